Source: an optimization exercise on an open RTL-to-GDS flow (aim: small area). Production flows keep margins and buffers that such runs may drop. At most, simulation tests tie the RTL to the original design; equivalence was not proved. Order is by start time. A run may have started before the one above it ended, and the first run may already hold edits. Not every run is shown, and edits may drop behaviour that the tests do not exercise. No functional check of the RTL was part of run 9. Power and IR drop assume default switching activity.

===== flow/config.mk =====
export PLATFORM = sky130hd
export DESIGN_NAME = memory_writer
export DESIGN_NICKNAME = memory_writer
export VERILOG_FILES = /design/flow/design.v
export SDC_FILE = /design/flow/constraint.sdc
export NUM_CORES = 4
export LEC_CHECK = 0
export CAP_MARGIN = 20
export CORE_MARGIN = 2
export CORE_UTILIZATION = 40
export SLEW_MARGIN = 20

===== flow/design.v =====
package mw_pkg;
    typedef logic [32-1:0] addr_t;
    typedef logic [32-1:0] word_t;
    typedef logic [31:0]               bytes_t;
    typedef logic [31:0]               words_t;
    typedef logic [8:0]                beats_t;    
    typedef logic [7:0]                axlen_t;
    localparam int BYTES_PER_WORD = 32 / 8;
    localparam logic [2:0] AXI_AWSIZE = 3'($clog2(BYTES_PER_WORD));
    localparam logic [1:0] AXI_AWBURST_INCR = 2'b01;
    localparam logic [BYTES_PER_WORD-1:0] AXI_WSTRB_ALL = '1;
    typedef struct packed {
        addr_t  base_addr;
        addr_t  high_addr;     
        bytes_t portion_size;
    } mem_cfg_t;
    typedef struct packed {
        addr_t  awaddr;
        axlen_t awlen;
    } aw_beat_t;
    typedef struct packed {
        word_t wdata;
        logic  wlast;
    } w_beat_t;
    typedef struct packed {
        words_t fifo_words;
        words_t remain_words;
        addr_t  cur_addr;
    } plan_in_t;
    typedef enum logic [2:0] {
        IDLE,
        WAIT_DATA,
        PLAN,
        WRITE,
        WAIT_B
    } engine_state_e;
endpackage
`timescale 1ns/10ps
module stream_fifo #(
    parameter int DEPTH = 32
) (
    input  logic          CLK,
    input  logic          RESET,
    input  logic          flush,
    input  mw_pkg::word_t s_tdata,
    input  logic          s_tvalid,
    output logic          s_tready,
    input  logic          accept_en,
    input  logic          pop,
    output mw_pkg::word_t rd_word,
    output mw_pkg::words_t fifo_words
);
    localparam int PTR_W = $clog2(DEPTH);
    localparam int CNT_W = $clog2(DEPTH + 1);
    mw_pkg::word_t            mem [0:DEPTH-1];
    logic [PTR_W-1:0] wr_ptr;
    logic [PTR_W-1:0] rd_ptr;
    logic [CNT_W-1:0] count;
    logic             push;
    logic             full;
    function automatic logic [PTR_W-1:0] next_ptr(input logic [PTR_W-1:0] ptr);
        next_ptr = (ptr == PTR_W'(DEPTH - 1)) ? '0 : ptr + 1'b1;
    endfunction
    always_comb begin
        full       = (count == CNT_W'(DEPTH));
        s_tready   = accept_en && !full;
        push       = s_tvalid && s_tready;
        rd_word    = mem[rd_ptr];     
        fifo_words = mw_pkg::words_t'(count);
    end
    always_ff @(posedge CLK) begin
        if (push) begin
            mem[wr_ptr] <= s_tdata;
        end
    end
    always_ff @(posedge CLK) begin
        if (RESET || flush) begin
            wr_ptr <= '0;
            rd_ptr <= '0;
            count  <= '0;
        end else begin
            if (push) begin
                wr_ptr <= next_ptr(wr_ptr);
            end
            if (pop) begin
                rd_ptr <= next_ptr(rd_ptr);
            end
            case ({push, pop})
                2'b10:   count <= count + 1'b1;
                2'b01:   count <= count - 1'b1;
                default: count <= count;
            endcase
        end
    end
endmodule
`timescale 1ns/10ps
module burst_planner (
    input  logic              CLK,
    input  logic              RESET,
    input  logic              plan_req,
    input  mw_pkg::plan_in_t  plan_in,
    input  mw_pkg::mem_cfg_t  cfg,
    output logic              plan_ack,
    output mw_pkg::beats_t    plan_beats
);
    localparam int PAGE_SHIFT = $clog2(4096);
    mw_pkg::words_t page_words;
    mw_pkg::words_t high_words;
    logic   cmp_valid;
    mw_pkg::beats_t fifo_c;
    mw_pkg::beats_t remain_c;
    mw_pkg::beats_t page_c;
    mw_pkg::beats_t high_c;
    logic   f_le_r;
    logic   f_le_p;
    logic   f_le_h;
    logic   r_le_p;
    logic   r_le_h;
    logic   p_le_h;
    function automatic mw_pkg::beats_t clip(input mw_pkg::words_t n);
        clip = (n > mw_pkg::words_t'(16)) ? mw_pkg::beats_t'(16) : mw_pkg::beats_t'(n);
    endfunction
    always_comb begin
        page_words = (mw_pkg::words_t'(4096)
                     - mw_pkg::words_t'(plan_in.cur_addr[PAGE_SHIFT-1:0])) >> mw_pkg::AXI_AWSIZE;
        high_words = mw_pkg::words_t'(cfg.high_addr - plan_in.cur_addr) >> mw_pkg::AXI_AWSIZE;
    end
    always_ff @(posedge CLK) begin
        if (plan_req) begin     
            fifo_c   <= clip(plan_in.fifo_words);
            remain_c <= clip(plan_in.remain_words);
            page_c   <= clip(page_words);
            high_c   <= clip(high_words);
            f_le_r   <= plan_in.fifo_words <= plan_in.remain_words;
            f_le_p   <= plan_in.fifo_words <= page_words;
            f_le_h   <= plan_in.fifo_words <= high_words;
            r_le_p   <= plan_in.remain_words <= page_words;
            r_le_h   <= plan_in.remain_words <= high_words;
            p_le_h   <= page_words <= high_words;
        end
    end
    always_ff @(posedge CLK) begin
        if (cmp_valid) begin
            if (f_le_r && f_le_p && f_le_h) begin
                plan_beats <= fifo_c;
            end else if (r_le_p && r_le_h) begin
                plan_beats <= remain_c;
            end else if (p_le_h) begin
                plan_beats <= page_c;
            end else begin
                plan_beats <= high_c;
            end
        end
    end
    always_ff @(posedge CLK) begin
        if (RESET) begin
            cmp_valid <= 1'b0;
            plan_ack  <= 1'b0;
        end else begin
            cmp_valid <= plan_req && !plan_ack && !cmp_valid;
            if (cmp_valid) begin
                plan_ack <= 1'b1;
            end else if (!plan_req) begin
                plan_ack <= 1'b0;
            end
        end
    end
endmodule
`timescale 1ns/10ps
module write_engine (
    input  logic              CLK,
    input  logic              RESET,
    input  logic              run,
    input  logic              stop,
    input  mw_pkg::mem_cfg_t  cfg,
    input  mw_pkg::words_t    fifo_words,
    input  mw_pkg::word_t     rd_word,
    input  logic              s_beat,
    output logic              pop,
    output logic              flush,
    output logic              accept_en,
    output logic              plan_req,
    output mw_pkg::plan_in_t  plan_in,
    input  logic              plan_ack,
    input  mw_pkg::beats_t    plan_beats,
    output mw_pkg::aw_beat_t  aw,
    output logic              awvalid,
    input  logic              awready,
    output mw_pkg::w_beat_t   w,
    output logic              wvalid,
    input  logic              wready,
    input  logic              bvalid,
    output logic              bready,
    output logic              status,
    output logic              done,
    output mw_pkg::bytes_t    transmitted_bytes,
    output mw_pkg::addr_t     current_address
);
    localparam int TIMER_W = $clog2(64 + 1);
    mw_pkg::engine_state_e      state;
    mw_pkg::beats_t             beats;        
    mw_pkg::beats_t             beat_cnt;
    mw_pkg::words_t             remain_words;
    mw_pkg::addr_t              next_addr;
    logic               stop_seen;
    logic [TIMER_W-1:0] accum_timer;
    logic               accum_done;
    logic               burst_due;
    logic               w_hs;
    logic               b_hs;
    mw_pkg::words_t             run_words;
    mw_pkg::addr_t              run_addr;
    mw_pkg::addr_t              addr_sum;
    mw_pkg::bytes_t             burst_bytes;
    mw_pkg::words_t             remain_after;
    always_comb begin
        run_words = mw_pkg::words_t'(cfg.portion_size >> mw_pkg::AXI_AWSIZE)
                  + mw_pkg::words_t'((cfg.portion_size & mw_pkg::bytes_t'(mw_pkg::BYTES_PER_WORD - 1)) != '0);
        if (next_addr >= cfg.base_addr && next_addr < cfg.high_addr) begin
            run_addr = next_addr;
        end else begin
            run_addr = cfg.base_addr;
        end
        burst_bytes  = mw_pkg::bytes_t'(beats) << mw_pkg::AXI_AWSIZE;
        addr_sum     = next_addr + mw_pkg::addr_t'(burst_bytes);
        remain_after = remain_words - mw_pkg::words_t'(beats);
        w_hs         = wvalid && wready;
        b_hs         = bvalid && bready;
        accum_done   = (accum_timer == TIMER_W'(64));
        burst_due    = !plan_ack && ((fifo_words > mw_pkg::words_t'(16))
                                    || (fifo_words != '0 && accum_done));
    end
    always_comb begin
        pop     = w_hs;
        flush   = run && (state == mw_pkg::IDLE);
        w.wdata = rd_word;
        w.wlast = (beat_cnt == mw_pkg::beats_t'(beats - 1'b1));
    end
    always_ff @(posedge CLK) begin
        if (RESET || s_beat || state != mw_pkg::WAIT_DATA || fifo_words == '0) begin
            accum_timer <= '0;
        end else if (!accum_done) begin
            accum_timer <= accum_timer + 1'b1;
        end
    end
    always_ff @(posedge CLK) begin
        if (state == mw_pkg::WAIT_DATA && burst_due) begin
            plan_in.fifo_words   <= fifo_words;
            plan_in.remain_words <= remain_words;
            plan_in.cur_addr     <= next_addr;
        end
        if (state == mw_pkg::PLAN && plan_ack) begin
            beats     <= plan_beats;
            aw.awaddr <= next_addr;
            aw.awlen  <= mw_pkg::axlen_t'(plan_beats - 1'b1);
        end
    end
    always_ff @(posedge CLK) begin
        if (RESET) begin
            state             <= mw_pkg::IDLE;
            status            <= 1'b0;
            done              <= 1'b0;
            accept_en         <= 1'b0;
            plan_req          <= 1'b0;
            awvalid           <= 1'b0;
            wvalid            <= 1'b0;
            bready            <= 1'b0;
            stop_seen         <= 1'b0;
            beat_cnt          <= '0;
            remain_words      <= '0;
            next_addr         <= '0;
            transmitted_bytes <= '0;
            current_address   <= '0;
        end else begin
            done <= 1'b0;
            if (awvalid && awready) begin
                awvalid <= 1'b0;
            end
            if (stop && state != mw_pkg::IDLE) begin
                stop_seen <= 1'b1;     
            end
            case (state)
                mw_pkg::IDLE: begin
                    if (run) begin
                        state             <= mw_pkg::WAIT_DATA;
                        status            <= 1'b1;
                        accept_en         <= 1'b1;
                        stop_seen         <= 1'b0;
                        remain_words      <= run_words;
                        next_addr         <= run_addr;
                        current_address   <= run_addr;
                        transmitted_bytes <= '0;
                    end
                end
                mw_pkg::WAIT_DATA: begin
                    if (stop || stop_seen) begin
                        state     <= mw_pkg::IDLE;    
                        status    <= 1'b0;
                        accept_en <= 1'b0;
                    end else if (burst_due) begin
                        state    <= mw_pkg::PLAN;
                        plan_req <= 1'b1;
                    end
                end
                mw_pkg::PLAN: begin
                    if (plan_ack) begin
                        plan_req <= 1'b0;
                        awvalid  <= 1'b1;
                        wvalid   <= 1'b1;
                        beat_cnt <= '0;
                        state    <= mw_pkg::WRITE;
                    end
                end
                mw_pkg::WRITE: begin
                    if (w_hs) begin
                        beat_cnt <= beat_cnt + 1'b1;
                        if (w.wlast) begin
                            wvalid <= 1'b0;
                            bready <= 1'b1;
                            state  <= mw_pkg::WAIT_B;
                        end
                    end
                end
                mw_pkg::WAIT_B: begin
                    if (b_hs) begin
                        bready            <= 1'b0;
                        remain_words      <= remain_after;
                        transmitted_bytes <= transmitted_bytes + burst_bytes;
                        next_addr         <= (addr_sum >= cfg.high_addr) ? cfg.base_addr
                                                                         : addr_sum;
                        if (remain_after == '0) begin
                            state     <= mw_pkg::IDLE;
                            status    <= 1'b0;
                            accept_en <= 1'b0;
                            done      <= 1'b1;
                        end else if (stop_seen || stop) begin
                            state     <= mw_pkg::IDLE;
                            status    <= 1'b0;
                            accept_en <= 1'b0;
                        end else begin
                            state <= mw_pkg::WAIT_DATA;
                        end
                    end
                end
                default: state <= mw_pkg::IDLE;
            endcase
        end
    end
endmodule
`timescale 1ns/10ps
module memory_writer (
    input  logic                                CLK,
    input  logic                                RESET,
    input  mw_pkg::word_t                       s_tdata,
    input  logic                                s_tvalid,
    output logic                                s_tready,
    output mw_pkg::aw_beat_t                    aw,
    output logic                                awvalid,
    input  logic                                awready,
    output logic [2:0]                          awsize,
    output logic [1:0]                          awburst,
    output mw_pkg::w_beat_t                     w,
    output logic                                wvalid,
    input  logic                                wready,
    output logic [mw_pkg::BYTES_PER_WORD-1:0]   wstrb,
    input  logic                                bvalid,
    output logic                                bready,
    input  mw_pkg::mem_cfg_t                    cfg,
    input  logic                                run,
    input  logic                                stop,
    output logic                                status,
    output logic                                done,
    output mw_pkg::bytes_t                      transmitted_bytes,
    output mw_pkg::addr_t                       current_address
);
    logic     pop;
    logic     flush;
    logic     accept_en;
    logic     s_beat;
    mw_pkg::word_t    rd_word;
    mw_pkg::words_t   fifo_words;
    logic     plan_req;
    logic     plan_ack;
    mw_pkg::plan_in_t plan_in;
    mw_pkg::beats_t   plan_beats;
    assign awsize  = mw_pkg::AXI_AWSIZE;
    assign awburst = mw_pkg::AXI_AWBURST_INCR;
    assign wstrb   = mw_pkg::AXI_WSTRB_ALL;     
    assign s_beat  = s_tvalid && s_tready;
    stream_fifo #(
        .DEPTH (32)
    ) stream_fifo_i (
        .CLK        (CLK),
        .RESET      (RESET),
        .flush      (flush),
        .s_tdata    (s_tdata),
        .s_tvalid   (s_tvalid),
        .s_tready   (s_tready),
        .accept_en  (accept_en),
        .pop        (pop),
        .rd_word    (rd_word),
        .fifo_words (fifo_words)
    );
    burst_planner burst_planner_i (
        .CLK        (CLK),
        .RESET      (RESET),
        .plan_req   (plan_req),
        .plan_in    (plan_in),
        .cfg        (cfg),
        .plan_ack   (plan_ack),
        .plan_beats (plan_beats)
    );
    write_engine write_engine_i (
        .CLK               (CLK),
        .RESET             (RESET),
        .run               (run),
        .stop              (stop),
        .cfg               (cfg),
        .fifo_words        (fifo_words),
        .rd_word           (rd_word),
        .s_beat            (s_beat),
        .pop               (pop),
        .flush             (flush),
        .accept_en         (accept_en),
        .plan_req          (plan_req),
        .plan_in           (plan_in),
        .plan_ack          (plan_ack),
        .plan_beats        (plan_beats),
        .aw                (aw),
        .awvalid           (awvalid),
        .awready           (awready),
        .w                 (w),
        .wvalid            (wvalid),
        .wready            (wready),
        .bvalid            (bvalid),
        .bready            (bready),
        .status            (status),
        .done              (done),
        .transmitted_bytes (transmitted_bytes),
        .current_address   (current_address)
    );
endmodule

===== flow/run.sh =====
#!/bin/bash
# synth_recipe.tcl (not shown) runs the flow's synth.tcl, then flattens the netlist and writes it again
# the make line also repeats each setting of config.mk as NAME=value (left out here)
make -C /OpenROAD-flow-scripts/flow DESIGN_CONFIG=/design/flow/config.mk WORK_HOME=/design/flow/orfs CLKGATE_MAP_FILE= SYNTH_SCRIPT=/design/flow/synth_recipe.tcl finish

===== flow/constraint.sdc =====
create_clock -name core_clock -period 6.0 [get_ports {CLK}]
set_input_delay 1.2000 -clock core_clock [delete_from_list [all_inputs] [get_ports {CLK}]]
set_output_delay 1.2000 -clock core_clock [all_outputs]
set_load 0.01 [all_outputs]

==> impl_metrics.json, run 1 <==
{
  "status": "timing/DRC/antenna clean",
  "synthFlopType": "edfxtp_1",
  "setup_viol": 0,
  "cp.buffers_inverters": 3,
  "ys_seq_area_frac": 0.6449,
  "rsz0062_at_grt": "no",
  "hold_viol_final": 0,
  "synthArstFlopShare": 0,
  "yosysTopAreaCellShare": 0.5871,
  "clk_latency_ps": 810,
  "syn_area_um2": 60920,
  "cellLeakagePower_nw": 24.02,
  "die_area_um2": 155400,
  "core-area_um2": 151500,
  "nets": 4661,
  "hp-class": "flip-flop to flip-flop",
  "slowest_stage": "edfxtp_1",
  "maxCapViolCount": 0,
  "final_util": 0.4728,
  "yosys-top-cells-area": "edfxtp_1, mux4_2, dfxtp_1",
  "cts_buffers": 146,
  "p_comb_frac": 0.080,
  "most-common-layout-cells": "edfxtp_1, mux4_2, clkdlybuf4s50_1, ha_1, nor2_1",
  "internal-power_mw": 16.05,
  "p_clk_frac": 0.415,
  "start_kind": "flip-flop",
  "pin_count": 288,
  "reg2reg_depth": 22,
  "clk_pin_slew_worst_paths_ps": 60,
  "grt-ovfl-total": 0,
  "critPathKind": "flip-flop to flip-flop",
  "synth_area_per_cell_um2": 15.56,
  "p_sw_mw": 5.131,
  "ctsHoldBuffers": 0,
  "grt_usage": 0.2098,
  "setup_tns_ps": 0,
  "synth_edf_count": 1191,
  "drive_gt1_frac": 0.1672,
  "switching_share": 0.2423,
  "rr_startpoint": "write_engine_i.beats[0]",
  "port_buffers": 276,
  "grt_pass1_wl_mm": 242.8,
  "synth-seq-cells": 1367,
  "seqPwrFrac": 0.505,
  "grt_max_degree": 69,
  "drc_errors": 0,
  "min_period_ps": 5328,
  "grt_pass1_vias": 36020,
  "cts_sinks": 1367,
  "yosys_warnings": 3,
  "drt-initial-drc-count": 2945,
  "max_slew.worst_pin.slew_ps": 1096,
  "crit_chain": "ha_1, inv_1, fa_1, nor2b_1, o21a_1, o21ai_0, a21oi_1, o21a_1, nand3_1, xnor2_1, ha_1, or2_2, a21oi_1, a21oi_1, a31oi_1, nor2_1, a211o_1, buf_4, a2bb2oi_1, buf_4, nor2_1, a211oi_1",
  "timing.fmax_mhz": 187.7,
  "initial_core_util": 0.4020,
  "netlist_instances": 3914,
  "cts_max_level": 4,
  "power_density_nw_per_um2": 295.6,
  "regToRegSetupSlack_ps": 670,
  "syn_to_final_growth_pct": 17.62,
  "final_antenna_net_count": 0,
  "grt_antenna_before_repair": 16,
  "gp_congestion": 0.9027,
  "post_cts_resized": 0,
  "crit_end": "write_engine_i.next_addr[19]",
  "die_h_um": 394.2,
  "setup_ws_ps": 671.6,
  "crit_fanout": 20,
  "num_vias": 35850,
  "max_stage_delay_ps": 550,
  "hpwl_mm": 106.8,
  "viasPerCell": 5.576,
  "relSlewSlack": 0.2668,
  "slew_viol_final": 0,
  "yosysTopAreaCell": "edfxtp_1",
  "finalCritPeriodShare": 0.8881,
  "cp-end-kind": "flip-flop",
  "pre_cts_ws_ps": 457.5,
  "max-vdd-ir-drop_v": 0.0002802,
  "cp.depth": 22,
  "postCtsSetupBuffers": 0,
  "die_w_um": 394.2,
  "dr.pass1.iters": 6,
  "cp-startpoint": "write_engine_i.beats[0]",
  "rows": 143,
  "crit_family": "compound AO/OA/AOI/OAI gates",
  "cts_tree": "built",
  "cp_common_cell": "a21oi_1",
  "ys_types": 84,
  "final_common_cell": "edfxtp_1",
  "clk_path_buf_depth": 3,
  "regToRegEndpoint": "write_engine_i.next_addr[19]",
  "finClkSkew_ps": 73.29,
  "cts-root-buf": "clkbuf_16",
  "wl_per_cell_um": 25.61,
  "wl_mm": 164.7,
  "cp.required_ps": 6660,
  "critPathArrivalTime_ps": 5990
}
## registers in the layout (all words and copies together), names as in the netlist, 30 cells and up, named ones only
name                              flops
write_engine_i.remain_words          32
write_engine_i.aw                    40
write_engine_i.current_address       32
stream_fifo_i.mem                  1024
write_engine_i.transmitted_bytes     30
write_engine_i.plan_in               70
write_engine_i.next_addr             32
## per-stage QoR
| stage | instances | hold WS [ps] | area, um2 | power (mW) |
|---|---|---|---|---|
| 6_report | 6429 | 416.8 | 71650 | 21.18 |
| 5_1_grt | 6426 | 421.0 | 71650 | 21.91 |
| 4_1_cts | 6425 | 418.6 | 71680 | 21.36 |
| 3_5_place_dp | 6163 | 407.4 | 66960 | 12.58 |
| 3_3_place_gp | 6163 | 402.6 | 66960 | 12.56 |
| 2_1_floorplan | 3936 | 400.3 | 61000 | 11.78 |
## power by group through the flow
stage               logic (mW)  clock network (mW)  registers [mW]
CTS                       1.69                8.97            10.7
global route              1.86                9.34            10.7
floorplan                0.960                   0            10.8
global placement          1.66                   0            10.9
detailed placement        1.68                   0            10.9
finish                    1.69                8.80            10.7
## synth_stat cells, drive strengths merged (68+ instances only)
| cell type | count |
|---|---|
| edfxtp | 1191 |
| mux4 | 320 |
| nor2 | 266 |
| ha | 240 |
| a21oi | 188 |
| inv | 181 |
| dfxtp | 176 |
| nand2 | 158 |
| clkbuf | 119 |
| o21ai | 107 |
| xnor2 | 96 |
| nand3 | 75 |
| a21o | 68 |
## how the worst min path moves through the flow
stage	start	endpoint	slack [ps]	cells after the start
finish	burst_planner_i.plan_beats[8]	write_engine_i.beats[8]	420	0
global route	burst_planner_i.plan_beats[8]	write_engine_i.beats[8]	420	0
detailed placement	burst_planner_i.plan_beats[8]	write_engine_i.beats[8]	410	0
floorplan	burst_planner_i.plan_beats[8]	write_engine_i.beats[8]	400	0
CTS	burst_planner_i.plan_beats[8]	write_engine_i.beats[8]	420	0
global placement	burst_planner_i.plan_beats[8]	write_engine_i.beats[8]	400	0
## cell type report
| cell class | instances | area (um2) |
|---|---|---|
| tap | 2030 | 2540 |
| timing repair buffer | 364 | 3761 |
| clock buffer | 185 | 3880 |
| clock inverter | 77 | 834.6 |
| sequential | 1367 | 39310 |
| antenna | 4 | 10.01 |
| fill | 12980 | 79890 |
| multi-input combinational | 2220 | 20640 |
| inverter | 182 | 683.2 |
## routing by layer
metal | track usage | part of all wire
met1 | 0.2867 | 0.43
met2 | 0.3465 | 0.49
met3 | 0.03827 | 0.061
met4 | 0.05309 | 0.021
met5 | 0 | 0.00044
## cell families after synthesis
group           Yosys count  synth area share
simple gates            807           0.06505
buf+inv                 349           0.02231
xor+xnor                153           0.02200
other cells               2         0.0001233
flops                  1367            0.6449
mux                     404            0.1328
fa+ha+maj               244           0.05061
compound gates          588           0.06221
==> run 2: changes to the inputs <==
==> flow/design.v (replaced) <==
package mw_pkg;
    typedef logic [32-1:0] addr_t;
    typedef logic [32-1:0] word_t;
    typedef logic [31:0]               bytes_t;
    typedef logic [31:0]               words_t;
    typedef logic [8:0]                beats_t;    
    typedef logic [7:0]                axlen_t;
    localparam int BYTES_PER_WORD = 32 / 8;
    localparam logic [2:0] AXI_AWSIZE = 3'($clog2(BYTES_PER_WORD));
    localparam logic [1:0] AXI_AWBURST_INCR = 2'b01;
    localparam logic [BYTES_PER_WORD-1:0] AXI_WSTRB_ALL = '1;
    typedef struct packed {
        addr_t  base_addr;
        addr_t  high_addr;     
        bytes_t portion_size;
    } mem_cfg_t;
    typedef struct packed {
        addr_t  awaddr;
        axlen_t awlen;
    } aw_beat_t;
    typedef struct packed {
        word_t wdata;
        logic  wlast;
    } w_beat_t;
    typedef struct packed {
        words_t fifo_words;
        words_t remain_words;
        addr_t  cur_addr;
    } plan_in_t;
    typedef enum logic [2:0] {
        IDLE,
        WAIT_DATA,
        PLAN,
        WRITE,
        WAIT_B
    } engine_state_e;
endpackage
`timescale 1ns/10ps
module stream_fifo (
    input  logic          CLK,
    input  logic          RESET,
    input  logic          flush,
    input  mw_pkg::word_t s_tdata,
    input  logic          s_tvalid,
    output logic          s_tready,
    input  logic          accept_en,
    input  logic          pop,
    output mw_pkg::word_t rd_word,
    output logic [5:0]    cm1         
);
    logic [31:0][31:0] q;
    logic              push;
    logic              full;
    always_comb begin
        full     = (cm1 == 6'd31);
        s_tready = accept_en && !full;
        push     = s_tvalid && s_tready;
        rd_word  = q[cm1[4:0]];
    end
    always_ff @(posedge CLK) begin
        if (push) begin
            q <= {q[30:0], s_tdata};
        end
    end
    always_ff @(posedge CLK) begin
        if (RESET || flush) begin
            cm1 <= 6'h3F;
        end else if (push && !pop) begin
            cm1 <= cm1 + 1'b1;
        end else if (pop && !push) begin
            cm1 <= cm1 - 1'b1;
        end
    end
endmodule
`timescale 1ns/10ps
module burst_planner (
    input  logic [3:0] f_m1,
    input  logic [3:0] r_m1,
    input  logic [3:0] p_m1,
    input  logic [3:0] h_m1,
    output logic [3:0] len_m1
);
    logic [3:0] a;
    logic [3:0] b;
    always_comb begin
        a      = (f_m1 < r_m1) ? f_m1 : r_m1;
        b      = (p_m1 < h_m1) ? p_m1 : h_m1;
        len_m1 = (a < b) ? a : b;
    end
endmodule
`timescale 1ns/10ps
module write_engine (
    input  logic              CLK,
    input  logic              RESET,
    input  logic              run,
    input  logic              stop,
    input  mw_pkg::mem_cfg_t  cfg,
    input  logic [5:0]        cm1,
    input  logic              s_beat,
    output logic              pop,
    output logic              flush,
    output logic              accept_en,
    output logic [39:0]       aw,
    output logic              awvalid,
    input  logic              awready,
    output logic              wlast,
    output logic              wvalid,
    input  logic              wready,
    input  logic              bvalid,
    output logic              bready,
    output logic              status,
    output logic              done,
    output logic [31:0]       transmitted_bytes,
    output logic [31:0]       current_address
);
    localparam logic [2:0] S_IDLE  = 3'd0;
    localparam logic [2:0] S_WAIT  = 3'd1;
    localparam logic [2:0] S_P1    = 3'd2;
    localparam logic [2:0] S_P2    = 3'd3;
    localparam logic [2:0] S_P3    = 3'd4;
    localparam logic [2:0] S_WRITE = 3'd5;
    localparam logic [2:0] S_WAITB = 3'd6;
    logic [2:0]  state;
    logic [29:0] next_w;       
    logic [29:0] awaddr_w;     
    logic [29:0] tx_w;         
    logic [29:0] cur_w;        
    logic [3:0]  len_m1;       
    logic [3:0]  fill_m1;      
    logic [3:0]  beat_cnt;
    logic [6:0]  accum_timer;
    logic        stop_seen;
    logic        accum_done;
    logic        burst_due;
    logic        w_hs;
    logic        b_hs;
    logic [31:0] rem_m1;       
    logic        rem_small;    
    logic [30:0] high_m1;      
    logic        high_small;   
    logic [3:0]  r_m1;
    logic [3:0]  p_m1;
    logic [3:0]  h_m1;
    logic [3:0]  plan_m1;
    logic        in_ring;
    logic [29:0] run_w;
    logic        last_burst;
    logic        wraps;
    logic [4:0]  beats;
    always_comb begin
        status     = (state != S_IDLE);
        accept_en  = status;
        wvalid     = (state == S_WRITE);
        bready     = (state == S_WAITB);
        w_hs       = wvalid && wready;
        b_hs       = bvalid && bready;
        pop        = w_hs;
        flush      = run && (state == S_IDLE);
        wlast      = (beat_cnt == len_m1);
        accum_done = accum_timer[6];
        burst_due  = !cm1[5] && (cm1[4] || accum_done);
        rem_m1     = cfg.portion_size + ~{tx_w, 2'b00};
        rem_small  = (rem_m1[31:6] == '0);
        r_m1       = rem_small ? rem_m1[5:2] : 4'hF;
        high_m1    = {1'b0, cfg.high_addr[31:2]} + {1'b0, ~next_w};
        high_small = (high_m1[29:4] == '0);
        h_m1       = high_small ? high_m1[3:0] : 4'hF;
        p_m1       = (next_w[9:4] == 6'h3F) ? ~next_w[3:0] : 4'hF;
        in_ring    = (next_w >= cfg.base_addr[31:2]) && high_m1[30];
        run_w      = in_ring ? next_w : cfg.base_addr[31:2];
        last_burst = rem_small && (rem_m1[5:2] == len_m1);
        wraps      = high_small && (high_m1[3:0] == len_m1);
        beats      = {1'b0, len_m1} + 5'd1;
        aw         = {awaddr_w, 2'b00, 4'h0, len_m1};
        transmitted_bytes = {tx_w, 2'b00};
        current_address   = {cur_w, 2'b00};
    end
    burst_planner burst_planner_i (
        .f_m1   (fill_m1),
        .r_m1   (r_m1),
        .p_m1   (p_m1),
        .h_m1   (h_m1),
        .len_m1 (plan_m1)
    );
    always_ff @(posedge CLK) begin
        if (RESET || s_beat || state != S_WAIT || cm1[5]) begin
            accum_timer <= '0;
        end else if (!accum_done) begin
            accum_timer <= accum_timer + 1'b1;
        end
    end
    always_ff @(posedge CLK) begin
        if (state == S_WAIT) begin
            fill_m1 <= cm1[4] ? 4'hF : cm1[3:0];
        end
        if (state == S_P3) begin
            len_m1   <= plan_m1;
            awaddr_w <= next_w;
        end
    end
    always_ff @(posedge CLK) begin
        if (RESET) begin
            state     <= S_IDLE;
            done      <= 1'b0;
            awvalid   <= 1'b0;
            stop_seen <= 1'b0;
            beat_cnt  <= '0;
            next_w    <= '0;
            tx_w      <= '0;
            cur_w     <= '0;
        end else begin
            done <= 1'b0;
            if (awvalid && awready) begin
                awvalid <= 1'b0;
            end
            if (stop && state != S_IDLE) begin
                stop_seen <= 1'b1;
            end
            case (state)
                S_IDLE: begin
                    if (run) begin
                        state     <= S_WAIT;
                        stop_seen <= 1'b0;
                        next_w    <= run_w;
                        cur_w     <= run_w;
                        tx_w      <= '0;
                    end
                end
                S_WAIT: begin
                    if (stop || stop_seen) begin
                        state <= S_IDLE;
                    end else if (burst_due) begin
                        state <= S_P1;
                    end
                end
                S_P1: state <= S_P2;
                S_P2: state <= S_P3;
                S_P3: begin
                    awvalid  <= 1'b1;
                    beat_cnt <= '0;
                    state    <= S_WRITE;
                end
                S_WRITE: begin
                    if (w_hs) begin
                        beat_cnt <= beat_cnt + 1'b1;
                        if (wlast) begin
                            state <= S_WAITB;
                        end
                    end
                end
                S_WAITB: begin
                    if (b_hs) begin
                        tx_w   <= tx_w + 30'(beats);
                        next_w <= wraps ? cfg.base_addr[31:2] : next_w + 30'(beats);
                        if (last_burst) begin
                            state <= S_IDLE;
                            done  <= 1'b1;
                        end else if (stop_seen || stop) begin
                            state <= S_IDLE;
                        end else begin
                            state <= S_WAIT;
                        end
                    end
                end
                default: state <= S_IDLE;
            endcase
        end
    end
endmodule
`timescale 1ns/10ps
module memory_writer (
    input  logic                                CLK,
    input  logic                                RESET,
    input  mw_pkg::word_t                       s_tdata,
    input  logic                                s_tvalid,
    output logic                                s_tready,
    output mw_pkg::aw_beat_t                    aw,
    output logic                                awvalid,
    input  logic                                awready,
    output logic [2:0]                          awsize,
    output logic [1:0]                          awburst,
    output mw_pkg::w_beat_t                     w,
    output logic                                wvalid,
    input  logic                                wready,
    output logic [mw_pkg::BYTES_PER_WORD-1:0]   wstrb,
    input  logic                                bvalid,
    output logic                                bready,
    input  mw_pkg::mem_cfg_t                    cfg,
    input  logic                                run,
    input  logic                                stop,
    output logic                                status,
    output logic                                done,
    output mw_pkg::bytes_t                      transmitted_bytes,
    output mw_pkg::addr_t                       current_address
);
    logic          pop;
    logic          flush;
    logic          accept_en;
    logic          s_beat;
    logic          wlast;
    logic [39:0]   aw_bits;
    logic [5:0]    cm1;
    mw_pkg::word_t rd_word;
    assign awsize  = mw_pkg::AXI_AWSIZE;
    assign awburst = mw_pkg::AXI_AWBURST_INCR;
    assign wstrb   = mw_pkg::AXI_WSTRB_ALL;     
    assign s_beat  = s_tvalid && s_tready;
    assign aw      = aw_bits;
    assign w       = {rd_word, wlast};
    stream_fifo stream_fifo_i (
        .CLK       (CLK),
        .RESET     (RESET),
        .flush     (flush),
        .s_tdata   (s_tdata),
        .s_tvalid  (s_tvalid),
        .s_tready  (s_tready),
        .accept_en (accept_en),
        .pop       (pop),
        .rd_word   (rd_word),
        .cm1       (cm1)
    );
    write_engine write_engine_i (
        .CLK               (CLK),
        .RESET             (RESET),
        .run               (run),
        .stop              (stop),
        .cfg               (cfg),
        .cm1               (cm1),
        .s_beat            (s_beat),
        .pop               (pop),
        .flush             (flush),
        .accept_en         (accept_en),
        .aw                (aw_bits),
        .awvalid           (awvalid),
        .awready           (awready),
        .wlast             (wlast),
        .wvalid            (wvalid),
        .wready            (wready),
        .bvalid            (bvalid),
        .bready            (bready),
        .status            (status),
        .done              (done),
        .transmitted_bytes (transmitted_bytes),
        .current_address   (current_address)
    );
endmodule
==> run 2 against run 1 <==
  * Final cell count shrank 16%
  * Highest routed layer unchanged
  * Core utilization grew 2.2 points
  * Die area shrank 16%
  * Largest cell class unchanged
  * Critical path depth grew 7
  * Still clean
  * Register-to-register slack lost 250 ps
  * Setup slack lost 570 ps
  * Worst hold slack gained 17 ps
  * Clock skew shrank 45 ps
  * Non-clock buffer count grew 228
  * Sequential power shrank 7%
  * Combinational power grew 63%
  * Clock-buffer cell count shrank 10
==> impl_metrics.json, run 2 <==
{
  "status": "timing/DRC/antenna clean",
  "max_stage_delay_ps": 440,
  "syn_to_final_growth_pct": 22.97,
  "grt_pass1_vias": 29340,
  "syn_area_um2": 51250,
  "core-area_um2": 127400,
  "maxCapViolCount": 0,
  "start_kind": "primary input",
  "critPathKind": "primary input to flip-flop",
  "clk_pin_slew_worst_paths_ps": 60,
  "synth-seq-cells": 1175,
  "hp-class": "flip-flop to flip-flop",
  "max-vdd-ir-drop_v": 0.0003104,
  "crit_fanout": 4,
  "most-common-layout-cells": "edfxtp_1, mux4_2, buf_4, clkdlybuf4s50_1, nor2_1",
  "cts-root-buf": "clkbuf_16",
  "drive_gt1_frac": 0.2669,
  "wl_mm": 117.2,
  "synthArstFlopShare": 0,
  "synth_common_cells": "edfxtp_1, mux4_2, nor2_1",
  "ys_types": 94,
  "yosysTopAreaCellShare": 0.6223,
  "power_density_nw_per_um2": 330.1,
  "cts_sinks": 1175,
  "top_register": "stream_fifo_i.q",
  "yosysMostFrequentCell": "edfxtp_1",
  "finClkSkew_ps": 28.22,
  "grt-ovfl-total": 0,
  "num_vias": 29920,
  "grt_usage": 0.1769,
  "die_area_um2": 131000,
  "drt-initial-drc-count": 3008,
  "cp.required_ps": 6590,
  "rows": 131,
  "cellLeakagePower_nw": 21.91,
  "port_buffers": 264,
  "netlist_instances": 3067,
  "yosys_warnings": 3,
  "yosysTopAreaCell": "edfxtp_1",
  "dr.pass1.iters": 6,
  "grt_pass1_wl_mm": 179.3,
  "layout.cells.non_filler": 5417,
  "cts_max_level": 4,
  "cts_buffers": 131,
  "grt_antenna_before_repair": 9,
  "final_common_cell": "edfxtp_1",
  "pin_count": 288,
  "viasPerCell": 5.523,
  "hold_viol_final": 0,
  "cp-end-kind": "flip-flop",
  "max_slew.worst_pin.slew_ps": 1044,
  "timing.fmax_mhz": 169.5,
  "die_w_um": 361.9,
  "finalCritPeriodShare": 0.9834,
  "min_period_ps": 5900,
  "wl_per_cell_um": 21.63,
  "ys_seq_area_frac": 0.6664,
  "slowest_stage": "clkdlybuf4s50_1",
  "slew_viol_final": 0,
  "clk_latency_ps": 760,
  "initial_core_util": 0.4024,
  "gp_congestion": 0.9017,
  "cp_common_cell": "buf_4",
  "drc_errors": 0,
  "nets": 3900,
  "setup_viol": 0,
  "hpwl_mm": 74.69,
  "die_h_um": 361.9,
  "final_antenna_net_count": 0,
  "synth_edf_count": 1062,
  "yosys-top-cells-area": "edfxtp_1, mux4_2, dfxtp_1",
  "synthFlopType": "edfxtp_1",
  "critPathArrivalTime_ps": 6490,
  "cts_tree": "built",
  "ctsHoldBuffers": 0,
  "synth_area_per_cell_um2": 16.71,
  "clk_path_buf_depth": 3,
  "finalPower_mw": 20.80,
  "dp_cells": 5157,
  "relSlewSlack": 0.3042,
  "grt_max_degree": 182,
  "largest_reg_flops": 1024
}
run 2: cell types whose count changed after synthesis, sizes merged, moves of 36 or more:
| cell | change |
|---|---|
| edfxtp | -129 |
| nand2 | -43 |
| inv | -56 |
| a21oi | -48 |
| ha | -123 |
| o21ai | -36 |
| xnor2 | -41 |
| dfxtp | -63 |
| nor2 | -78 |
| nand3 | -41 |
run 2: repair_timing:
item                                    in CTS  in global routing
setup buffers                                3                 12
pin swaps                                   11                 40
endpoints found under the setup margin       3                  3
gates resized for setup                     22                 98
run 2: worst paths after layout:
kind / startpoint / endpoint / slack (ps) / depth (start not counted)
worst max-delay path: cfg[3] / write_engine_i.len_m1[2] / 100 / 29
worst max register to register: write_engine_i.next_w[0] / write_engine_i.len_m1[2] / 420 / 30
worst min-delay path: stream_fifo_i.q[965] / stream_fifo_i.q[997] / 430 / 0
worst min register to register: stream_fifo_i.q[965] / stream_fifo_i.q[997] / 430 / 0
run 2: cell type report:
type / instances / area, um2
repair buffers: 592 / 5304
clock buffers: 175 / 3576
fillers: 10640 / 64330
clock inverters: 66 / 759.5
multi-input cells: 1617 / 16650
flip-flops and latches: 1175 / 34170
inverters: 126 / 473.0
well taps: 1662 / 2079
diodes: 4 / 10.01
run 2: power by group:
group | leakage (nW) | internal [mW] | switching, mW | total, mW
clock network | 2.11 | 4.72 | 3.34 | 8.05
logic | 9.07 | 1.36 | 1.40 | 2.76
registers | 10.7 | 9.66 | 0.326 | 9.99
run 2: per-stage QoR:
stage	setup WS, ps	area, um2	utilization	hold slack [ps]	setup TNS, ps
after floorplan	-4415	51390	-	420.7	-2804100
after global placement	-937.8	57940	0.4549	422.1	-3173
after detailed placement	-1106	57940	0.4549	427.0	-3707
after CTS	0.4001	62380	0.4898	428.3	0
after global routing	-82.75	63020	0.4949	443.9	-193.8
final	99.72	63020	0.4949	434.1	0
run 2: cells by family (layout without fill, tap and decap cells):
group                      count (synthesis)  count (layout)  share of synthesized area
AOI/OAI and AO/OA                        475             475                    0.06240
xor gates and xnor gates                  83              83                    0.01418
adders and majority gates                121             121                    0.03013
buffers and inverters                    292             959                    0.02346
DFF                                     1175            1175                     0.6664
muxes                                    375             375                     0.1522
other                                      2              23                  0.0001465
and+or+nand+nor                          544             544                    0.05105
run 2: layer usage:
metal,part of all wire,vias to the layer above,global-route usage
li1,-,13480,-
met1,0.47,15340,0.2687
met2,0.44,902,0.2529
met3,0.059,187,0.03420
met4,0.028,6,0.06225
met5,0.00041,-,0
run 2: critical path: cells and delay by family:
kind | cells | cell delay, ps
multiplexers | 2 | 340
buffers and inverters | 6 | 1130
AO/OA/AOI/OAI | 10 | 1830
adder cells (fa/ha/maj) | 3 | 590
AND/OR/NAND/NOR | 8 | 1390
==> run 3: changes to the inputs <==
==> flow/design.v (replaced) <==
package mw_pkg;
    typedef logic [32-1:0] addr_t;
    typedef logic [32-1:0] word_t;
    typedef logic [31:0]               bytes_t;
    typedef logic [31:0]               words_t;
    typedef logic [8:0]                beats_t;    
    typedef logic [7:0]                axlen_t;
    localparam int BYTES_PER_WORD = 32 / 8;
    localparam logic [2:0] AXI_AWSIZE = 3'($clog2(BYTES_PER_WORD));
    localparam logic [1:0] AXI_AWBURST_INCR = 2'b01;
    localparam logic [BYTES_PER_WORD-1:0] AXI_WSTRB_ALL = '1;
    typedef struct packed {
        addr_t  base_addr;
        addr_t  high_addr;     
        bytes_t portion_size;
    } mem_cfg_t;
    typedef struct packed {
        addr_t  awaddr;
        axlen_t awlen;
    } aw_beat_t;
    typedef struct packed {
        word_t wdata;
        logic  wlast;
    } w_beat_t;
    typedef struct packed {
        words_t fifo_words;
        words_t remain_words;
        addr_t  cur_addr;
    } plan_in_t;
    typedef enum logic [2:0] {
        IDLE,
        WAIT_DATA,
        PLAN,
        WRITE,
        WAIT_B
    } engine_state_e;
endpackage
`timescale 1ns/10ps
module mw_aoi222 (
    input  logic [2:0] s,
    input  logic [2:0] d,
    output logic       y
);
    assign y = ~|(s & d);
endmodule
`timescale 1ns/10ps
module memory_writer (
    input  logic                                CLK,
    input  logic                                RESET,
    input  mw_pkg::word_t                       s_tdata,
    input  logic                                s_tvalid,
    output logic                                s_tready,
    output mw_pkg::aw_beat_t                    aw,
    output logic                                awvalid,
    input  logic                                awready,
    output logic [2:0]                          awsize,
    output logic [1:0]                          awburst,
    output mw_pkg::w_beat_t                     w,
    output logic                                wvalid,
    input  logic                                wready,
    output logic [mw_pkg::BYTES_PER_WORD-1:0]   wstrb,
    input  logic                                bvalid,
    output logic                                bready,
    input  mw_pkg::mem_cfg_t                    cfg,
    input  logic                                run,
    input  logic                                stop,
    output logic                                status,
    output logic                                done,
    output mw_pkg::bytes_t                      transmitted_bytes,
    output mw_pkg::addr_t                       current_address
);
    logic [31:0][31:0] q;
    logic [5:0]        cm1;
    logic              push;
    logic              pop;
    logic              flush;
    logic              full;
    logic [32:0]       sel;
    logic [10:0]       nterm [0:31];
    mw_pkg::word_t     rd_word;
    for (genvar b = 0; b < 32; b++) begin : g_bit
        for (genvar g = 0; g < 11; g++) begin : g_grp
            mw_aoi222 aoi_i (
                .s ({sel[3*g+2], sel[3*g+1], sel[3*g]}),
                .d ({(3*g+2 < 32) ? q[(3*g+2) % 32][b] : 1'b0, q[3*g+1][b], q[3*g][b]}),
                .y (nterm[b][g])
            );
        end
    end
    always_comb begin
        full     = (cm1 == 6'd31);
        s_tready = status && !full;
        push     = s_tvalid && s_tready;
        for (int i = 0; i < 33; i++) begin
            sel[i] = (i < 32) && (cm1[4:0] == 5'(i));
        end
        for (int b = 0; b < 32; b++) begin
            rd_word[b] = ~&nterm[b];
        end
    end
    always_ff @(posedge CLK) begin
        if (push) begin
            q <= {q[30:0], s_tdata};
        end
    end
    always_ff @(posedge CLK) begin
        if (RESET || flush) begin
            cm1 <= 6'h3F;
        end else if (push && !pop) begin
            cm1 <= cm1 + 1'b1;
        end else if (pop && !push) begin
            cm1 <= cm1 - 1'b1;
        end
    end
    localparam logic [2:0] S_IDLE  = 3'd0;
    localparam logic [2:0] S_WAIT  = 3'd1;
    localparam logic [2:0] S_P1    = 3'd2;
    localparam logic [2:0] S_P2    = 3'd3;
    localparam logic [2:0] S_P3    = 3'd4;
    localparam logic [2:0] S_WRITE = 3'd5;
    localparam logic [2:0] S_WAITB = 3'd6;
    logic [2:0]  state;
    logic [29:0] next_w;       
    logic [29:0] awaddr_w;     
    logic [29:0] tx_w;         
    logic [29:0] cur_w;        
    logic [3:0]  len_m1;       
    logic [3:0]  fill_m1;      
    logic [3:0]  beat_cnt;
    logic [6:0]  accum_timer;
    logic        stop_seen;
    logic        accum_done;
    logic        burst_due;
    logic        w_hs;
    logic        b_hs;
    logic        wlast;
    logic [4:0]  rem_lo;       
    logic        rem_small;    
    logic [4:0]  high_lo;      
    logic        high_small;   
    logic [3:0]  r_m1;
    logic [3:0]  p_m1;
    logic [3:0]  h_m1;
    logic [3:0]  min_a;
    logic [3:0]  min_b;
    logic [3:0]  plan_m1;
    logic        in_ring;
    logic [29:0] run_w;
    logic        last_burst;
    logic        wraps;
    logic [30:0] tx_sum;
    logic [30:0] next_sum;
    function automatic logic [30:0] add30(input logic [29:0] a, input logic [29:0] b,
                                          input logic ci);
        logic c;
        c = ci;
        for (int i = 0; i < 30; i++) begin
            add30[i] = a[i] ^ b[i] ^ c;
            c        = (a[i] & b[i]) | (c & (a[i] ^ b[i]));
        end
        add30[30] = c;
    endfunction
    function automatic logic sum_hi_zero(input logic [29:0] a, input logic [29:0] b,
                                         input logic c4);
        logic z;
        z = ((a[4] ^ b[4]) == c4);
        for (int i = 5; i < 30; i++) begin
            z = z & ((a[i] ^ b[i]) == (a[i-1] | b[i-1]));
        end
        sum_hi_zero = z;
    endfunction
    function automatic logic ge30(input logic [29:0] a, input logic [29:0] b);
        logic c;
        c = 1'b1;
        for (int i = 0; i < 30; i++) begin
            c = (a[i] & ~b[i]) | (c & (a[i] | ~b[i]));
        end
        ge30 = c;
    endfunction
    always_comb begin
        status     = (state != S_IDLE);
        wvalid     = (state == S_WRITE);
        bready     = (state == S_WAITB);
        w_hs       = wvalid && wready;
        b_hs       = bvalid && bready;
        pop        = w_hs;
        flush      = run && (state == S_IDLE);
        wlast      = (beat_cnt == len_m1);
        accum_done = accum_timer[6];
        burst_due  = !cm1[5] && (cm1[4] || accum_done);
        rem_lo     = {1'b0, cfg.portion_size[5:2]} + {1'b0, ~tx_w[3:0]}
                   + 5'(|cfg.portion_size[1:0]);
        rem_small  = sum_hi_zero(cfg.portion_size[31:2], ~tx_w, rem_lo[4]);
        r_m1       = rem_small ? rem_lo[3:0] : 4'hF;
        high_lo    = {1'b0, cfg.high_addr[5:2]} + {1'b0, ~next_w[3:0]};
        high_small = sum_hi_zero(cfg.high_addr[31:2], ~next_w, high_lo[4]);
        h_m1       = high_small ? high_lo[3:0] : 4'hF;
        p_m1       = (next_w[9:4] == 6'h3F) ? ~next_w[3:0] : 4'hF;
        min_a      = (fill_m1 < r_m1) ? fill_m1 : r_m1;
        min_b      = (p_m1 < h_m1) ? p_m1 : h_m1;
        plan_m1    = (min_a < min_b) ? min_a : min_b;
        in_ring    = ge30(next_w, cfg.base_addr[31:2]) && !ge30(next_w, cfg.high_addr[31:2]);
        run_w      = in_ring ? next_w : cfg.base_addr[31:2];
        last_burst = rem_small && (rem_lo[3:0] == len_m1);
        wraps      = high_small && (high_lo[3:0] == len_m1);
        tx_sum     = add30(tx_w, {26'd0, len_m1}, 1'b1);
        next_sum   = add30(next_w, {26'd0, len_m1}, 1'b1);
    end
    assign awsize            = mw_pkg::AXI_AWSIZE;
    assign awburst           = mw_pkg::AXI_AWBURST_INCR;
    assign wstrb             = mw_pkg::AXI_WSTRB_ALL;     
    assign aw                = {awaddr_w, 2'b00, 4'h0, len_m1};
    assign w                 = {rd_word, wlast};
    assign transmitted_bytes = {tx_w, 2'b00};
    assign current_address   = {cur_w, 2'b00};
    always_ff @(posedge CLK) begin
        if (RESET || push || state != S_WAIT || cm1[5]) begin
            accum_timer <= '0;
        end else if (!accum_done) begin
            accum_timer <= accum_timer + 1'b1;
        end
    end
    always_ff @(posedge CLK) begin
        if (state == S_WAIT) begin
            fill_m1 <= cm1[4] ? 4'hF : cm1[3:0];
        end
        if (state == S_P3) begin
            len_m1   <= plan_m1;
            awaddr_w <= next_w;
        end
    end
    always_ff @(posedge CLK) begin
        if (RESET) begin
            state     <= S_IDLE;
            done      <= 1'b0;
            awvalid   <= 1'b0;
            stop_seen <= 1'b0;
            beat_cnt  <= '0;
            next_w    <= '0;
            tx_w      <= '0;
            cur_w     <= '0;
        end else begin
            done <= 1'b0;
            if (awvalid && awready) begin
                awvalid <= 1'b0;
            end
            if (stop && state != S_IDLE) begin
                stop_seen <= 1'b1;     
            end
            case (state)
                S_IDLE: begin
                    if (run) begin
                        state     <= S_WAIT;
                        stop_seen <= 1'b0;
                        next_w    <= run_w;
                        cur_w     <= run_w;
                        tx_w      <= '0;
                    end
                end
                S_WAIT: begin
                    if (stop || stop_seen) begin
                        state <= S_IDLE;     
                    end else if (burst_due) begin
                        state <= S_P1;
                    end
                end
                S_P1: state <= S_P2;
                S_P2: state <= S_P3;
                S_P3: begin
                    awvalid  <= 1'b1;
                    beat_cnt <= '0;
                    state    <= S_WRITE;
                end
                S_WRITE: begin
                    if (w_hs) begin
                        beat_cnt <= beat_cnt + 1'b1;
                        if (wlast) begin
                            state <= S_WAITB;
                        end
                    end
                end
                S_WAITB: begin
                    if (b_hs) begin
                        tx_w   <= tx_sum[29:0];
                        next_w <= wraps ? cfg.base_addr[31:2] : next_sum[29:0];
                        if (last_burst) begin
                            state <= S_IDLE;
                            done  <= 1'b1;
                        end else if (stop_seen || stop) begin
                            state <= S_IDLE;
                        end else begin
                            state <= S_WAIT;
                        end
                    end
                end
                default: state <= S_IDLE;
            endcase
        end
    end
endmodule
--- a/flow/config.mk
+++ b/flow/config.mk
@@ -9,3 +9,5 @@
 export CORE_MARGIN = 2
 export CORE_UTILIZATION = 40
 export SLEW_MARGIN = 20
+export SYNTH_HIERARCHICAL = 1
+export SYNTH_MINIMUM_KEEP_SIZE = 0
==> run 3 against run 2 <==
  * Now fails the layout checks on setup timing
  * Worst hold slack got worse by 27 ps
  * Clock power decreased by 9.8%
  * Global-route usage increased by 3.0 points
  * Critical path depth increased by 5
  * Critical endpoint is now next_w[28]
  * Fmax decreased by 5.8%
  * Synthesized cell count decreased by 13%
==> impl_metrics.json, run 3 <==
{
  "nets": 3446,
  "cts-root-buf": "clkbuf_16",
  "grt_max_degree": 211,
  "setup_ws_ps": -266.0,
  "hold_viol_final": 0,
  "cp-end-kind": "flip-flop",
  "cp.required_ps": 6570,
  "cts_buffers": 119,
  "regToRegEndpoint": "next_w[28]",
  "crit_end": "next_w[28]",
  "relSlewSlack": 0.1958,
  "clk_latency_ps": 730,
  "die_w_um": 341.9,
  "synthFlopType": "edfxtp_1",
  "die_h_um": 341.9,
  "synth_common_cells": "edfxtp_1, a222oi_1, nor2_1",
  "cp_common_cell": "ha_4",
  "hpwl_mm": 74.33,
  "clk_pin_slew_worst_paths_ps": 60,
  "yosysTopAreaCell": "edfxtp_1",
  "cts_tree": "built",
  "top_register": "q",
  "drt-initial-drc-count": 4909,
  "start_kind": "flip-flop",
  "checkFailReasons": "setup timing",
  "cp-startpoint": "len_m1[0]",
  "slew_viol_final": 0,
  "cts_sinks": 1175,
  "synth-seq-cells": 1175,
  "ys_seq_area_frac": 0.7478,
  "drive_gt1_frac": 0.1165,
  "grt.busiest_layer": "met2",
  "wl_mm": 124.2,
  "most-common-layout-cells": "edfxtp_1, a222oi_1, clkdlybuf4s50_1, nor2_1, clkbuf_16",
  "min_period_ps": 6266,
  "critPathKind": "flip-flop to flip-flop",
  "viasPerCell": 6.044,
  "stdcell_area_um2": 55610,
  "gp_congestion": 0.8492,
  "port_buffers": 264,
  "status": "failed layout checks",
  "setup_viol": 5,
  "syn_area_um2": 45670,
  "rsz0062_at_grt": "yes",
  "largest_reg_flops": 1024,
  "reg2reg_depth": 34,
  "critPathArrivalTime_ps": 6830,
  "wl_per_cell_um": 26.17,
  "setup_tns_ps": -541.1,
  "max_slew.worst_pin.slew_ps": 1206,
  "yosysMostFrequentCell": "edfxtp_1",
  "netlist_instances": 2658,
  "maxCapViolCount": 0,
  "hp-class": "flip-flop to flip-flop",
  "regToRegSetupSlack_ps": -270,
  "ys_types": 63,
  "yosys-top-cells-area": "edfxtp_1, a222oi_1, dfxtp_1",
  "grt-ovfl-total": 0,
  "timing.fmax_mhz": 159.6,
  "clk_path_buf_depth": 3,
  "initial_core_util": 0.4048,
  "synth_area_per_cell_um2": 17.18,
  "grt_pass1_vias": 28670,
  "grt_util_met3": 0.04372,
  "drc_errors": 0,
  "synth_edf_count": 1062,
  "final_antenna_net_count": 0,
  "cts_max_level": 3,
  "core-area_um2": 112800,
  "synthArstFlopShare": 0,
  "num_vias": 28680,
  "place_area_um2": 51400,
  "finClkSkew_ps": 55.61,
  "power_density_nw_per_um2": 337.0,
  "slowest_stage": "edfxtp_1",
  "die_area_um2": 116900,
  "crit_fanout": 2,
  "grt_pass1_wl_mm": 182.9,
  "max_stage_delay_ps": 400,
  "pin_count": 288,
  "syn_to_final_growth_pct": 21.76,
  "dp_cells": 4516,
  "final_util": 0.4930,
  "final_common_cell": "edfxtp_1",
  "rr_startpoint": "len_m1[0]",
  "grt_use_met2": 0.3371,
  "layout.cells.non_filler": 4745,
  "max-vdd-ir-drop_v": 0.0002511,
  "cellLeakagePower_nw": 18.63,
  "yosys_warnings": 8,
  "grt_antenna_before_repair": 4,
  "grt_usage": 0.2070,
  "use_met1": 0.2776,
  "finalCritPeriodShare": 1.044,
  "dr.pass1.iters": 7,
  "whs_ps": 407.2,
  "rows": 123,
  "yosysTopAreaCellShare": 0.6983
}
## run 3: cell families (layout without fill, tap and decap cells)
group / count (synthesis) / in the layout / share of synthesized area
adder cells (fa/ha/maj): 172 / 172 / 0.04858
AND/OR/NAND/NOR: 435 / 435 / 0.04997
flip-flops: 1175 / 1175 / 0.7478
buffers and inverters: 195 / 700 / 0.01819
AO/OA/AOI/OAI: 565 / 565 / 0.1124
other: 2 / 84 / 0.0001644
multiplexers: 34 / 34 / 0.007534
XOR/XNOR: 80 / 80 / 0.01534
## run 3: routing by layer
metal | wire (um) | share of wire
met1 | 48890 | 0.39
met2 | 58990 | 0.48
met3 | 12720 | 0.10
met4 | 3534 | 0.028
met5 | 34 | 0.00027
## run 3: worst min-delay path by stage
| stage | slack, ps | to | startpoint | cells after the start |
|---|---|---|---|---|
| 6_report | 410 | q[955] | q[923] | 0 |
| 5_1_grt | 430 | q[955] | q[923] | 0 |
| 4_1_cts | 400 | q[955] | q[923] | 0 |
| 3_5_place_dp | 430 | q[364] | q[332] | 0 |
| 3_3_place_gp | 430 | q[220] | q[188] | 0 |
| 2_1_floorplan | 430 | q[1000] | q[968] | 0 |
## run 3: where the power goes
group | switching [mW] | total (mW) | internal (mW) | leakage (nW)
registers | 0.348 | 10.0 | 9.69 | 10.7
logic | 0.910 | 1.45 | 0.540 | 6.05
clock network | 3.20 | 7.26 | 4.06 | 1.86
## run 3: critical path, delay by kind of cell, from the launching register on
kind | cells | cell delay (ps)
flip-flops | 1 | 400
AO/OA/AOI/OAI | 1 | 270
multiplexers | 1 | 120
adder cells (fa/ha/maj) | 29 | 5160
AND/OR/NAND/NOR | 1 | 50
buffers and inverters | 2 | 130
## run 3: area by class of cell
cell class | instances | area [um2]
clock inverters | 85 | 726.9
inverters | 125 | 469.2
clock buffers | 138 | 3102
fillers | 9331 | 57200
well taps | 1500 | 1877
repair buffers | 352 | 3388
diodes | 1 | 2.502
flip-flops and latches | 1175 | 34150
multi-input cells | 1369 | 11890
## run 3: through the flow
step	setup WS [ps]	total power [mW]
after floorplan	-4415	11.04
after global placement	-371.5	11.56
after detailed placement	-384.8	11.63
after CTS	-314.6	18.92
after global routing	-378.1	19.40
final	-266.0	18.74
## run 3: repair_timing
item	in CTS	in global routing
endpoints found under the setup margin	7	7
hold buffers	0	0
pin swaps	8	7
gates resized for setup	36	6
setup buffers	2	2
## run 3: per-module statistics from Yosys (local to each module, per instance)
module,times used,flip-flops and latches
mw_aoi222,352,0
memory_writer,1,1175
==> run 4: changes to the inputs <==
==> flow/config.mk (replaced) <==
export PLATFORM = sky130hd
export DESIGN_NAME = memory_writer
export DESIGN_NICKNAME = memory_writer
export VERILOG_FILES = /design/flow/design.v
export SDC_FILE = /design/flow/constraint.sdc
export NUM_CORES = 4
export LEC_CHECK = 0
export CAP_MARGIN = 5
export CORE_MARGIN = 2
export CORE_UTILIZATION = 65
export SLEW_MARGIN = 5
export SYNTH_HIERARCHICAL = 1
export SYNTH_MINIMUM_KEEP_SIZE = 0
==> run 4 against run 3 <==
  * Still fails the layout checks on setup timing
  * Clock power fell by 2%
  * Power fell by 0.68%
  * Fmax fell by 0.73%
  * Register-to-register slack got worse by 50 ps
  * Critical path depth did not move
  * Synthesized cell count did not move
  * Critical endpoint unchanged
  * Largest cell class unchanged
==> impl_metrics.json, run 4 <==
{
  "status": "failed layout checks",
  "checkFailReasons": "setup timing",
  "yosys_warnings": 8,
  "final_antenna_net_count": 0,
  "synth_edf_count": 1062,
  "slew_viol_final": 0,
  "num_vias": 28760,
  "ctsHoldBuffers": 0,
  "regToRegEndpoint": "next_w[28]",
  "rsz0062_at_grt": "yes",
  "drive_gt1_frac": 0.1125,
  "clk_latency_ps": 680,
  "gp_congestion": 0.8736,
  "die_w_um": 269.1,
  "slowest_stage": "edfxtp_1",
  "yosysTopAreaCell": "edfxtp_1",
  "die_area_um2": 72400,
  "timing.fmax_mhz": 158.4,
  "drc_errors": 0,
  "yosysTopAreaCellShare": 0.6983,
  "finClkSkew_ps": 25.94,
  "min_period_ps": 6312,
  "cp_common_cell": "ha_4",
  "grt_pass1_vias": 27950,
  "grt-ovfl-total": 0,
  "rows": 97,
  "max_stage_delay_ps": 420,
  "synthArstFlopShare": 0,
  "final_common_cell": "edfxtp_1",
  "cts_tree": "built",
  "max_slew.worst_pin.slew_ps": 1215,
  "cts_buffers": 111,
  "grt.busiest_layer": "met2",
  "grt_use_met2": 0.5074,
  "clk_pin_slew_worst_paths_ps": 70,
  "cts_sinks": 1175,
  "setup_viol": 3,
  "port_buffers": 264,
  "cts-root-buf": "clkbuf_16",
  "viasPerCell": 6.902,
  "nets": 3436,
  "yosysMostFrequentCell": "edfxtp_1",
  "syn_to_final_growth_pct": 19.96,
  "most-common-layout-cells": "edfxtp_1, a222oi_1, clkdlybuf4s50_1, nor2_1, inv_1",
  "maxCapViolCount": 0,
  "hpwl_mm": 70.31,
  "hold_viol_final": 0,
  "largest_reg_flops": 1024,
  "start_kind": "flip-flop",
  "crit_end": "next_w[28]",
  "grt_pass1_wl_mm": 169.8,
  "whs_path_depth": 0,
  "synth_common_cells": "edfxtp_1, a222oi_1, nor2_1",
  "drt-initial-drc-count": 5697,
  "pin_count": 288,
  "use_met1": 0.4485,
  "core-area_um2": 69790,
  "cp-end-kind": "flip-flop",
  "reg2reg_depth": 34,
  "ys_seq_area_frac": 0.7478,
  "regToRegSetupSlack_ps": -310,
  "place_area_um2": 50770,
  "grt_util_met3": 0.05297,
  "crit_fanout": 2,
  "ys_types": 63,
  "hp-class": "flip-flop to flip-flop",
  "critPathKind": "flip-flop to flip-flop",
  "clk_path_buf_depth": 3,
  "finalCritPeriodShare": 1.052,
  "initial_core_util": 0.6544,
  "cp.required_ps": 6560,
  "cp-startpoint": "len_m1[0]",
  "cellLeakagePower_nw": 18.54,
  "critPathArrivalTime_ps": 6880,
  "synthFlopType": "edfxtp_1",
  "rr_startpoint": "len_m1[0]",
  "dr.pass1.iters": 9,
  "synth_area_per_cell_um2": 17.18,
  "netlist_instances": 2658,
  "top_register": "q",
  "die_h_um": 269.1,
  "stdcell_area_um2": 54780,
  "grt_antenna_before_repair": 0,
  "wl_mm": 116.4,
  "grt_max_degree": 207,
  "yosys-top-cells-area": "edfxtp_1, a222oi_1, dfxtp_1",
  "syn_area_um2": 45670,
  "setup_ws_ps": -312.3,
  "final_util": 0.7850,
  "power_density_nw_per_um2": 339.8,
  "grt_usage": 0.3154,
  "max-vdd-ir-drop_v": 0.0003006,
  "cts_max_level": 3,
  "relSlewSlack": 0.1879,
  "synth-seq-cells": 1175,
  "wl_per_cell_um": 27.92
}
==> run 4: cell count changes in the layout (fill, tap and decap cells not counted), moves of 8 or more <==
cell       before  now
nor2_2         12    0
nor2_4         20   32
clkbuf_16     121  111
bufinv_16       8   16
clkinv_1       34   19
clkbuf_1       16   27
==> run 4: worst min-delay path by stage <==
stage | slack (ps) | endpoint | start
floorplan | 430 | q[1000] | q[968]
global placement | 430 | q[226] | q[194]
detailed placement | 430 | q[353] | q[321]
CTS | 440 | q[216] | q[184]
global route | 450 | q[191] | q[159]
finish | 440 | q[210] | q[178]
==> run 4: where the power goes <==
group | internal, mW | total [mW] | leakage [nW] | switching [mW]
combinational | 0.538 | 1.42 | 6.04 | 0.885
sequential | 9.69 | 10.0 | 10.7 | 0.359
clock | 4.12 | 7.14 | 1.79 | 3.03
==> run 4: Yosys stat by module (local to each module, per instance) <==
module / area [um2] / times used
memory_writer: 42150 / 1
mw_aoi222: 10.01 / 352
==> run 4: final cells by class <==
class                      instances  area [um2]
timing repair buffer             350        3346
fill                            3852       15000
clock inverter                    68       798.3
antenna                            1       2.502
sequential                      1175       34150
multi-input combinational       1369       11950
clock buffer                     139        2893
tap                              940        1176
inverter                         125       469.2
==> run 4: cell families (layout without fill, tap and decap cells) <==
group / after synthesis / count (layout) / share of synthesized area
muxes: 34 / 34 / 0.007534
DFF: 1175 / 1175 / 0.7478
xor gates and xnor gates: 80 / 80 / 0.01534
adders and majority gates: 172 / 172 / 0.04858
buffers and inverters: 195 / 682 / 0.01819
other: 2 / 84 / 0.0001644
and+or+nand+nor: 435 / 435 / 0.04997
AOI/OAI and AO/OA: 565 / 565 / 0.1124
==> run 4: timing repair <==
item	4_1_cts	5_1_grt
setup buffers	1	1
setup endpoints to repair	7	7
pin swaps	9	8
gates resized for setup	29	11
==> run 4: metrics by stage <==
step	std cells	total power [mW]	setup WS, ps	TNS, ps	hold slack, ps
finish	4167	18.62	-312.3	-617.5	437.7
global route	4166	19.17	-463.7	-1571	450.5
CTS	4165	18.67	-319.4	-754.9	440.2
detailed placement	3957	11.60	-377.8	-1445	431.7
global placement	3957	11.51	-311.9	-897.2	429.2
floorplan	2739	11.04	-4415	-2804120	425.2
==> run 4: routing by layer <==
layer	routed length, um	up-vias
met5	0	-
met2	56130	1947
met1	43430	14370
li1	-	12240
met3	13980	202
met4	2805	0
==> run 4: worst max-delay path, delay by kind of cell, from the launching register on <==
kind | cells | cell delay [ps]
fa+ha+maj | 29 | 5130
compound gates | 1 | 270
mux | 1 | 130
flops | 1 | 420
simple gates | 1 | 60
buf+inv | 2 | 130
==> run 5: changes to the inputs <==
--- a/flow/design.v
+++ b/flow/design.v
@@ -75,24 +75,25 @@
     logic              pop;
     logic              flush;
     logic              full;
-    logic [32:0]       sel;
+    logic [31:0]       sel;
     logic [10:0]       nterm [0:31];
     mw_pkg::word_t     rd_word;
     for (genvar b = 0; b < 32; b++) begin : g_bit
-        for (genvar g = 0; g < 11; g++) begin : g_grp
+        for (genvar g = 0; g < 10; g++) begin : g_grp
             mw_aoi222 aoi_i (
                 .s ({sel[3*g+2], sel[3*g+1], sel[3*g]}),
-                .d ({(3*g+2 < 32) ? q[(3*g+2) % 32][b] : 1'b0, q[3*g+1][b], q[3*g][b]}),
+                .d ({q[3*g+2][b], q[3*g+1][b], q[3*g][b]}),
                 .y (nterm[b][g])
             );
         end
+        assign nterm[b][10] = ~((sel[31] & q[31][b]) | (sel[30] & q[30][b]));
     end
     always_comb begin
         full     = (cm1 == 6'd31);
         s_tready = status && !full;
         push     = s_tvalid && s_tready;
-        for (int i = 0; i < 33; i++) begin
-            sel[i] = (i < 32) && (cm1[4:0] == 5'(i));
+        for (int i = 0; i < 32; i++) begin
+            sel[i] = (cm1[4:0] == 5'(i));
         end
         for (int b = 0; b < 32; b++) begin
             rd_word[b] = ~&nterm[b];
@@ -148,18 +149,8 @@
     logic [29:0] run_w;
     logic        last_burst;
     logic        wraps;
-    logic [30:0] tx_sum;
-    logic [30:0] next_sum;
-    function automatic logic [30:0] add30(input logic [29:0] a, input logic [29:0] b,
-                                          input logic ci);
-        logic c;
-        c = ci;
-        for (int i = 0; i < 30; i++) begin
-            add30[i] = a[i] ^ b[i] ^ c;
-            c        = (a[i] & b[i]) | (c & (a[i] ^ b[i]));
-        end
-        add30[30] = c;
-    endfunction
+    logic [29:0] tx_sum;
+    logic [29:0] next_sum;
     function automatic logic sum_hi_zero(input logic [29:0] a, input logic [29:0] b,
                                          input logic c4);
         logic z;
@@ -169,6 +160,22 @@
         end
         sum_hi_zero = z;
     endfunction
+    function automatic logic [29:0] bump30(input logic [29:0] a, input logic [3:0] n);
+        logic [4:0] lo;
+        logic       c;
+        logic       cb;
+        lo = {1'b0, a[3:0]} + {1'b0, n} + 5'd1;
+        bump30[3:0] = lo[3:0];
+        cb = lo[4];
+        for (int k = 4; k < 30; k += 4) begin
+            c = cb;
+            for (int i = k; i < k + 4 && i < 30; i++) begin
+                bump30[i] = a[i] ^ c;
+                c         = c & a[i];
+            end
+            cb = cb & ((k + 4 <= 30) ? &a[k +: 4] : &a[29:28]);
+        end
+    endfunction
     function automatic logic ge30(input logic [29:0] a, input logic [29:0] b);
         logic c;
         c = 1'b1;
@@ -203,8 +210,8 @@
         run_w      = in_ring ? next_w : cfg.base_addr[31:2];
         last_burst = rem_small && (rem_lo[3:0] == len_m1);
         wraps      = high_small && (high_lo[3:0] == len_m1);
-        tx_sum     = add30(tx_w, {26'd0, len_m1}, 1'b1);
-        next_sum   = add30(next_w, {26'd0, len_m1}, 1'b1);
+        tx_sum     = bump30(tx_w, len_m1);
+        next_sum   = bump30(next_w, len_m1);
     end
     assign awsize            = mw_pkg::AXI_AWSIZE;
     assign awburst           = mw_pkg::AXI_AWBURST_INCR;
--- a/flow/config.mk
+++ b/flow/config.mk
@@ -5,9 +5,9 @@
 export SDC_FILE = /design/flow/constraint.sdc
 export NUM_CORES = 4
 export LEC_CHECK = 0
-export CAP_MARGIN = 5
+export CAP_MARGIN = 20
 export CORE_MARGIN = 2
-export CORE_UTILIZATION = 65
-export SLEW_MARGIN = 5
+export CORE_UTILIZATION = 40
+export SLEW_MARGIN = 20
 export SYNTH_HIERARCHICAL = 1
 export SYNTH_MINIMUM_KEEP_SIZE = 0
==> run 5 against run 4 <==
  * The run now finishes clean
  * Critical path depth fell by 26
  * Register-to-register slack improved by 1800 ps
  * Design area fell by 0.55%
  * Clock-buffer cell count rose by 21
  * Highest routed layer unchanged
==> impl_metrics.json, run 5 <==
{
  "status": "timing/DRC/antenna clean",
  "setup_ws_ps": 304.8,
  "synthFlopType": "edfxtp_1",
  "finalCritPeriodShare": 0.9492,
  "power_density_nw_per_um2": 347.6,
  "slew_viol_final": 0,
  "final_util": 0.4784,
  "post_cts_resized": 0,
  "switching_share": 0.2419,
  "die_w_um": 342.1,
  "cts_max_level": 3,
  "final_common_cell": "edfxtp_1",
  "start_kind": "flip-flop",
  "finClkSkew_ps": 90.81,
  "cts_sinks": 1175,
  "syn_area_um2": 45720,
  "wl_per_cell_um": 24.96,
  "hp-class": "flip-flop to flip-flop",
  "most-common-layout-cells": "edfxtp_1, a222oi_1, clkdlybuf4s50_1, nand2_1, ha_1",
  "min_period_ps": 5695,
  "hpwl_mm": 69.69,
  "drc_errors": 0,
  "regToRegSetupSlack_ps": 1490,
  "cts_buffers": 119,
  "hold_viol_final": 0,
  "largest_reg_flops": 1024,
  "cts_tree": "built",
  "pre_cts_ws_ps": 302.8,
  "max_slew.worst_pin.slew_ps": 1075,
  "initial_core_util": 0.4014,
  "synth_area_per_cell_um2": 16.70,
  "relSlewSlack": 0.2818,
  "place_area_um2": 50670,
  "regToRegEndpoint": "len_m1[2]",
  "yosysMostFrequentCell": "edfxtp_1",
  "postCtsSetupBuffers": 0,
  "cp.required_ps": 4800,
  "nets": 3435,
  "internal-power_mw": 14.36,
  "grt_usage": 0.1967,
  "cp-end-kind": "output pin",
  "core-area_um2": 113900,
  "viasPerCell": 5.839,
  "reg2reg_depth": 15,
  "max-vdd-ir-drop_v": 0.0002761,
  "yosys-top-cells-area": "edfxtp_1, a222oi_1, dfxtp_1",
  "netlist_instances": 2737,
  "p_sw_mw": 4.582,
  "synth_common_cells": "edfxtp_1, a222oi_1, nand2_1",
  "final_antenna_net_count": 0,
  "crit_fanout": 22,
  "cts-root-buf": "clkbuf_16",
  "port_buffers": 264,
  "yosysTopAreaCell": "edfxtp_1",
  "cellLeakagePower_nw": 18.71,
  "min_to": "q[1000]",
  "critPathArrivalTime_ps": 4500,
  "synth_edf_count": 1062,
  "yosysTopAreaCellShare": 0.6976,
  "pin_count": 288,
  "p_clk_frac": 0.378,
  "die_area_um2": 117000,
  "ys_seq_area_frac": 0.7471,
  "setup_viol": 0,
  "clk_pin_slew_worst_paths_ps": 60,
  "top_register": "q",
  "synthArstFlopShare": 0,
  "yosys_warnings": 9,
  "maxCapViolCount": 0,
  "grt_pass1_vias": 26720,
  "grt_max_degree": 214,
  "drive_gt1_frac": 0.09768,
  "dr.pass1.iters": 9,
  "diodes": 0,
  "num_vias": 27720,
  "drt-initial-drc-count": 4597,
  "stdcell_area_um2": 54480,
  "min_from": "q[968]",
  "timing.fmax_mhz": 175.6,
  "synth-seq-cells": 1175,
  "rsz0062_at_grt": "no",
  "clk_latency_ps": 740,
  "rr_startpoint": "next_w[5]",
  "syn_to_final_growth_pct": 19.18,
  "gp_congestion": 0.8190,
  "rows": 124,
  "critPathKind": "flip-flop to output pin",
  "die_h_um": 342.1,
  "whs_path_depth": 0,
  "seqPwrFrac": 0.533,
  "p_comb_frac": 0.089,
  "ctsHoldBuffers": 0,
  "clk_path_buf_depth": 3,
  "grt_antenna_before_repair": 0,
  "grt_pass1_wl_mm": 173.3,
  "grt-ovfl-total": 0,
  "wl_mm": 118.5,
  "ys_types": 69
}
[run 5: area by class of cell]
cell class / count / area [um2]
well taps: 1512 / 1892
flip-flops and latches: 1175 / 34150
repair buffers: 332 / 3269
multi-input cells: 1387 / 10990
clock inverters: 55 / 556.8
inverters: 126 / 473.0
fillers: 9757 / 59400
clock buffers: 160 / 3153
[run 5: logic make-up (layout without fill, tap and decap cells)]
| kind of cell | count (synthesis) | after routing | synth area share |
|---|---|---|---|
| compound gates | 583 | 583 | 0.1126 |
| xor+xnor | 90 | 90 | 0.01724 |
| fa+ha+maj | 162 | 162 | 0.04513 |
| buf+inv | 192 | 673 | 0.01817 |
| flops | 1175 | 1175 | 0.7471 |
| mux | 36 | 36 | 0.007882 |
| other cells | 2 | 19 | 0.0001643 |
| simple gates | 497 | 497 | 0.05175 |
[run 5: critical path: stages, from the launching register on]
cell and delay (ps):
dfxtp_1 550, nand2b_1 610, nor2_2 360, buf_4 400, a222oi_1 410, nand4_1 130, a2111oi_0 530, nand2_1 150
clkdlybuf4s50_1 630
[run 5: stage by stage]
step	power, mW	std cells	hold slack [ps]	TNS, ps
floorplan	11.28	2754	421.9	-2804000
global placement	11.92	4528	425.1	0
detailed placement	11.94	4528	432.1	0
CTS	19.11	4743	416.5	0
global route	19.63	4747	438.4	0
finish	18.94	4747	422.6	0
[run 5: modules after synthesis, one instance, submodules excluded]
module         cells inside  cell area, um2  times used
memory_writer          2417           42510           1
mw_aoi222                 1           10.01         320
[run 5: per-layer routing]
metal	global-route usage	part of all wire	vias up
met5	0	0	-
met4	0.05647	0.025	0
met3	0.03695	0.096	174
met2	0.3068	0.46	1398
met1	0.2816	0.42	13940
li1	-	-	12210
[run 5: worst max path at each step]
stage,startpoint,to,slack [ps],depth (start not counted)
after detailed placement,cfg[1],len_m1[0],300,23
after CTS,cm1[1],w[1],360,8
after global routing,cm1[1],w[1],60,8
after global placement,cfg[1],len_m1[0],310,23
final,cm1[1],w[1],300,8
after floorplan,s_tvalid,cm1[5],-4420,11
[run 5: power groups by stage]
stage          registers (mW)  logic (mW)  clock network [mW]
2_1_floorplan            10.3       0.987                   0
3_3_place_gp             10.2        1.68                   0
3_5_place_dp             10.3        1.69                   0
4_1_cts                  10.1        1.69                7.32
5_1_grt                  10.2        1.84                7.62
6_report                 10.1        1.68                7.15
==> run 6: changes to the inputs <==
--- a/flow/config.mk
+++ b/flow/config.mk
@@ -8,6 +8,7 @@
 export CAP_MARGIN = 20
 export CORE_MARGIN = 2
 export CORE_UTILIZATION = 40
+export CTS_BUF_LIST = sky130_fd_sc_hd__clkbuf_4
 export SLEW_MARGIN = 20
 export SYNTH_HIERARCHICAL = 1
 export SYNTH_MINIMUM_KEEP_SIZE = 0
==> run 6 against run 5 <==
  * Non-clock buffer count unchanged
  * Clock-buffer cell count up 299
  * Sequential cell count unchanged
  * Power down 0.74%
  * Clock power down 2%
  * First-iteration DRC count up 0.13%
==> impl_metrics.json, run 6 <==
{
  "max_slew.worst_pin.slew_ps": 1085,
  "grt_usage": 0.2020,
  "slew_viol_final": 0,
  "max-vdd-ir-drop_v": 0.0001713,
  "syn_to_final_growth_pct": 19.65,
  "slowest_stage": "nor2_2",
  "clk_latency_ps": 1170,
  "grt_max_degree": 214,
  "largest_reg_flops": 1024,
  "pin_count": 288,
  "cp.buffers_inverters": 2,
  "ctsHoldBuffers": 0,
  "synthFlopType": "edfxtp_1",
  "cts_tree": "built",
  "cp-end-kind": "output pin",
  "drt-initial-drc-count": 4603,
  "grt_pass1_wl_mm": 178.5,
  "yosys-top-cells-area": "edfxtp_1, a222oi_1, dfxtp_1",
  "die_area_um2": 117000,
  "min_period_ps": 5779,
  "core-area_um2": 113900,
  "wl_mm": 120.6,
  "most-common-layout-cells": "edfxtp_1, clkbuf_4, a222oi_1, clkdlybuf4s50_1, nand2_1",
  "yosysTopAreaCellShare": 0.6976,
  "pre_cts_ws_ps": 302.8,
  "cts_buffers": 326,
  "synth_edf_count": 1062,
  "viasPerCell": 5.722,
  "initial_core_util": 0.4014,
  "relSlewSlack": 0.2749,
  "final_antenna_net_count": 0,
  "synth_common_cells": "edfxtp_1, a222oi_1, nand2_1",
  "nets": 3642,
  "grt_antenna_before_repair": 2,
  "critPathKind": "flip-flop to output pin",
  "fillers": 9938,
  "die_h_um": 342.1,
  "min_to": "q[279]",
  "crit_family": "simple AND/OR/NAND/NOR gates",
  "cts-root-buf": "clkbuf_4",
  "crit_fanout": 23,
  "whs_path_depth": 0,
  "grt_pass1_vias": 28690,
  "final_util": 0.4803,
  "ys_types": 69,
  "reg2reg_depth": 15,
  "hp-class": "flip-flop to flip-flop",
  "top_register": "q",
  "rows": 124,
  "synth_area_per_cell_um2": 16.70,
  "multi_input_area_um2": 11010,
  "clk_pin_slew_worst_paths_ps": 60,
  "status": "timing/DRC/antenna clean",
  "regArea_um2": 34150,
  "cp.required_ps": 4800,
  "critPathArrivalTime_ps": 4580,
  "drive_gt1_frac": 0.1801,
  "min_from": "q[247]",
  "die_w_um": 342.1,
  "synth-seq-cells": 1175,
  "start_kind": "flip-flop",
  "setup_viol": 0,
  "yosysMostFrequentCell": "edfxtp_1",
  "cts_max_level": 5,
  "finClkSkew_ps": 120.8,
  "syn_area_um2": 45720,
  "hpwl_mm": 69.69,
  "grt-ovfl-total": 0,
  "final_common_cell": "edfxtp_1",
  "cellLeakagePower_nw": 19.25,
  "yosysTopAreaCell": "edfxtp_1",
  "dr.pass1.iters": 7,
  "crit_chain": "nor2_1, nand2_1, nor2_2, buf_4, a222oi_1, nand4_1, a2111oi_1, nand2_1, clkdlybuf4s50_1",
  "regToRegEndpoint": "len_m1[1]",
  "yosys_warnings": 9,
  "ys_seq_area_frac": 0.7471,
  "cts_sinks": 1175,
  "clk_path_buf_depth": 4,
  "max_stage_delay_ps": 770,
  "drc_errors": 0,
  "maxCapViolCount": 0,
  "num_vias": 29000,
  "setup_ws_ps": 221.2,
  "synthArstFlopShare": 0,
  "postCtsSetupBuffers": 0,
  "rr_startpoint": "next_w[1]",
  "finalCritPeriodShare": 0.9631,
  "hold_viol_final": 0,
  "power_density_nw_per_um2": 343.7,
  "cp_common_cell": "nand2_1",
  "netlist_instances": 2737,
  "gp_congestion": 0.8190,
  "timing.fmax_mhz": 173.0,
  "regToRegSetupSlack_ps": 1530,
  "wl_per_cell_um": 23.80,
  "port_buffers": 264
}
## run 6: cell count changes in the layout (fill, tap and decap cells not counted), moves of 5 or more
cell / previous run / this run
clkinv_1: 17 / 49
diode_2: 0 / 7
clkinv_2: 18 / 6
inv_2: 6 / 11
clkbuf_1: 40 / 0
clkbuf_4: 0 / 459
clkbuf_16: 120 / 0
## run 6: timing repair
item	in CTS	in global routing
pin swaps	0	1
gates resized for setup	1	7
setup endpoints to repair	5	14
## run 6: per-stage QoR
| step | std cells | setup TNS [ps] | hold WS [ps] | area (um2) | total power, mW |
|---|---|---|---|---|---|
| 2_1_floorplan | 2754 | -2804000 | 421.9 | 45800 | 11.28 |
| 3_3_place_gp | 4528 | 0 | 425.1 | 50670 | 11.92 |
| 3_5_place_dp | 4528 | 0 | 432.1 | 50670 | 11.94 |
| 4_1_cts | 5056 | 0 | 366.5 | 54560 | 19.04 |
| 5_1_grt | 5067 | -25.04 | 396.4 | 54700 | 19.69 |
| 6_report | 5067 | 0 | 377.0 | 54700 | 18.80 |
## run 6: routing by layer
metal,vias to the layer above,GRT usage,share of wire
li1,12820,-,-
met1,14270,0.2841,0.42
met2,1640,0.3082,0.45
met3,260,0.04433,0.10
met4,0,0.07484,0.026
met5,-,0,0
## run 6: layout make-up
type                            instances  area share
Sequential cell                      1175      0.6244
Inverter                              126    0.008646
Tap cell                             1512     0.03459
Clock inverter                         69    0.008006
Clock buffer                          459     0.06299
Multi-Input combinational cell       1387      0.2013
Timing Repair Buffer                  332     0.05977
Antenna cell                            7   0.0003202
## run 6: how the worst max path moves through the flow
stage	start	to	slack (ps)	cells after the start
after floorplan	s_tvalid	cm1[5]	-4420	11
after global placement	cfg[1]	len_m1[0]	310	23
after detailed placement	cfg[1]	len_m1[0]	300	23
after CTS	cm1[0]	w[21]	10	8
after global routing	cm1[4]	w[1]	-20	9
final	cm1[4]	w[1]	220	9
## run 6: kinds of logic after synthesis
kind of cell             after synthesis  share of synthesized area
adder cells (fa/ha/maj)              162                    0.04513
multiplexers                          36                   0.007882
AND/OR/NAND/NOR                      497                    0.05175
flip-flops                          1175                     0.7471
XOR/XNOR                              90                    0.01724
buffers and inverters                192                    0.01817
other                                  2                  0.0001643
AO/OA/AOI/OAI                        583                     0.1126
## run 6: where the power goes
part	total, mW	switching (mW)	leakage [nW]	internal (mW)
clock	7.02	3.27	2.33	3.75
sequential	10.1	0.383	10.7	9.72
combinational	1.68	1.04	6.21	0.646
total	18.8	4.69	19.3	14.1
## run 6: per-module statistics from Yosys (local to each module, per instance)
module         flops+latches  cell area [um2]  cells inside  copies in the design
mw_aoi222                  0            10.01             1                   320
memory_writer           1175            42510          2417                     1
==> run 7: changes to the inputs <==
--- a/flow/config.mk
+++ b/flow/config.mk
@@ -8,7 +8,8 @@
 export CAP_MARGIN = 20
 export CORE_MARGIN = 2
 export CORE_UTILIZATION = 40
-export CTS_BUF_LIST = sky130_fd_sc_hd__clkbuf_4
+export CTS_CLUSTER_DIAMETER = 100
+export CTS_CLUSTER_SIZE = 30
 export SLEW_MARGIN = 20
 export SYNTH_HIERARCHICAL = 1
 export SYNTH_MINIMUM_KEEP_SIZE = 0
==> run 7 against run 6 <==
  * Global-route usage shrank 0.97 points
  * Sequential share of layout area is 2.8 points higher
  * Highest routed layer unchanged
  * Critical path depth fell by 1
  * Die area unchanged
  * Non-clock buffer count unchanged
  * Still clean
==> impl_metrics.json, run 7 <==
{
  "yosys_warnings": 9,
  "initial_core_util": 0.4014,
  "yosys-top-cells-area": "edfxtp_1, a222oi_1, dfxtp_1",
  "viasPerCell": 5.906,
  "min_from": "q[800]",
  "postCtsSetupBuffers": 0,
  "whs_path_depth": 0,
  "cts_max_level": 2,
  "dp_cells": 4528,
  "maxCapViolCount": 0,
  "setup_ws_ps": 372.3,
  "status": "timing/DRC/antenna clean",
  "yosysTopAreaCell": "edfxtp_1",
  "layout.cells.non_filler": 4600,
  "grt_antenna_before_repair": 0,
  "largest_reg_flops": 1024,
  "finClkSkew_ps": 68.06,
  "ys_types": 69,
  "whs_ps": 419.4,
  "ctsHoldBuffers": 0,
  "clk_latency_ps": 720,
  "synth-seq-cells": 1175,
  "post_cts_resized": 0,
  "top_register": "q",
  "yosysTopAreaCellShare": 0.6976,
  "num_vias": 27170,
  "syn_area_um2": 45720,
  "yosysMostFrequentCell": "edfxtp_1",
  "start_kind": "flip-flop",
  "setup_viol": 0,
  "max_stage_delay_ps": 640,
  "wl_per_cell_um": 25.22,
  "cts_tree": "built",
  "synth_area_per_cell_um2": 16.70,
  "most-common-layout-cells": "edfxtp_1, a222oi_1, clkdlybuf4s50_1, nand2_1, ha_1",
  "drc_errors": 0,
  "hold_viol_final": 0,
  "relSlewSlack": 0.2942,
  "finalCritPeriodShare": 0.9380,
  "crit_family": "simple AND/OR/NAND/NOR gates",
  "die_area_um2": 117000,
  "min_period_ps": 5628,
  "die_h_um": 342.1,
  "rr_startpoint": "next_w[5]",
  "grt_max_degree": 214,
  "multi_input_area_um2": 10990,
  "gp_congestion": 0.8190,
  "port_buffers": 264,
  "slew_viol_final": 0,
  "fillers": 9907,
  "synth_common_cells": "edfxtp_1, a222oi_1, nand2_1",
  "regArea_um2": 34150,
  "grt-ovfl-total": 0,
  "cp-end-kind": "output pin",
  "cts_sinks": 1175,
  "pin_count": 288,
  "synth_edf_count": 1062,
  "synthArstFlopShare": 0,
  "clk_path_buf_depth": 3,
  "wl_mm": 116.0,
  "final_common_cell": "edfxtp_1",
  "final_antenna_net_count": 0,
  "pre_cts_ws_ps": 302.8,
  "grt_pass1_wl_mm": 169.5,
  "critPathArrivalTime_ps": 4430,
  "drive_gt1_frac": 0.07319,
  "rsz0062_at_grt": "no",
  "regToRegEndpoint": "len_m1[0]",
  "finalPower_mw": 16.03,
  "power_density_nw_per_um2": 306.2,
  "grt_usage": 0.1923,
  "netlist_instances": 2737,
  "cts-root-buf": "clkbuf_16",
  "min_to": "q[832]",
  "max_slew.worst_pin.slew_ps": 1056,
  "cts_buffers": 50,
  "slowest_stage": "clkdlybuf4s50_1",
  "syn_to_final_growth_pct": 14.47,
  "die_w_um": 342.1,
  "critPathKind": "flip-flop to output pin",
  "core-area_um2": 113900,
  "grt_pass1_vias": 25950,
  "max-vdd-ir-drop_v": 0.0002459,
  "hp-class": "flip-flop to flip-flop",
  "drt-initial-drc-count": 4666,
  "reg2reg_depth": 15,
  "regToRegSetupSlack_ps": 1540,
  "ys_seq_area_frac": 0.7471,
  "clk_pin_slew_worst_paths_ps": 110,
  "hpwl_mm": 69.69,
  "dr.pass1.iters": 12,
  "setup_tns_ps": 0,
  "nets": 3366,
  "cp.buffers_inverters": 2,
  "crit_fanout": 21,
  "cp.required_ps": 4800,
  "rows": 124,
  "diodes": 0,
  "crit_chain": "nand2b_1, nor2_2, buf_4, a222oi_1, nand4_1, a2111oi_0, nand2_1, clkdlybuf4s50_1",
  "cellLeakagePower_nw": 17.67,
  "synthFlopType": "edfxtp_1",
  "timing.fmax_mhz": 177.7
}
## run 7: cell type report
cell class / count / area share
clock buffers: 50 / 0.02391
clock inverters: 18 / 0.005882
inverters: 126 / 0.009037
multi-input cells: 1387 / 0.2099
flip-flops and latches: 1175 / 0.6526
well taps: 1512 / 0.03615
repair buffers: 332 / 0.06247
## run 7: how the worst max path moves through the flow
stage / from / end / depth (start not counted)
floorplan: s_tvalid / cm1[5] / 11
global placement: cfg[1] / len_m1[0] / 23
detailed placement: cfg[1] / len_m1[0] / 23
CTS: cm1[1] / w[1] / 8
global route: cm1[1] / w[1] / 8
finish: cm1[1] / w[1] / 8
## run 7: through the flow
step                  util  instance area, um2
finish              0.4595               52330
global route        0.4595               52330
CTS                 0.4587               52230
detailed placement  0.4450               50670
global placement    0.4450               50670
floorplan                -               45800
## run 7: layer usage
layer	global-route usage	wire length, um	up-vias
li1	-	-	12000
met1	0.2809	49970	13730
met2	0.3024	53190	1306
met3	0.03146	10560	137
met4	0.04395	2307	0
met5	0	0	-
## run 7: modules after synthesis, one instance, submodules excluded
module / flip-flops and latches / cells
mw_aoi222: 0 / 1
memory_writer: 1175 / 2417
## run 7: where the power goes
part	switching, mW	total (mW)	internal (mW)
sequential	0.382	10.1	9.70
clock	2.61	4.26	1.65
combinational	1.04	1.68	0.645
total	4.03	16.0	12.0
## run 7: kinds of logic after synthesis
logic type      Yosys count  synth area share
compound gates          583            0.1126
xor+xnor                 90           0.01724
fa+ha+maj               162           0.04513
buf+inv                 192           0.01817
flops                  1175            0.7471
mux                      36          0.007882
other cells               2         0.0001643
simple gates            497           0.05175
## run 7: worst register-to-register path, cell delays in order, from the launching register on
cell	delay [ps]
dfxtp_1	530
ha_1	310
xnor2_1	180
nor4_1	300
nand3_1	100
nor3_1	340
nand3_1	340
or2_2	400
ha_1	300
o21bai_1	230
a21boi_0	300
a32o_1	210
ha_1	230
a21oi_1	130
o21ai_1	150
mux2i_1	160
==> run 8: changes to the inputs <==
==> flow/flow/run.sh (new file) <==
#!/bin/bash
# The standard layout (standard.sh) with two changes:
#  - port buffers use the smallest buffer cell instead of clkdlybuf4s50_1;
#  - clock tree synthesis inserts no dummy loads.
set -euo pipefail
cd "$(dirname "$0")/.."
export BUFFER_PORTS_ARGS="-buffer_cell sky130_fd_sc_hd__buf_1"
export CTS_ARGS="-sink_clustering_enable -repair_clock_nets -dont_use_dummy_load -sink_clustering_size 30 -sink_clustering_max_diameter 100"
bash standard.sh > standard.log 2>&1
==> flow/standard.sh (new file) <==
#!/bin/bash
# synth_recipe.tcl (not shown) runs the flow's synth.tcl, then flattens the netlist and writes it again
# the make line also repeats each setting of config.mk as NAME=value (left out here)
make -C /OpenROAD-flow-scripts/flow DESIGN_CONFIG=/design/flow/config.mk WORK_HOME=/design/flow/orfs CLKGATE_MAP_FILE= SYNTH_SCRIPT=/design/flow/synth_recipe.tcl "${@:-finish}"
removed: flow/run.sh
==> run 8 against run 7 <==
  * Fmax grew 6.6%
  * Setup slack improved by 350 ps
  * Critical path depth is the same
  * Clock skew is 35 ps higher
  * Wire length down 1.1%
  * Synthesized cell count unchanged
  * Synthesized area did not move
  * Still clean
  * Final cell count down 0.57%
  * Non-clock buffer count down 7
  * Power down 3.8%
  * Largest power group unchanged
  * Critical endpoint is now w[21]
  * Die area did not move
  * Sequential power hardly changed
==> impl_metrics.json, run 8 <==
{
  "switching_share": 0.2468,
  "regToRegSetupSlack_ps": 1580,
  "slowest_stage": "nand2b_1",
  "start_kind": "flip-flop",
  "yosys-top-cells-area": "edfxtp_1, a222oi_1, dfxtp_1",
  "synthArstFlopShare": 0,
  "drive_gt1_frac": 0.06501,
  "syn_to_final_growth_pct": 10.02,
  "critPathKind": "flip-flop to output pin",
  "clk_latency_ps": 720,
  "min_period_ps": 5279,
  "post_cts_resized": 0,
  "synthFlopType": "edfxtp_1",
  "cts_buffers": 48,
  "min_from": "q[531]",
  "largest_reg_flops": 1024,
  "wl_mm": 114.7,
  "min_to": "q[563]",
  "hp-class": "flip-flop to flip-flop",
  "finalPower_mw": 15.42,
  "power_density_nw_per_um2": 306.6,
  "synth_area_per_cell_um2": 16.70,
  "port_buffers": 264,
  "cp.required_ps": 4800,
  "ys_types": 69,
  "multi_input_area_um2": 11060,
  "timing.fmax_mhz": 189.4,
  "core-area_um2": 113900,
  "crit_chain": "nand2b_1, nor2_2, buf_4, a222oi_1, nand4_1, a2111oi_0, nand2_1, buf_1",
  "rows": 124,
  "internal-power_mw": 11.62,
  "max_slew.worst_pin.slew_ps": 1146,
  "grt_pass1_vias": 25900,
  "synth_edf_count": 1062,
  "synth-seq-cells": 1175,
  "synth_common_cells": "edfxtp_1, a222oi_1, nand2_1",
  "viasPerCell": 5.877,
  "ctsHoldBuffers": 0,
  "num_vias": 26880,
  "grt_antenna_before_repair": 2,
  "whs_path_depth": 0,
  "setup_viol": 0,
  "yosysTopAreaCell": "edfxtp_1",
  "ys_seq_area_frac": 0.7471,
  "grt_max_degree": 202,
  "grt_usage": 0.1902,
  "drt-initial-drc-count": 4376,
  "fillers": 10140,
  "rsz0062_at_grt": "no",
  "max-vdd-ir-drop_v": 0.0002210,
  "finClkSkew_ps": 102.7,
  "hpwl_mm": 69.18,
  "grt_pass1_wl_mm": 168.4,
  "final_antenna_net_count": 0,
  "setup_tns_ps": 0,
  "cellLeakagePower_nw": 16.77,
  "finalCritPeriodShare": 0.8798,
  "crit_family": "simple AND/OR/NAND/NOR gates",
  "slew_viol_final": 0,
  "die_area_um2": 117000,
  "cts_max_level": 2,
  "p_clk_frac": 0.248,
  "p_sw_mw": 3.807,
  "cp.buffers_inverters": 2,
  "clk_path_buf_depth": 3,
  "pin_count": 288,
  "p_comb_frac": 0.098,
  "grt-ovfl-total": 0,
  "die_w_um": 342.1,
  "final_common_cell": "edfxtp_1",
  "dr.pass1.iters": 10,
  "crit_fanout": 25,
  "seqPwrFrac": 0.654,
  "nets": 3357,
  "die_h_um": 342.1,
  "status": "timing/DRC/antenna clean",
  "reg2reg_depth": 15,
  "wl_per_cell_um": 25.09,
  "max_stage_delay_ps": 710,
  "netlist_instances": 2737,
  "cp-end-kind": "output pin",
  "postCtsSetupBuffers": 0,
  "syn_area_um2": 45720,
  "top_register": "q",
  "rr_startpoint": "next_w[5]",
  "initial_core_util": 0.4014,
  "gp_congestion": 0.8168,
  "cts_tree": "built",
  "most-common-layout-cells": "edfxtp_1, a222oi_1, buf_1, nand2_1, ha_1",
  "maxCapViolCount": 0,
  "clk_pin_slew_worst_paths_ps": 120,
  "hold_viol_final": 0,
  "yosysMostFrequentCell": "edfxtp_1",
  "cts-root-buf": "clkbuf_16",
  "critPathArrivalTime_ps": 4080,
  "yosysTopAreaCellShare": 0.6976,
  "relSlewSlack": 0.2344,
  "regArea_um2": 34150,
  "drc_errors": 0,
  "yosys_warnings": 9,
  "regToRegEndpoint": "len_m1[2]",
  "cts_sinks": 1175
}
[run 8: cell counts after synthesis]
Identical to the previous run, type by type.
[run 8: kinds of logic (layout without fill, tap and decap cells)]
kind of cell / Yosys count / after routing / share of synthesized area
xor gates and xnor gates: 90 / 90 / 0.01724
and+or+nand+nor: 497 / 497 / 0.05175
adders and majority gates: 162 / 162 / 0.04513
muxes: 36 / 36 / 0.007882
AOI/OAI and AO/OA: 583 / 583 / 0.1126
buffers and inverters: 192 / 499 / 0.01817
DFF: 1175 / 1175 / 0.7471
other: 2 / 20 / 0.0001643
[run 8: metal layers]
layer,wire [um],track usage
met1,48870,0.2739
met2,52290,0.2990
met3,10900,0.03440
met4,2667,0.04797
met5,20,0
[run 8: worst max-delay path by stage]
stage,startpoint,to,depth (start not counted)
2_1_floorplan,s_tvalid,cm1[5],11
3_3_place_gp,cfg[1],len_m1[0],22
5_1_grt,cm1[0],w[2],8
4_1_cts,cm1[0],w[21],8
6_report,cm1[0],w[21],8
3_5_place_dp,cfg[1],len_m1[2],22
[run 8: power by group through the flow]
stage	Combinational (mW)	Sequential [mW]	Clock, mW
2_1_floorplan	0.987	10.3	0
3_3_place_gp	1.52	10.2	0
3_5_place_dp	1.53	10.3	0
4_1_cts	1.54	10.1	3.96
5_1_grt	1.68	10.2	4.19
6_report	1.51	10.1	3.83
[run 8: metrics by stage]
stage / area, um2 / instances / hold slack [ps] / util / worst slack [ps]
2_1_floorplan: 45800 / 2754 / 421.9 / - / -4416
3_3_place_gp: 49090 / 4525 / 426.8 / 0.4311 / 500.2
3_5_place_dp: 49090 / 4525 / 431.2 / 0.4311 / 471.6
4_1_cts: 50290 / 4573 / 407.8 / 0.4416 / 663.7
5_1_grt: 50300 / 4574 / 415.9 / 0.4417 / 441.4
6_report: 50300 / 4574 / 402.5 / 0.4417 / 720.9
[run 8: area by class of cell]
| type | count | area share |
|---|---|---|
| clock buffer | 48 | 0.02388 |
| antenna | 1 | 0.00004975 |
| inverter | 126 | 0.009403 |
| multi-input combinational | 1387 | 0.2199 |
| tap | 1512 | 0.03761 |
| sequential | 1175 | 0.6790 |
| timing repair buffer | 325 | 0.03008 |
[run 8: per-module statistics from Yosys, one instance, submodules excluded]
| module | flip-flops and latches | area (um2) | cells inside | times used |
|---|---|---|---|---|
| mw_aoi222 | 0 | 10.01 | 1 | 320 |
| memory_writer | 1175 | 42510 | 2417 | 1 |
==> run 9: changes to the inputs <==
--- a/flow/design.v
+++ b/flow/design.v
@@ -126,9 +126,8 @@
     logic [29:0] tx_w;         
     logic [29:0] cur_w;        
     logic [3:0]  len_m1;       
-    logic [3:0]  fill_m1;      
-    logic [3:0]  beat_cnt;
-    logic [6:0]  accum_timer;
+    logic [6:0]  cnt;
+    logic [3:0]  fill_m1;
     logic        stop_seen;
     logic        accum_done;
     logic        burst_due;
@@ -192,8 +191,9 @@
         b_hs       = bvalid && bready;
         pop        = w_hs;
         flush      = run && (state == S_IDLE);
-        wlast      = (beat_cnt == len_m1);
-        accum_done = accum_timer[6];
+        wlast      = (cnt[3:0] == len_m1);
+        accum_done = cnt[6];
+        fill_m1    = cm1[4] ? 4'hF : cm1[3:0];
         burst_due  = !cm1[5] && (cm1[4] || accum_done);
         rem_lo     = {1'b0, cfg.portion_size[5:2]} + {1'b0, ~tx_w[3:0]}
                    + 5'(|cfg.portion_size[1:0]);
@@ -221,18 +221,32 @@
     assign transmitted_bytes = {tx_w, 2'b00};
     assign current_address   = {cur_w, 2'b00};
     always_ff @(posedge CLK) begin
-        if (RESET || push || state != S_WAIT || cm1[5]) begin
-            accum_timer <= '0;
-        end else if (!accum_done) begin
-            accum_timer <= accum_timer + 1'b1;
+        if (RESET) begin
+            cnt <= '0;
+        end else begin
+            case (state)
+                S_WAIT: begin
+                    if (burst_due) begin
+                        cnt <= {3'd0, plan_m1};
+                    end else if (push || cm1[5]) begin
+                        cnt <= '0;
+                    end else if (!accum_done) begin
+                        cnt <= cnt + 1'b1;
+                    end
+                end
+                S_P1, S_P2: ;
+                S_WRITE: begin
+                    if (w_hs) begin
+                        cnt <= cnt + 1'b1;
+                    end
+                end
+                default: cnt <= '0;
+            endcase
         end
     end
     always_ff @(posedge CLK) begin
-        if (state == S_WAIT) begin
-            fill_m1 <= cm1[4] ? 4'hF : cm1[3:0];
-        end
         if (state == S_P3) begin
-            len_m1   <= plan_m1;
+            len_m1   <= cnt[3:0];
             awaddr_w <= next_w;
         end
     end
@@ -242,7 +256,6 @@
             done      <= 1'b0;
             awvalid   <= 1'b0;
             stop_seen <= 1'b0;
-            beat_cnt  <= '0;
             next_w    <= '0;
             tx_w      <= '0;
             cur_w     <= '0;
@@ -275,12 +288,10 @@
                 S_P2: state <= S_P3;
                 S_P3: begin
                     awvalid  <= 1'b1;
-                    beat_cnt <= '0;
                     state    <= S_WRITE;
                 end
                 S_WRITE: begin
                     if (w_hs) begin
-                        beat_cnt <= beat_cnt + 1'b1;
                         if (wlast) begin
                             state <= S_WAITB;
                         end
==> run 9 against run 8 <==
  * Fmax fell by 4.3%
  * Clock-buffer cell count did not move
  * Sequential share of layout area fell by 1.1 points
  * Final cell count rose by 2.2%
  * Highest routed layer unchanged
  * Clock power fell by 1%
  * Critical path depth did not move
  * Sequential cell count fell by 8
  * Critical path type unchanged
  * Non-clock buffer count rose by 2
  * Sequential power barely moved
  * Power fell by 1.5%
==> impl_metrics.json, run 9 <==
{
  "grt_pass1_wl_mm": 173.7,
  "yosysMostFrequentCell": "edfxtp_1",
  "grt_antenna_before_repair": 11,
  "rsz0062_at_grt": "no",
  "ys_seq_area_frac": 0.7341,
  "cts_max_level": 2,
  "synthFlopType": "edfxtp_1",
  "cts_buffers": 48,
  "seqPwrFrac": 0.659,
  "synth-seq-cells": 1167,
  "critPathKind": "flip-flop to output pin",
  "max-vdd-ir-drop_v": 0.0002474,
  "maxCapViolCount": 0,
  "max_slew.worst_pin.slew_ps": 1200,
  "clk_pin_slew_worst_paths_ps": 110,
  "cts-root-buf": "clkbuf_16",
  "ys_types": 72,
  "post_cts_resized": 0,
  "cp.required_ps": 4800,
  "num_vias": 28010,
  "pin_count": 288,
  "largest_reg_flops": 1024,
  "cellLeakagePower_nw": 16.63,
  "syn_area_um2": 46250,
  "hpwl_mm": 74.24,
  "crit_chain": "nand2b_1, nor2_4, buf_4, a222oi_1, nand2_1, a2111oi_0, nand2_1, buf_1",
  "reg2reg_depth": 19,
  "crit_fanout": 17,
  "setup_tns_ps": 0,
  "die_area_um2": 118400,
  "finClkSkew_ps": 99.86,
  "regToRegEndpoint": "cnt[1]",
  "internal-power_mw": 11.50,
  "status": "timing/DRC/antenna clean",
  "postCtsSetupBuffers": 0,
  "gp_congestion": 0.8485,
  "rr_startpoint": "next_w[0]",
  "yosysTopAreaCellShare": 0.6869,
  "stdcell_area_um2": 50840,
  "top_register": "q",
  "cp-end-kind": "output pin",
  "syn_to_final_growth_pct": 9.923,
  "min_to": "q[400]",
  "yosysTopAreaCell": "edfxtp_1",
  "initial_core_util": 0.4039,
  "max_stage_delay_ps": 720,
  "drc_errors": 0,
  "setup_ws_ps": 482.4,
  "start_kind": "flip-flop",
  "hp-class": "flip-flop to flip-flop",
  "min_from": "q[368]",
  "p_clk_frac": 0.249,
  "dr.pass1.iters": 7,
  "wl_mm": 116.6,
  "whs_ps": 361.0,
  "relSlewSlack": 0.2003,
  "regToRegSetupSlack_ps": 940,
  "dp_cells": 4622,
  "p_sw_mw": 3.689,
  "timing.fmax_mhz": 181.2,
  "yosys_warnings": 9,
  "drive_gt1_frac": 0.05318,
  "yosys-top-cells-area": "edfxtp_1, a222oi_1, dfxtp_1",
  "drt-initial-drc-count": 4528,
  "synth_common_cells": "edfxtp_1, a222oi_1, nand2_1",
  "die_w_um": 344.0,
  "cts_tree": "built",
  "finalCritPeriodShare": 0.9196,
  "slew_viol_final": 0,
  "grt_max_degree": 205,
  "grt_pass1_vias": 26770,
  "hold_viol_final": 0,
  "ctsHoldBuffers": 0,
  "min_period_ps": 5518,
  "setup_viol": 0,
  "critPathArrivalTime_ps": 4320,
  "most-common-layout-cells": "edfxtp_1, a222oi_1, buf_1, nand2_1, ha_1",
  "final_common_cell": "edfxtp_1",
  "clk_path_buf_depth": 3,
  "layout.cells.non_filler": 4675,
  "power_density_nw_per_um2": 298.7,
  "whs_path_depth": 0,
  "cts_sinks": 1167,
  "die_h_um": 344.0,
  "wl_per_cell_um": 24.95,
  "rows": 124,
  "cp_common_cell": "nand2_1",
  "core-area_um2": 114500,
  "grt-ovfl-total": 0,
  "nets": 3456,
  "synthArstFlopShare": 0,
  "netlist_instances": 2848,
  "switching_share": 0.2429,
  "pre_cts_ws_ps": -20.66,
  "synth_edf_count": 1058,
  "grt_usage": 0.1930,
  "viasPerCell": 5.992,
  "place_area_um2": 49600,
  "p_comb_frac": 0.092,
  "synth_area_per_cell_um2": 16.24,
  "final_antenna_net_count": 0,
  "slowest_stage": "nand2b_1",
  "clk_latency_ps": 710,
  "port_buffers": 264
}
[run 9: cell count changes in the layout (fill, tap and decap cells not counted), sizes merged, moves of 8 or more]
| cell | before | now |
|---|---|---|
| a221oi | 4 | 22 |
| o21ai | 59 | 97 |
| nor2 | 121 | 109 |
| a22o | 23 | 2 |
| mux2i | 36 | 48 |
| nor3b | 1 | 11 |
| nor2b | 12 | 22 |
| a21o | 18 | 10 |
| a22oi | 4 | 25 |
| o21bai | 2 | 13 |
[run 9: worst max path at each step]
stage / end / startpoint / cells after the start
4_1_cts: w[29] / cm1[1] / 8
3_3_place_gp: cnt[1] / cfg[1] / 21
2_1_floorplan: cm1[5] / s_tvalid / 11
3_5_place_dp: cnt[1] / cfg[1] / 19
6_report: w[29] / cm1[1] / 8
5_1_grt: w[22] / cm1[4] / 8
[run 9: metrics by stage]
| step | utilization | power [mW] |
|---|---|---|
| after floorplan | - | 11.11 |
| after global placement | 0.4332 | 11.54 |
| after detailed placement | 0.4332 | 11.57 |
| after CTS | 0.4437 | 15.32 |
| after global routing | 0.4440 | 15.76 |
| final | 0.4440 | 15.19 |
[run 9: metal layers]
metal,part of all wire,GRT usage,vias to the layer above
li1,-,-,12410
met1,0.44,0.2928,14200
met2,0.45,0.2950,1249
met3,0.084,0.02353,134
met4,0.023,0.04882,14
met5,0.00078,0,-
[run 9: cell families after synthesis]
group	synth area share
compound gates	0.1195
xor+xnor	0.01666
fa+ha+maj	0.04485
buf+inv	0.01950
flops	0.7341
mux	0.01039
other cells	0.0001624
simple gates	0.05486
[run 9: layout make-up]
type | count | area [um2]
antenna | 4 | 10.01
tap | 1512 | 1892
timing repair buffer | 327 | 1535
inverter | 132 | 495.5
clock buffer | 48 | 1201
multi-input combinational | 1485 | 11760
fill | 10220 | 63660
sequential | 1167 | 33950
[run 9: power groups by stage]
stage          Sequential, mW  Clock (mW)  Combinational (mW)
2_1_floorplan            10.2           0               0.874
3_3_place_gp             10.2           0                1.39
3_5_place_dp             10.2           0                1.40
4_1_cts                  10.0        3.92                1.40
5_1_grt                  10.1        4.15                1.54
6_report                 10.0        3.79                1.39
[run 9: Yosys stat by module, one instance, submodules excluded]
module         copies in the design  cells inside  flops+latches  area [um2]
memory_writer                     1          2528           1167       43050
mw_aoi222                       320             1              0       10.01
[run 9: critical path: cells and delay by family (launching register included)]
kind	cells	cell delay [ps]
buffers and inverters	2	550
and+or+nand+nor	4	1570
DFF	1	550
AOI/OAI and AO/OA	2	960
==> run 10: changes to the inputs <==
==> flow/design.v: back to that of run 5 <==
==> flow/flow/run.sh (replaced) <==
#!/bin/bash
# The standard layout (standard.sh) with three changes:
#  - port buffers use the smallest buffer cell instead of clkdlybuf4s50_1;
#  - clock tree synthesis inserts no dummy loads;
#  - after global routing, gates with spare slack are downsized
#    (ORFS's power recovery step, RECOVER_POWER).
# Everything else, including synthesis, floorplan, power grid and tap
# cells, is the standard flow. make's full output goes to standard.log;
# ORFS keeps each step's log under orfs/logs/.
set -euo pipefail
cd "$(dirname "$0")/.."
export BUFFER_PORTS_ARGS="-buffer_cell sky130_fd_sc_hd__buf_1"
export CTS_ARGS="-sink_clustering_enable -repair_clock_nets -dont_use_dummy_load -sink_clustering_size 30 -sink_clustering_max_diameter 100"
export RECOVER_POWER=100
bash standard.sh > standard.log 2>&1
--- a/flow/config.mk
+++ b/flow/config.mk
@@ -7,7 +7,7 @@
 export LEC_CHECK = 0
 export CAP_MARGIN = 20
 export CORE_MARGIN = 2
-export CORE_UTILIZATION = 40
+export CORE_UTILIZATION = 55
 export CTS_CLUSTER_DIAMETER = 100
 export CTS_CLUSTER_SIZE = 30
 export SLEW_MARGIN = 20
==> run 10 against run 9 <==
  * Synthesized cell count is 3.9% lower
  * Power is 0.77% higher
  * Now fails the layout checks on capacitance limit, slew limit
  * Final cell count is 12% lower
  * Clock-buffer cell count is 1 lower
  * Via count is 2.5% lower
  * Sequential power hardly changed
  * Fmax is 0.53% lower
==> impl_metrics.json, run 10 <==
{
  "grt_usage": 0.2607,
  "grt-ovfl-total": 0,
  "yosysTopAreaCellShare": 0.6976,
  "num_vias": 27320,
  "cp.required_ps": 4800,
  "min_to": "q[639]",
  "largest_reg_flops": 1024,
  "timing.fmax_mhz": 180.3,
  "rows": 105,
  "slew_viol_final": 841,
  "cp-end-kind": "output pin",
  "maxCapViolCount": 11,
  "ys_seq_area_frac": 0.7471,
  "cellLeakagePower_nw": 16.67,
  "grt_max_degree": 219,
  "wl_mm": 113.8,
  "min_period_ps": 5547,
  "pin_count": 288,
  "postCtsSetupBuffers": 0,
  "critPathArrivalTime_ps": 4350,
  "synthArstFlopShare": 0,
  "hp-class": "flip-flop to flip-flop",
  "max_slew.worst_pin.slew_ps": 3315,
  "die_area_um2": 85440,
  "syn_to_final_growth_pct": 8.257,
  "finalPower_mw": 15.30,
  "synth_common_cells": "edfxtp_1, a222oi_1, nand2_1",
  "reg2reg_depth": 7,
  "syn_area_um2": 45720,
  "critPathKind": "flip-flop to output pin",
  "finalCritPeriodShare": 0.9245,
  "finClkSkew_ps": 80.42,
  "post_cts_resized": 0,
  "nets": 3351,
  "cts-root-buf": "clkbuf_16",
  "min_from": "q[607]",
  "setup_viol": 0,
  "top_register": "q",
  "drive_gt1_frac": 0.05794,
  "drt-initial-drc-count": 4430,
  "dr.pass1.iters": 9,
  "drc_errors": 0,
  "grt_antenna_before_repair": 0,
  "ys_types": 69,
  "gp_congestion": 0.8541,
  "cts_max_level": 2,
  "wl_per_cell_um": 27.58,
  "final_antenna_net_count": 0,
  "final_common_cell": "edfxtp_1",
  "final_util": 0.6018,
  "cts_sinks": 1175,
  "start_kind": "flip-flop",
  "core-area_um2": 82240,
  "pre_cts_ws_ps": 257.0,
  "yosysMostFrequentCell": "edfxtp_1",
  "crit_fanout": 23,
  "grt_pass1_wl_mm": 169.0,
  "status": "failed layout checks",
  "clk_pin_slew_worst_paths_ps": 110,
  "diodes": 0,
  "initial_core_util": 0.5559,
  "synth-seq-cells": 1175,
  "yosysTopAreaCell": "edfxtp_1",
  "yosys-top-cells-area": "edfxtp_1, a222oi_1, dfxtp_1",
  "checkFailReasons": "capacitance limit, slew limit",
  "yosys_warnings": 9,
  "rsz0062_at_grt": "no",
  "clk_latency_ps": 660,
  "most-common-layout-cells": "edfxtp_1, a222oi_1, buf_1, nand2_1, ha_1",
  "max-vdd-ir-drop_v": 0.0002754,
  "netlist_instances": 2737,
  "clk_path_buf_depth": 3,
  "die_h_um": 292.3,
  "viasPerCell": 6.623,
  "regToRegSetupSlack_ps": 980,
  "hpwl_mm": 66.74,
  "hold_viol_final": 0,
  "port_buffers": 264,
  "cts_buffers": 47,
  "setup_ws_ps": 453.1,
  "synth_area_per_cell_um2": 16.70,
  "die_w_um": 292.3,
  "regToRegEndpoint": "q[215]",
  "whs_path_depth": 0,
  "cts_tree": "built",
  "synth_edf_count": 1062,
  "whs_ps": 420.8,
  "synthFlopType": "edfxtp_1",
  "relSlewSlack": -1.210,
  "power_density_nw_per_um2": 309.2,
  "ctsHoldBuffers": 0,
  "rr_startpoint": "cm1[1]",
  "grt_pass1_vias": 27040
}
run 10: cell count changes after synthesis, sizes merged, moves of 8 or more:
cell,previous run,this run
clkbuf,49,38
nor2b,22,12
a22o,2,23
mux2i,48,36
o21bai,13,2
a22oi,25,4
a221oi,22,4
nor2,109,121
nor3b,11,1
a21o,10,18
o21ai,97,59
run 10: area by class of cell:
class,instances,area (um2)
multi-input cells,1387,10920
flip-flops and latches,1175,34150
inverters,126,473.0
fillers,6276,32750
repair buffers,320,1431
well taps,1070,1339
clock buffers,47,1176
run 10: per-module statistics from Yosys (local to each module, per instance):
module         flip-flops and latches  cells  area [um2]  copies in the design
memory_writer                    1175   2417       42510                     1
mw_aoi222                           0      1       10.01                   320
run 10: metrics by stage:
| stage | cells | setup TNS, ps | area, um2 |
|---|---|---|---|
| 2_1_floorplan | 2754 | -2804000 | 45800 |
| 3_3_place_gp | 4074 | 0 | 48360 |
| 3_5_place_dp | 4075 | 0 | 48380 |
| 4_1_cts | 4122 | 0 | 49550 |
| 5_1_grt | 4125 | 0 | 49490 |
| 6_report | 4125 | 0 | 49490 |
run 10: worst max-delay path by stage:
stage	start	endpoint	slack [ps]
final	cm1[0]	w[7]	450
after global routing	cm1[0]	w[7]	340
after CTS	cm1[1]	w[18]	820
after detailed placement	cfg[1]	len_m1[0]	260
after global placement	cfg[1]	len_m1[0]	460
after floorplan	s_tvalid	cm1[5]	-4420
run 10: per-layer routing:
| layer | up-vias | wire, um | track usage |
|---|---|---|---|
| li1 | 11930 | - | - |
| met1 | 13840 | 45930 | 0.3686 |
| met2 | 1381 | 54320 | 0.4213 |
| met3 | 167 | 10600 | 0.04560 |
| met4 | 0 | 2929 | 0.07267 |
| met5 | - | 0 | 0 |
run 10: logic make-up after synthesis:
family,synth area share
buffers and inverters,0.01817
AO/OA/AOI/OAI,0.1126
XOR/XNOR,0.01724
adder cells (fa/ha/maj),0.04513
other,0.0001643
flip-flops,0.7471
multiplexers,0.007882
AND/OR/NAND/NOR,0.05175
run 10: critical path: stages, from the launching register on:
cell and delay (ps):
dfxtp_1 530, nand2b_1 370, nor2_2 1470, clkbuf_2 620
a222oi_1 180, nand2_1 120, a2111oi_0 80, nand2_1 180
buf_1 180
run 10: report_power, final:
group	internal (mW)	total, mW	switching (mW)
clock	1.41	3.73	2.32
sequential	9.73	10.1	0.385
combinational	0.456	1.46	1.00
total	11.6	15.3	3.70
==> run 11: changes to the inputs <==
==> flow/flow/run.sh (replaced) <==
#!/bin/bash
# The standard layout (standard.sh) with two changes:
#  - port buffers use the smallest buffer cell instead of clkdlybuf4s50_1;
#  - clock tree synthesis inserts no dummy loads;
# Everything else, including synthesis, floorplan, power grid and tap
# cells, is the standard flow. make's full output goes to standard.log;
# ORFS keeps each step's log under orfs/logs/.
set -euo pipefail
cd "$(dirname "$0")/.."
export BUFFER_PORTS_ARGS="-buffer_cell sky130_fd_sc_hd__buf_1"
export CTS_ARGS="-sink_clustering_enable -repair_clock_nets -dont_use_dummy_load -sink_clustering_size 30 -sink_clustering_max_diameter 100"
bash standard.sh > standard.log 2>&1
==> run 11 against run 10 <==
  * Now clean on timing, DRC and antenna
  * Final cell count is essentially flat
  * Sequential power barely moved
  * Clock power hardly changed
  * Largest power group unchanged
  * Clock skew rose by 5.8 ps
  * Highest routed layer unchanged
==> impl_metrics.json, run 11 <==
{
  "status": "timing/DRC/antenna clean",
  "die_w_um": 292.3,
  "crit_chain": "nand2_1, nor2_2, buf_4, a222oi_1, nand4_1, a2111oi_0, nand2_1, buf_1",
  "crit_end": "w[18]",
  "die_h_um": 292.3,
  "yosysMostFrequentCell": "edfxtp_1",
  "grt-ovfl-total": 0,
  "drt-initial-drc-count": 4480,
  "clk_path_buf_depth": 3,
  "most-common-layout-cells": "edfxtp_1, a222oi_1, buf_1, nand2_1, ha_1",
  "cts_sinks": 1175,
  "max_stage_delay_ps": 950,
  "syn_to_final_growth_pct": 8.575,
  "wl_mm": 113.7,
  "initial_core_util": 0.5559,
  "max_slew.worst_pin.slew_ps": 1164,
  "fillers": 6251,
  "gp_congestion": 0.8541,
  "relSlewSlack": 0.2224,
  "pin_count": 288,
  "grt_max_degree": 219,
  "synthFlopType": "edfxtp_1",
  "hp-class": "flip-flop to flip-flop",
  "ys_types": 69,
  "syn_area_um2": 45720,
  "crit_fanout": 22,
  "slowest_stage": "nor2_2",
  "rr_startpoint": "tx_w[0]",
  "grt_usage": 0.2607,
  "clk_latency_ps": 660,
  "yosysTopAreaCell": "edfxtp_1",
  "reg2reg_depth": 21,
  "finalPower_mw": 15.31,
  "synth_area_per_cell_um2": 16.70,
  "rows": 105,
  "viasPerCell": 6.632,
  "dr.pass1.iters": 10,
  "wl_per_cell_um": 27.55,
  "regToRegSetupSlack_ps": 1380,
  "whs_ps": 412.7,
  "port_buffers": 264,
  "clk_pin_slew_worst_paths_ps": 110,
  "cellLeakagePower_nw": 16.74,
  "cts-root-buf": "clkbuf_16",
  "synth_common_cells": "edfxtp_1, a222oi_1, nand2_1",
  "die_area_um2": 85440,
  "cp.required_ps": 4800,
  "critPathArrivalTime_ps": 4020,
  "yosys_warnings": 9,
  "ctsHoldBuffers": 0,
  "synth-seq-cells": 1175,
  "cts_max_level": 2,
  "maxCapViolCount": 0,
  "max-vdd-ir-drop_v": 0.0002741,
  "cts_buffers": 47,
  "finClkSkew_ps": 86.23,
  "grt_pass1_wl_mm": 169.0,
  "start_kind": "flip-flop",
  "nets": 3351,
  "core-area_um2": 82240,
  "yosys-top-cells-area": "edfxtp_1, a222oi_1, dfxtp_1",
  "cp_common_cell": "nand2_1",
  "postCtsSetupBuffers": 0,
  "power_density_nw_per_um2": 308.4,
  "top_register": "q",
  "cts_tree": "built",
  "regToRegEndpoint": "len_m1[0]",
  "yosysTopAreaCellShare": 0.6976,
  "timing.fmax_mhz": 191.5,
  "slew_viol_final": 0,
  "drive_gt1_frac": 0.06318,
  "largest_reg_flops": 1024,
  "hpwl_mm": 66.74,
  "drc_errors": 0,
  "synth_edf_count": 1062,
  "final_common_cell": "edfxtp_1",
  "hold_viol_final": 0,
  "rsz0062_at_grt": "no",
  "ys_seq_area_frac": 0.7471,
  "num_vias": 27360,
  "synthArstFlopShare": 0,
  "cp-startpoint": "cm1[1]",
  "min_period_ps": 5221,
  "netlist_instances": 2737,
  "final_antenna_net_count": 0,
  "post_cts_resized": 0,
  "grt_pass1_vias": 27040,
  "critPathKind": "flip-flop to output pin",
  "cp-end-kind": "output pin",
  "grt_antenna_before_repair": 0,
  "finalCritPeriodShare": 0.8701,
  "setup_viol": 0
}
## run 11: per-module statistics from Yosys, one instance, submodules excluded
module,flip-flops and latches,cells,copies in the design
memory_writer,1175,2417,1
mw_aoi222,0,1,320
## run 11: power by group
group / switching (mW) / total [mW] / leakage (nW) / internal, mW
clock network: 2.33 / 3.74 / 0.579 / 1.41
logic: 1.01 / 1.48 / 5.44 / 0.471
registers: 0.386 / 10.1 / 10.7 / 9.70
total: 3.72 / 15.3 / 16.7 / 11.6
## run 11: through the flow
step,instance area (um2),setup slack [ps],setup TNS [ps],instances,util
after global routing,49630,555.7,0,4125,0.6035
after floorplan,45800,-4416,-2804000,2754,-
final,49640,779.2,0,4126,0.6035
after CTS,49550,821.0,0,4122,0.6025
after global placement,48360,460.5,0,4074,0.5880
after detailed placement,48380,257.0,0,4075,0.5882
## run 11: worst min-delay path by stage
stage	start	to	slack [ps]	cells after the start
final	q[607]	q[639]	410	0
after detailed placement	q[978]	q[1010]	430	0
after floorplan	q[968]	q[1000]	420	0
after global placement	q[978]	q[1010]	420	0
after CTS	q[607]	q[639]	400	0
after global routing	q[607]	q[639]	420	0
## run 11: metal layers
metal	track usage	vias to the layer above	wire length (um)
met5	0	-	0
met4	0.07267	0	2969
met3	0.04560	169	10930
met2	0.4213	1377	54400
met1	0.3686	13880	45390
li1	-	11940	-
## run 11: cells by family (layout without fill, tap and decap cells)
logic type / after synthesis / count (layout) / share of synthesized area
compound gates: 583 / 583 / 0.1126
buf+inv: 192 / 493 / 0.01817
xor+xnor: 90 / 90 / 0.01724
mux: 36 / 36 / 0.007882
other cells: 2 / 20 / 0.0001643
fa+ha+maj: 162 / 162 / 0.04513
flops: 1175 / 1175 / 0.7471
simple gates: 497 / 497 / 0.05175
## run 11: layout make-up
type                            instances  area [um2]  area share
Sequential cell                      1175       34150      0.6881
Tap cell                             1070        1339     0.02697
Antenna cell                            1       2.502  0.00005041
Inverter                              126       473.0    0.009528
Multi-Input combinational cell       1387       10970      0.2209
Timing Repair Buffer                  320        1526     0.03075
Clock buffer                           47        1176     0.02369
## run 11: worst max-delay path, delay by kind of cell, from the launching register on
family                 cells  cell delay (ps)
AO/OA/AOI/OAI              2              320
buffers and inverters      2              810
flip-flops                 1              550
AND/OR/NAND/NOR            4             1730

-- port drivers added, routing unchanged --
Ports are ideal in the flow. The routed layouts listed here were re-timed in OpenROAD.
Step 1 sets driving cells, clkbuf_16 on the clock port and buf_2 on the other inputs (assumed; they add their load-dependent delay and slew).
Step 2 times the ports against the registers' clock, not the clock port: input delays grow and output delays shrink by t, the midpoint of the rising clock arrivals with the driver on.
Three values: ideal ports, drivers, drivers and shift; two values: the first two.
| run | shift t [ns] | setup slack, ns | worst register clock-pin slew, ns |
|---|---|---|---|
| run 1 | 0.853 | 0.672 / 0.672 / 0.342 | 0.06 / 0.06 |
| run 2 | 0.816 | 0.100 / 0.144 / -0.672 | 0.06 / 0.06 |
| run 3 | 0.770 | -0.266 / -0.266 / -0.266 | 0.07 / 0.07 |
| run 4 | 0.745 | -0.312 / -0.312 / -0.312 | 0.07 / 0.07 |
| run 5 | 0.763 | 0.305 / 0.239 / 0.224 | 0.07 / 0.07 |
| run 6 | 1.158 | 0.221 / 0.153 / 0.191 | 0.08 / 0.08 |
| run 7 | 0.754 | 0.372 / 0.304 / 0.244 | 0.11 / 0.11 |
| run 8 | 0.716 | 0.721 / 0.654 / 0.464 | 0.12 / 0.12 |
| run 9 | 0.726 | 0.482 / 0.412 / -0.017 | 0.11 / 0.11 |
| run 10 | 0.682 | 0.453 / 0.389 / 0.064 | 0.11 / 0.11 |
| run 11 | 0.685 | 0.779 / 0.715 / 0.217 | 0.11 / 0.11 |
With both steps, setup timing fails in run 2 and run 9, where it was met with ideal ports. For run 2, which loses most, drivers alone change the setup slack by +0.044 ns; drivers and shift together by -0.772 ns.
